This is an optimization exercise on Yosys and OpenROAD, whose aim is small area, not a production implementation. In this exercise RTL edits were held to simulation tests only and were not proved equivalent to the original. Order is by start time. A run may have started before the one above it ended, and the first run may already hold edits. Some runs may be left out. An edit can pass the tests and still lose a function that they never use. Power and IR drop assume default switching activity.

File: flow/config.mk
export PLATFORM = sky130hd
export DESIGN_NAME = ptr_ring_router_mc
export DESIGN_NICKNAME = ptr_ring_router_mc
export VERILOG_FILES = /design/flow/design.v
export SDC_FILE = /design/flow/constraint.sdc
export NUM_CORES = 4
export LEC_CHECK = 0
export CAP_MARGIN = 20
export CORE_MARGIN = 2
export CORE_UTILIZATION = 35
export SLEW_MARGIN = 20
File: flow/constraint.sdc
create_clock -name core_clock -period 5.5 [get_ports {clk}]
set_input_delay 1.1000 -clock core_clock [delete_from_list [all_inputs] [get_ports {clk}]]
set_output_delay 1.1000 -clock core_clock [all_outputs]
set_load 0.01 [all_outputs]
File: flow/design.v
module ptr_ring_router_mc #(
  parameter int DATA_WIDTH = 128,
  parameter int NODE_NUM   = 128,
  parameter int NUM_CH     = 4,
  parameter int INJ_DEPTH  = 8,
  parameter int EJ_DEPTH   = 8
) (
  input  logic                                  clk,
  input  logic                                  rst,
  input  logic [NUM_CH-1:0]                     lastVld,
  input  logic [NUM_CH*$clog2(NODE_NUM)-1:0]    lastDestCnt,
  input  logic [NUM_CH*DATA_WIDTH-1:0]          lastDat,
  output logic [NUM_CH-1:0]                     nxtVld,
  output logic [NUM_CH*$clog2(NODE_NUM)-1:0]    nxtDestCnt,
  output logic [NUM_CH*DATA_WIDTH-1:0]          nxtDat,
  input  logic                                  l2rWr,
  input  logic [$clog2(NODE_NUM)-1:0]           l2rDest,
  input  logic [DATA_WIDTH-1:0]                 l2rDat,
  output logic                                  l2rFull,
  input  logic                                  r2lRd,
  output logic [DATA_WIDTH-1:0]                 r2lDat,
  output logic                                  r2lEmpty,
  output logic [7:0]                            dropCnt,
  output logic [15:0]                           defCnt
);
  localparam int CNT_W = $clog2(NODE_NUM);
  localparam int PW    = (NUM_CH > 1) ? $clog2(NUM_CH) : 1;
  localparam int IAW   = $clog2(INJ_DEPTH);
  localparam int EAW   = $clog2(EJ_DEPTH);
  localparam int IW    = CNT_W + DATA_WIDTH;
  localparam logic [CNT_W-1:0] MAXC = CNT_W'(NODE_NUM - 1);
  logic [NUM_CH-1:0]            r_nxtVld;
  logic [NUM_CH*CNT_W-1:0]      r_nxtDestCnt;
  logic [NUM_CH*DATA_WIDTH-1:0] r_nxtDat;
  logic [IW-1:0]                r_injMem [INJ_DEPTH];
  logic [IAW:0]                 r_injWp, r_injRp;
  logic [DATA_WIDTH-1:0]        r_ejMem [EJ_DEPTH];
  logic [EAW:0]                 r_ejWp, r_ejRp;
  logic [DATA_WIDTH-1:0]        r_ejLast;
  logic [PW-1:0]                r_ejPtr, r_injPtr;
  logic [7:0]                   r_dropCnt;
  logic w_injEmpty, w_injFull, w_ejEmpty, w_ejFull;
  logic w_destOk, w_injWr, w_drop, w_ejRd, w_ejAcc;
  logic w_ejAny, w_injAny;
  logic [PW-1:0] w_ejIdx, w_injIdx;
  logic [NUM_CH-1:0] w_cand, w_busy;
  logic [IW-1:0] w_injHead;
  logic [NUM_CH-1:0]            w_vld;
  logic [NUM_CH*CNT_W-1:0]      w_dc;
  logic [NUM_CH*DATA_WIDTH-1:0] w_dat;
  assign w_injEmpty = r_injWp == r_injRp;
  assign w_injFull  = (r_injWp[IAW] != r_injRp[IAW]) &&
                      (r_injWp[IAW-1:0] == r_injRp[IAW-1:0]);
  assign w_ejEmpty  = r_ejWp == r_ejRp;
  assign w_ejFull   = (r_ejWp[EAW] != r_ejRp[EAW]) &&
                      (r_ejWp[EAW-1:0] == r_ejRp[EAW-1:0]);
  assign w_destOk = (l2rDest != '0) &&
                    (32'(l2rDest) < NODE_NUM);
  assign w_injWr  = l2rWr && !w_injFull && w_destOk;
  assign w_drop   = l2rWr && !w_injFull && !w_destOk;
  assign w_ejRd   = r2lRd && !w_ejEmpty;
  assign w_injHead = r_injMem[r_injRp[IAW-1:0]];
  always_comb begin
    w_cand = '0;
    for (int i = 0; i < NUM_CH; i++)
      w_cand[i] = lastVld[i] &&
                  (lastDestCnt[i*CNT_W +: CNT_W] == '0);
  end
  always_comb begin
    w_ejAny = 1'b0;
    w_ejIdx = '0;
    for (int k = 0; k < NUM_CH; k++) begin
      if (!w_ejAny && w_cand[(int'(r_ejPtr) + k) % NUM_CH]) begin
        w_ejAny = 1'b1;
        w_ejIdx = PW'((int'(r_ejPtr) + k) % NUM_CH);
      end
    end
  end
  assign w_ejAcc = w_ejAny && (!w_ejFull || r2lRd);
  always_comb begin
    w_busy = '0;
    for (int i = 0; i < NUM_CH; i++)
      w_busy[i] = lastVld[i] &&
                  !(w_ejAcc && (w_ejIdx == PW'(i)));
  end
  always_comb begin
    w_injAny = 1'b0;
    w_injIdx = '0;
    for (int k = 0; k < NUM_CH; k++) begin
      if (!w_injEmpty && !w_injAny &&
          !w_busy[(int'(r_injPtr) + k) % NUM_CH]) begin
        w_injAny = 1'b1;
        w_injIdx = PW'((int'(r_injPtr) + k) % NUM_CH);
      end
    end
  end
  always_comb begin
    w_vld = '0;
    w_dc  = '0;
    w_dat = '0;
    for (int i = 0; i < NUM_CH; i++) begin
      if (w_busy[i]) begin
        w_vld[i] = 1'b1;
        w_dc[i*CNT_W +: CNT_W] = w_cand[i] ? MAXC :
          lastDestCnt[i*CNT_W +: CNT_W] - CNT_W'(1);
        w_dat[i*DATA_WIDTH +: DATA_WIDTH] =
          lastDat[i*DATA_WIDTH +: DATA_WIDTH];
      end else if (w_injAny && (w_injIdx == PW'(i))) begin
        w_vld[i] = 1'b1;
        w_dc[i*CNT_W +: CNT_W] = w_injHead[IW-1 -: CNT_W] - CNT_W'(1);
        w_dat[i*DATA_WIDTH +: DATA_WIDTH] = w_injHead[DATA_WIDTH-1:0];
      end
    end
  end
  always_ff @(posedge clk) begin
    if (w_injWr)
      r_injMem[r_injWp[IAW-1:0]] <= {l2rDest, l2rDat};
    if (w_ejAcc)
      r_ejMem[r_ejWp[EAW-1:0]] <=
        lastDat[int'(w_ejIdx)*DATA_WIDTH +: DATA_WIDTH];
  end
  always_ff @(posedge clk or negedge rst) begin
    if (!rst) begin
      r_nxtVld     <= '0;
      r_nxtDestCnt <= '0;
      r_nxtDat     <= '0;
      r_injWp      <= '0;
      r_injRp      <= '0;
      r_ejWp       <= '0;
      r_ejRp       <= '0;
      r_ejLast     <= '0;
      r_ejPtr      <= '0;
      r_injPtr     <= '0;
      r_dropCnt    <= '0;
    end else begin
      r_nxtVld     <= w_vld;
      r_nxtDestCnt <= w_dc;
      r_nxtDat     <= w_dat;
      if (w_injWr)  r_injWp <= r_injWp + (IAW+1)'(1);
      if (w_injAny) r_injRp <= r_injRp + (IAW+1)'(1);
      if (w_ejAcc)  r_ejWp  <= r_ejWp + (EAW+1)'(1);
      if (w_ejRd) begin
        r_ejRp   <= r_ejRp + (EAW+1)'(1);
        r_ejLast <= r_ejMem[r_ejRp[EAW-1:0]];
      end
      if (w_ejAny)
        r_ejPtr <= PW'((int'(w_ejIdx) + 1) % NUM_CH);
      if (w_injAny)
        r_injPtr <= PW'((int'(w_injIdx) + 1) % NUM_CH);
      if (w_drop && (r_dropCnt != 8'hFF))
        r_dropCnt <= r_dropCnt + 8'd1;
    end
  end
  logic [15:0] r_defCnt;
  logic [16:0] w_defSum;
  always_comb begin
    w_defSum = {1'b0, r_defCnt};
    for (int i = 0; i < NUM_CH; i++)
      w_defSum = w_defSum + 17'(w_busy[i] && w_cand[i]);
  end
  always_ff @(posedge clk or negedge rst) begin
    if (!rst) r_defCnt <= '0;
    else      r_defCnt <= w_defSum[16] ? 16'hFFFF : w_defSum[15:0];
  end
  assign defCnt = r_defCnt;
  assign nxtVld     = r_nxtVld;
  assign nxtDestCnt = r_nxtDestCnt;
  assign nxtDat     = r_nxtDat;
  assign l2rFull    = w_injFull;
  assign r2lEmpty   = w_ejEmpty;
  assign r2lDat     = w_ejEmpty ? r_ejLast : r_ejMem[r_ejRp[EAW-1:0]];
  assign dropCnt    = r_dropCnt;
endmodule
File: flow/run.sh
#!/bin/bash
# synth_recipe.tcl (not shown) runs the flow's synth.tcl, then flattens the netlist and writes it again
# the make line also repeats each setting of config.mk as NAME=value (left out here)
make -C /OpenROAD-flow-scripts/flow DESIGN_CONFIG=/design/flow/config.mk WORK_HOME=/design/flow/orfs CLKGATE_MAP_FILE= SYNTH_SCRIPT=/design/flow/synth_recipe.tcl finish
==> impl_metrics.env, run 1 <==
export IMPL_status="timing/DRC/antenna clean"
export IMPL_postSynthCellCount=6329
export IMPL_crit_path_start="r_ejWp[2]$_DFFE_PN0P_"
export IMPL_clkLatencyLatePin_ns=0.94
export IMPL_clk_root_buffer_cell="clkbuf_16"
export IMPL_cap_violations=0
export IMPL_grt_pass1_vias=67800
export IMPL_power_share_clock=0.278
export IMPL_syn_nets=7034
export IMPL_crit_required_ns=4.40
export IMPL_switching_share=0.356
export IMPL_cts_reportedPaths_clkPinSlew_ns=0.06
export IMPL_cts_sinks=2820
export IMPL_start_util=0.352
export IMPL_p_seq_frac=0.367
export IMPL_synth_flop_cell="edfxtp_1"
export IMPL_min_period_ns=5.18
export IMPL_worstPathArrival_ns=4.08
export IMPL_fin_skew_ns=0.0586
export IMPL_drive_gt1_frac=0.169
export IMPL_crit_fanout=77
export IMPL_gr_total_overflow=0
export IMPL_final_max_slew_violation_count=0
export IMPL_clk_path_buf_depth=4
export IMPL_via_per_inst=5.77
export IMPL_fmax_mhz=193
export IMPL_final_cell_mix="edfxtp_1, clkdlybuf4s50_1, nand2_1"
export IMPL_p_leak_nw=50.2
export IMPL_cts_setup_buffers=0
export IMPL_rows=204
export IMPL_drtIter0Drc=11300
export IMPL_grt_pass1_wl_mm=650
export IMPL_worstMarginPinSlew_ns=1.30
export IMPL_cts_tree="built"
export IMPL_core_sq_um=309000
export IMPL_rsz0062_at_grt="no"
export IMPL_dieArea_sq_um=315000
export IMPL_p_comb_frac=0.355
export IMPL_netlist_area_sq_um=109000
export IMPL_portBuffers=1380
export IMPL_peakVddDrop_mv=0.429
export IMPL_syn2layout_area_growth_pct=29.3
export IMPL_powerDensity_nw_per_um2=548
export IMPL_postCtsHoldBufs=0
export IMPL_cts_resized=0
export IMPL_worst_r2r_endpoint="r_nxtDat[471]$_DFF_PN0_"
export IMPL_die_h_um=562
export IMPL_num_vias=71700
export IMPL_hold_viol=0
export IMPL_place_inst=11700
export IMPL_final_antenna_net_count=0
export IMPL_cts_buffers=314
export IMPL_nNetsFinal=8631
export IMPL_grt_total_usage=0.310
export IMPL_final_setup_viol_count=0
export IMPL_synthArstFlopShare=0.254
export IMPL_hp_class="in2async"
export IMPL_final_common_cell="edfxtp_1"
export IMPL_ys_ff_latch=2820
export IMPL_reg2regPathDepth=14
export IMPL_worstSetupPathType="reg2out"
export IMPL_h_tree_depth=5
export IMPL_r2r_slack_ns=1.18
export IMPL_power_switching_mw=27.4
export IMPL_synth_avg_cell_area_sq_um=17.2
export IMPL_setup_worst_path_start_class="register"
export IMPL_seq_area_frac_synth=0.745
export IMPL_grt_max_degree=134
export IMPL_synth_cell_types=69
export IMPL_drc=0
export IMPL_wire_per_inst_um=40.2
export IMPL_r2r_start="r_ejWp[2]$_DFFE_PN0P_"
export IMPL_whs_ns=0.191
export IMPL_synth_edf_count=2104
export IMPL_die_width_um=562
export IMPL_routabilityCongestion=0.979
export IMPL_hpwl_mm=374
export IMPL_wl_mm=500
export IMPL_cp_end_kind="output pin"
export IMPL_synth_warnings=1
export IMPL_ioPinCount=1381
export IMPL_max_slew_margin=0.105
export IMPL_p_int_mw=49.6
export IMPL_antenna_found_initial=321
export IMPL_finalNonFillerCells=12400
export IMPL_timing_final_crit_share=0.942
export IMPL_first_pass_iters=10
[Yosys cell counts, drive strengths merged (2+ instances only)]
cell type  count  area share
ha            19      0.0022
and3           4     0.00023
nand4         10     0.00058
a2111oi        3     0.00030
mux2           8     0.00083
xor2          28      0.0023
edfxtp      2104        0.58
nor3          15     0.00069
a21oi        144      0.0066
nor3b          8     0.00055
buf          101      0.0045
a222oi       128       0.012
o21ai        691       0.032
nand3         17     0.00087
a22oi          3     0.00021
o31a           2     0.00016
a311o          2     0.00018
clkbuf       292       0.010
nand3b         4     0.00028
mux4         526        0.11
mux2i        264       0.024
fa             3     0.00055
or4            4     0.00028
a211oi         4     0.00028
xnor2         30      0.0024
nor4           6     0.00040
nand2        952       0.033
a31oi          3     0.00017
nand2b         5     0.00029
inv           20     0.00069
or3            4     0.00023
a21o           2     0.00014
and3b          2     0.00016
or2            5     0.00029
o22ai         13     0.00086
o221ai         2     0.00016
a311oi         2     0.00016
o31ai          2     0.00014
nor2b          3     0.00017
nor4b          3     0.00024
nor2         159      0.0055
dfrtp        716        0.16
[routing by layer]
metal / up-vias / global-route usage / wire length (um)
met3: 922 / 0.134 / 70200
met5: - / 0 / 800
li1: 27900 / - / -
met2: 4862 / 0.413 / 204000
met4: 124 / 0.122 / 17500
met1: 37900 / 0.440 / 207000
[flip-flops by register name (all words and copies together) (netlist names)]
signal        cells
r_defCnt         16
r_dropCnt         8
r_ejLast        128
r_ejMem        1024
r_ejPtr           2
r_ejRp            4
r_ejWp            4
r_injMem       1080
r_injPtr          2
r_injRp           4
r_injWp           4
r_nxtDat        512
r_nxtDestCnt     28
r_nxtVld          4
[worst max-delay path: stages, from the launching register on]
cell and delay, ns:
dfrtp_1 0.71, xnor2_1 0.17, nand4_1 0.19, buf_12 0.33, buf_4 0.40, nor2_1 0.07, a21oi_1 0.49, clkdlybuf4s50_1 0.65
[how the worst max path moves through the flow]
stage                     cells after the start                       end  slack (ns)
after floorplan                               4  r_injMem[0][0]$_DFFE_PP_       -1.86
after global placement                       15   r_nxtDat[467]$_DFF_PN0_        0.14
after CTS                                     6                r2lDat[64]        0.19
final                                         7                r2lDat[69]        0.32
after detailed placement                     13   r_nxtDat[471]$_DFF_PN0_        0.06
after global routing                          6                r2lDat[64]        0.14
[power by group through the flow]
| stage | Combinational, mW | Sequential [mW] | Clock [mW] |
|---|---|---|---|
| 2_1_floorplan | 12.0 | 28.2 | 0 |
| 3_3_place_gp | 26.9 | 28.6 | 0 |
| 3_5_place_dp | 27.1 | 28.6 | 0 |
| 4_1_cts | 27.2 | 28.2 | 21.6 |
| 5_1_grt | 28.6 | 28.5 | 22.4 |
| 6_report | 27.3 | 28.3 | 21.4 |
[through the flow]
stage	area, sq um	power, mW	utilization	setup TNS [ns]	setup WS [ns]
after floorplan	109000	40.1	-	-1053.54	-1.86
after global placement	130000	55.5	0.420	0	0.135
after detailed placement	130000	55.7	0.420	0	0.0596
after CTS	140000	77.1	0.454	0	0.185
after global routing	141000	79.5	0.455	0	0.142
final	141000	77.0	0.455	0	0.321
[kinds of logic after synthesis]
group | after synthesis | synth area share
multiplexers | 798 | 0.134
adder cells (fa/ha/maj) | 22 | 0.00274
AND/OR/NAND/NOR | 1205 | 0.0439
buffers and inverters | 413 | 0.0153
flip-flops | 2820 | 0.745
AO/OA/AOI/OAI | 1013 | 0.0539
XOR/XNOR | 58 | 0.00467
[cell type report]
cell class,instances,area [sq um]
well taps,4120,5150
repair buffers,1674,17100
clock buffers,405,8550
multi-input cells,3096,26500
inverters,20,75.1
clock inverters,167,1880
fillers,26700,168000
diodes,126,315
flip-flops and latches,2820,81100
==> inputs of run 2 (changes only) <==
==> flow/design.v (replaced) <==
module ptr_ring_router_mc #(
  parameter int DATA_WIDTH = 128,
  parameter int NODE_NUM   = 128,
  parameter int NUM_CH     = 4,
  parameter int INJ_DEPTH  = 8,
  parameter int EJ_DEPTH   = 8
) (
  input  logic                                  clk,
  input  logic                                  rst,
  input  logic [NUM_CH-1:0]                     lastVld,
  input  logic [NUM_CH*$clog2(NODE_NUM)-1:0]    lastDestCnt,
  input  logic [NUM_CH*DATA_WIDTH-1:0]          lastDat,
  output logic [NUM_CH-1:0]                     nxtVld,
  output logic [NUM_CH*$clog2(NODE_NUM)-1:0]    nxtDestCnt,
  output logic [NUM_CH*DATA_WIDTH-1:0]          nxtDat,
  input  logic                                  l2rWr,
  input  logic [$clog2(NODE_NUM)-1:0]           l2rDest,
  input  logic [DATA_WIDTH-1:0]                 l2rDat,
  output logic                                  l2rFull,
  input  logic                                  r2lRd,
  output logic [DATA_WIDTH-1:0]                 r2lDat,
  output logic                                  r2lEmpty,
  output logic [7:0]                            dropCnt,
  output logic [15:0]                           defCnt
);
  localparam int CNT_W = $clog2(NODE_NUM);
  localparam int PW    = (NUM_CH > 1) ? $clog2(NUM_CH) : 1;
  localparam int IAW   = $clog2(INJ_DEPTH);
  localparam int EAW   = $clog2(EJ_DEPTH);
  localparam int IW    = CNT_W + DATA_WIDTH;
  logic [NUM_CH-1:0]            r_nxtVld;
  logic [NUM_CH*CNT_W-1:0]      r_nxtDestCnt;
  logic [NUM_CH*DATA_WIDTH-1:0] r_nxtDat;
  logic [IW-1:0]                r_injMem [INJ_DEPTH];   
  logic [IAW:0]                 r_injWp, r_injRp;
  logic [DATA_WIDTH-1:0]        r_ejMem [EJ_DEPTH];
  logic [EAW:0]                 r_ejWp, r_ejRp;
  logic [PW-1:0]                r_ejPtr, r_injPtr;
  logic [7:0]                   r_dropCnt;
  logic [15:0]                  r_defCnt;
  logic                         r_ejPopped;    
  logic [INJ_DEPTH-1:0]         r_injRsel;     
  logic [EJ_DEPTH-1:0]          r_ejRsel;      
  logic w_injEmpty, w_injFull, w_ejEmpty, w_ejFull;
  assign w_injEmpty = r_injWp == r_injRp;
  assign w_injFull  = (r_injWp ^ r_injRp) == {1'b1, {IAW{1'b0}}};
  assign w_ejEmpty  = r_ejWp == r_ejRp;
  assign w_ejFull   = (r_ejWp ^ r_ejRp) == {1'b1, {EAW{1'b0}}};
  logic w_injWr, w_drop, w_ejRd;
  assign w_injWr = l2rWr && !w_injFull && (l2rDest != '0);
  assign w_drop  = l2rWr && !w_injFull && (l2rDest == '0);
  assign w_ejRd  = r2lRd && !w_ejEmpty;
  logic [NUM_CH-1:0] w_cand;
  always_comb
    for (int i = 0; i < NUM_CH; i++)
      w_cand[i] = lastVld[i] && (lastDestCnt[i*CNT_W +: CNT_W] == '0);
  logic          w_ejAny;
  logic [PW-1:0] w_ejIdx;
  logic [NUM_CH-1:0] w_ejGnt;
  always_comb begin
    w_ejAny = 1'b0;
    w_ejIdx = '0;
    for (int k = 0; k < NUM_CH; k++) begin
      if (!w_ejAny && w_cand[(int'(r_ejPtr) + k) % NUM_CH]) begin
        w_ejAny = 1'b1;
        w_ejIdx = PW'((int'(r_ejPtr) + k) % NUM_CH);
      end
    end
    w_ejGnt = '0;
    w_ejGnt[w_ejIdx] = w_ejAny;
  end
  logic w_ejAcc;
  assign w_ejAcc = w_ejAny && (!w_ejFull || r2lRd);
  logic [NUM_CH-1:0] w_busy;
  assign w_busy = lastVld & ~(w_ejGnt & {NUM_CH{w_ejAcc}});
  logic          w_injAny;
  logic [PW-1:0] w_injIdx;
  logic [NUM_CH-1:0] w_injGnt;
  always_comb begin
    w_injAny = 1'b0;
    w_injIdx = '0;
    for (int k = 0; k < NUM_CH; k++) begin
      if (!w_injEmpty && !w_injAny &&
          !w_busy[(int'(r_injPtr) + k) % NUM_CH]) begin
        w_injAny = 1'b1;
        w_injIdx = PW'((int'(r_injPtr) + k) % NUM_CH);
      end
    end
    w_injGnt = '0;
    w_injGnt[w_injIdx] = w_injAny;
  end
  logic [IW-1:0]        w_injHead;
  always_comb begin
    w_injHead = '0;
    for (int k = 0; k < INJ_DEPTH; k++)
      w_injHead = w_injHead | (r_injMem[k] & {IW{r_injRsel[k]}});
  end
  logic [DATA_WIDTH-1:0] w_ejHead;
  always_comb begin
    w_ejHead = '0;
    for (int k = 0; k < EJ_DEPTH; k++)
      w_ejHead = w_ejHead | (r_ejMem[k] & {DATA_WIDTH{r_ejRsel[k]}});
  end
  logic [DATA_WIDTH-1:0] w_ejWd;
  always_comb begin
    w_ejWd = '0;
    for (int i = 0; i < NUM_CH; i++)
      w_ejWd = w_ejWd | (lastDat[i*DATA_WIDTH +: DATA_WIDTH] & {DATA_WIDTH{w_ejGnt[i]}});
  end
  logic [NUM_CH-1:0]            w_vld;
  logic [NUM_CH*CNT_W-1:0]      w_dc;
  logic [NUM_CH*DATA_WIDTH-1:0] w_dat;
  always_comb begin
    for (int i = 0; i < NUM_CH; i++) begin
      w_vld[i] = w_busy[i] || w_injGnt[i];
      w_dc[i*CNT_W +: CNT_W] = w_busy[i] ?
        lastDestCnt[i*CNT_W +: CNT_W] - CNT_W'(1) : w_injHead[IW-1 -: CNT_W];
      w_dat[i*DATA_WIDTH +: DATA_WIDTH] = w_busy[i] ?
        lastDat[i*DATA_WIDTH +: DATA_WIDTH] : w_injHead[DATA_WIDTH-1:0];
    end
  end
  always_ff @(posedge clk) begin
    r_nxtDestCnt <= w_dc;
    r_nxtDat     <= w_dat;
    for (int k = 0; k < INJ_DEPTH; k++)
      if (w_injWr && r_injWp[IAW-1:0] == IAW'(k))
        r_injMem[k] <= {l2rDest - CNT_W'(1), l2rDat};
    for (int k = 0; k < EJ_DEPTH; k++)
      if (w_ejAcc && r_ejWp[EAW-1:0] == EAW'(k))
        r_ejMem[k] <= w_ejWd;
  end
  logic [EAW:0]        w_ejWpN, w_ejRpN;
  logic                w_ejEmptyN, w_ejPoppedN;
  logic [EAW-1:0]      w_ejRaN;
  logic [EJ_DEPTH-1:0] w_ejRselN;
  always_comb begin
    w_ejWpN     = r_ejWp + (EAW+1)'(w_ejAcc);
    w_ejRpN     = r_ejRp + (EAW+1)'(w_ejRd);
    w_ejEmptyN  = w_ejWpN == w_ejRpN;
    w_ejPoppedN = r_ejPopped || w_ejRd;
    w_ejRaN     = w_ejRpN[EAW-1:0] - EAW'(w_ejEmptyN);
    w_ejRselN   = '0;
    w_ejRselN[w_ejRaN] = w_ejPoppedN || !w_ejEmptyN;
  end
  logic [2:0]  w_nDef;
  logic [16:0] w_defSum;
  always_comb begin
    w_nDef = 3'(w_cand[0]) + 3'(w_cand[1]) + 3'(w_cand[2]) + 3'(w_cand[3]) -
             3'(w_ejAcc);
    w_defSum = {1'b0, r_defCnt} + 17'(w_nDef);
  end
  always_ff @(posedge clk or negedge rst) begin
    if (!rst) begin
      r_nxtVld  <= '0;
      r_injWp   <= '0;
      r_injRp   <= '0;
      r_ejWp    <= '0;
      r_ejRp    <= '0;
      r_ejPtr   <= '0;
      r_injPtr  <= '0;
      r_dropCnt <= '0;
      r_defCnt  <= '0;
      r_ejPopped <= 1'b0;
      r_injRsel <= INJ_DEPTH'(1);
      r_ejRsel  <= '0;
    end else begin
      if (w_injAny) r_injRsel <= {r_injRsel[INJ_DEPTH-2:0], r_injRsel[INJ_DEPTH-1]};
      r_ejRsel <= w_ejRselN;
      r_nxtVld <= w_vld;
      if (w_injWr)  r_injWp <= r_injWp + (IAW+1)'(1);
      if (w_injAny) r_injRp <= r_injRp + (IAW+1)'(1);
      r_ejWp     <= w_ejWpN;
      r_ejRp     <= w_ejRpN;
      r_ejPopped <= w_ejPoppedN;
      if (w_ejAny)  r_ejPtr  <= w_ejIdx + PW'(1);
      if (w_injAny) r_injPtr <= w_injIdx + PW'(1);
      if (w_drop && (r_dropCnt != 8'hFF))
        r_dropCnt <= r_dropCnt + 8'd1;
      r_defCnt <= w_defSum[16] ? 16'hFFFF : w_defSum[15:0];
    end
  end
  assign nxtVld     = r_nxtVld;
  assign nxtDestCnt = r_nxtDestCnt;
  assign nxtDat     = r_nxtDat;
  assign l2rFull    = w_injFull;
  assign r2lEmpty   = w_ejEmpty;
  assign r2lDat     = w_ejHead;
  assign dropCnt    = r_dropCnt;
  assign defCnt     = r_defCnt;
endmodule
==> flow/flow/run.sh (new file) <==
#!/bin/bash
set -euo pipefail
cd "$(dirname "$0")/.."
export BUFFER_PORTS_ARGS="-buffer_cell sky130_fd_sc_hd__buf_1"
export CTS_ARGS="-sink_clustering_enable -repair_clock_nets -dont_use_dummy_load -buf_list {sky130_fd_sc_hd__clkbuf_4 sky130_fd_sc_hd__clkbuf_8}"
bash standard.sh finish > standard_flow.log 2>&1
==> flow/standard.sh (new file) <==
#!/bin/bash
# synth_recipe.tcl (not shown) runs the flow's synth.tcl, then flattens the netlist and writes it again
# the make line also repeats each setting of config.mk as NAME=value (left out here)
make -C /OpenROAD-flow-scripts/flow DESIGN_CONFIG=/design/flow/config.mk WORK_HOME=/design/flow/orfs CLKGATE_MAP_FILE= SYNTH_SCRIPT=/design/flow/synth_recipe.tcl "${@:-finish}"
--- a/flow/config.mk
+++ b/flow/config.mk
@@ -7,5 +7,5 @@
 export LEC_CHECK = 0
 export CAP_MARGIN = 20
 export CORE_MARGIN = 2
-export CORE_UTILIZATION = 35
+export CORE_UTILIZATION = 60
 export SLEW_MARGIN = 20
removed: flow/run.sh
==> impl_metrics.env, run 2 <==
export IMPL_status="timing/DRC/antenna clean"
export IMPL_hp_class="in2reg"
export IMPL_die_width_um=407
export IMPL_syn_nets=6418
export IMPL_final_cell_mix="edfxtp_1, buf_1, a22oi_1"
export IMPL_synth_comb_area_leader="compound AO/OA/AOI/OAI gates"
export IMPL_nNetsFinal=8069
export IMPL_synth_warnings=3
export IMPL_synth_simple_area_share=0.0319
export IMPL_portBuffers=1380
export IMPL_cp_end_kind="output pin"
export IMPL_hold_viol=0
export IMPL_wl_mm=361
export IMPL_final_antenna_net_count=0
export IMPL_muxShareOfSynthArea=0.0614
export IMPL_core_sq_um=162000
export IMPL_synth_edf_count=2104
export IMPL_clk_path_buf_depth=4
export IMPL_critical_path_cell_chain="buf_4, a22oi_1, nand4_1, buf_1"
export IMPL_die_h_um=407
export IMPL_grt_pass1_vias=61000
export IMPL_ioPinCount=1381
export IMPL_cp_num_buf_inv=2
export IMPL_start_util=0.602
export IMPL_worstPathArrival_ns=3.85
export IMPL_worstSetupPathType="reg2out"
export IMPL_dieArea_sq_um=166000
export IMPL_synthArstFlopShare=0.0240
export IMPL_synth_largest_area_cell="edfxtp_1"
export IMPL_wire_per_inst_um=37.7
export IMPL_rsz0062_at_grt="no"
export IMPL_synthAdderAreaFrac=0.00464
export IMPL_ys_ff_latch=2709
export IMPL_crit_family="flip-flops"
export IMPL_synth_cell_types=72
export IMPL_drive_gt1_frac=0.164
export IMPL_num_vias=64800
export IMPL_reg2regPathDepth=21
export IMPL_finalPower_mw=43.8
export IMPL_syn2layout_area_growth_pct=15.4
export IMPL_powerDensity_nw_per_um2=388
export IMPL_grt_total_usage=0.424
export IMPL_r2r_slack_ns=0.65
export IMPL_cpPeakStageDelay_ns=1.12
export IMPL_rows=148
export IMPL_cts_sinks=2709
export IMPL_cts_resized=0
export IMPL_grt_pass1_wl_mm=489
export IMPL_fmax_mhz=202
export IMPL_worst_slack_ns=0.546
export IMPL_peakVddDrop_mv=0.443
export IMPL_synth_compound_area_share=0.106
export IMPL_seq_area_sq_um=75700
export IMPL_final_max_slew_violation_count=0
export IMPL_hpwl_mm=250
export IMPL_cts_setup_buffers=0
export IMPL_via_per_inst=6.77
export IMPL_crit_slowest_cell="dfrtp_4"
export IMPL_yosysMostFrequentCell="edfxtp_1"
export IMPL_place_ws_ns=-0.337
export IMPL_clkLatencyLatePin_ns=1.08
export IMPL_crit_required_ns=4.40
export IMPL_ys_top_cells_by_count="edfxtp_1, a22oi_1, dfxtp_1"
export IMPL_drc=0
export IMPL_cts_reportedPaths_clkPinSlew_ns=0.07
export IMPL_setup_worst_path_start_class="register"
export IMPL_p_leak_nw=38.4
export IMPL_multi_input_area_sq_um=20700
export IMPL_final_common_cell="edfxtp_1"
export IMPL_largest_reg_flops=1080
export IMPL_synth_avg_cell_area_sq_um=17.1
export IMPL_cap_violations=0
export IMPL_fin_skew_ns=0.0844
export IMPL_crit_path_start="r_ejRsel[4]$_DFF_PN0_"
export IMPL_postSynthCellCount=5700
export IMPL_gr_total_overflow=0
export IMPL_max_slew_margin=0.206
export IMPL_worstMarginPinSlew_ns=1.19
export IMPL_routabilityCongestion=1.12
export IMPL_synth_flop_cell="edfxtp_1"
export IMPL_final_setup_viol_count=0
export IMPL_h_tree_depth=5
export IMPL_path_depth=4
export IMPL_worstSetupEndpoint="r2lDat[46]"
export IMPL_grt_max_degree=129
export IMPL_synth_top_cell_area_share=0.647
export IMPL_clk_root_buffer_cell="clkbuf_8"
export IMPL_antenna_found_initial=100
export IMPL_cts_tree="built"
export IMPL_min_period_ns=4.95
export IMPL_fillers=11100
export IMPL_r2r_start="r_ejWp[2]$_DFF_PN0_"
export IMPL_crit_fanout=65
export IMPL_drtIter0Drc=10900
export IMPL_seq_area_frac_synth=0.774
export IMPL_worst_r2r_endpoint="r_defCnt[11]$_DFF_PN0_"
export IMPL_timing_final_crit_share=0.901
export IMPL_cts_buffers=426
export IMPL_first_pass_iters=6
export IMPL_netlist_area_sq_um=97700
export IMPL_ys_top_cells_by_area="edfxtp_1, dfxtp_1, a22oi_1"
export IMPL_synth_xor_area_share=0.00610
[run 2: changes by cell type in the layout (fill, tap and decap cells not counted), moves of 540 or more]
cell / change
nand2_1: -780
a22oi_1: +1306
clkdlybuf4s50_1: -1367
dfxtp_1: +540
dfrtp_1: -661
buf_1: +1379
[run 2: layout make-up]
type	instances	share of cell area
Sequential cell	2709	0.672
Multi-Input combinational cell	2598	0.184
Timing Repair Buffer	1581	0.0660
Clock buffer	426	0.0520
Tap cell	2175	0.0242
Inverter	35	0.00121
Antenna cell	53	0.00118
[run 2: worst reg2reg max path: cells and delay by family (launching register included)]
family                     cells  cell delay [ns]
and+or+nand+nor                8             1.62
adders and majority gates      5             1.47
DFF                            1             0.68
xor gates and xnor gates       3             0.49
AOI/OAI and AO/OA              2             0.22
buffers and inverters          3             0.19
[run 2: power by group]
| part | total [mW] | switching, mW | internal (mW) | leakage (nW) |
|---|---|---|---|---|
| sequential | 24.4 | 0.816 | 23.6 | 25.7 |
| combinational | 5.61 | 4.07 | 1.53 | 9.69 |
| clock | 13.7 | 6.94 | 6.80 | 3.06 |
| total | 43.8 | 11.8 | 31.9 | 38.4 |
[run 2: cell families (layout without fill, tap and decap cells)]
kind of cell | after synthesis | count (layout)
other cells | 0 | 53
mux | 531 | 531
fa+ha+maj | 35 | 35
flops | 2709 | 2709
buf+inv | 393 | 2042
xor+xnor | 68 | 68
compound gates | 1381 | 1381
simple gates | 583 | 583
[run 2: worst min-delay path by stage]
stage	cells past startpoint	slack (ns)	endpoint	startpoint
3_3_place_gp	2	0.43	r_ejPopped$_DFF_PN0_	r_ejPopped$_DFF_PN0_
2_1_floorplan	2	0.42	r_ejPopped$_DFF_PN0_	r_ejPopped$_DFF_PN0_
6_report	2	0.28	r_nxtDat[283]$_DFF_P_	lastDat[283]
4_1_cts	2	0.21	r_nxtDat[152]$_DFF_P_	lastDat[152]
3_5_place_dp	2	0.44	r_ejPopped$_DFF_PN0_	r_ejPopped$_DFF_PN0_
5_1_grt	2	0.24	r_nxtDat[152]$_DFF_P_	lastDat[152]
[run 2: per-layer routing]
layer	global-route usage	vias to the layer above	wire length, um
met4	0.157	54	13900
met1	0.611	32900	139000
li1	-	26200	-
met5	0	-	351
met2	0.591	4860	155000
met3	0.158	743	52900
[run 2: through the flow]
step	area, sq um	util	instances	hold slack, ns	setup TNS, ns
floorplan	97700	-	5700	0.416	-1015.82
global placement	107000	0.658	9096	0.434	-3.35
detailed placement	107000	0.658	9096	0.438	-4.47
CTS	113000	0.694	9523	0.210	0
global route	113000	0.694	9555	0.243	0
finish	113000	0.695	9577	0.281	0
[run 2: what timing repair did]
action,4_1_cts,5_1_grt
hold buffers,1,0
endpoints found under the setup margin,0,0
endpoints found under the hold margin,11,0
==> inputs of run 3 (changes only) <==
--- a/flow/design.v
+++ b/flow/design.v
@@ -115,8 +115,9 @@
       w_vld[i] = w_busy[i] || w_injGnt[i];
       w_dc[i*CNT_W +: CNT_W] = w_busy[i] ?
         lastDestCnt[i*CNT_W +: CNT_W] - CNT_W'(1) : w_injHead[IW-1 -: CNT_W];
-      w_dat[i*DATA_WIDTH +: DATA_WIDTH] = w_busy[i] ?
-        lastDat[i*DATA_WIDTH +: DATA_WIDTH] : w_injHead[DATA_WIDTH-1:0];
+      w_dat[i*DATA_WIDTH +: DATA_WIDTH] =
+        (lastDat[i*DATA_WIDTH +: DATA_WIDTH] & {DATA_WIDTH{w_busy[i]}}) |
+        (w_injHead[DATA_WIDTH-1:0] & {DATA_WIDTH{w_injGnt[i]}});
     end
   end
   always_ff @(posedge clk) begin
==> flow/flow/run.sh (replaced) <==
#!/bin/bash
set -euo pipefail
cd "$(dirname "$0")/.."
rm -rf scripts_local
cp -r "$FLOW_HOME/scripts" scripts_local
cp flow/abc_area_map.script scripts_local/abc_speed.script
export SCRIPTS_DIR="$PWD/scripts_local"
export BUFFER_PORTS_ARGS="-buffer_cell sky130_fd_sc_hd__buf_1"
export CTS_ARGS="-sink_clustering_enable -repair_clock_nets -dont_use_dummy_load -buf_list {sky130_fd_sc_hd__clkbuf_8} -sink_clustering_size 14 -sink_clustering_max_diameter 50"
bash standard.sh finish > standard_flow.log 2>&1
==> flow/flow/abc_area_map.script (new file) <==
&get -n
&st
&syn2
&dch
&nf -a -R 1000
&st
&synch2
&nf -a -R 1000
&st
&dch -f
&nf -a -R 1000
&put
--- a/flow/config.mk
+++ b/flow/config.mk
@@ -5,7 +5,7 @@
 export SDC_FILE = /design/flow/constraint.sdc
 export NUM_CORES = 4
 export LEC_CHECK = 0
-export CAP_MARGIN = 20
+export CAP_MARGIN = 10
 export CORE_MARGIN = 2
-export CORE_UTILIZATION = 60
-export SLEW_MARGIN = 20
+export CORE_UTILIZATION = 70
+export SLEW_MARGIN = 10
==> impl_metrics.env, run 3 <==
export IMPL_status="did not finish"
export IMPL_stop_stage="3_2_place_iop"
export IMPL_firstError="[ERROR PPL-0024] Number of IO pins (1381) exceeds maximum number of available positions (1342). Increase the die perimeter from 1484.38um to 1878.16um."
export IMPL_synth_avg_cell_area_sq_um=16.9
export IMPL_postSynthCellCount=5571
export IMPL_start_util=0.706
export IMPL_die_width_um=371
export IMPL_rows=134
export IMPL_die_h_um=371
export IMPL_ys_ff_latch=2709
export IMPL_synth_cell_types=44
export IMPL_seq_area_frac_synth=0.802
export IMPL_synth_top_cell_area_share=0.670
export IMPL_netlist_area_sq_um=94300
export IMPL_synth_warnings=3
export IMPL_ys_top_cells_by_count="edfxtp_1, nand2_1, a222oi_1"
export IMPL_syn_nets=6289
export IMPL_synth_flop_cell="edfxtp_1"
export IMPL_ys_top_cells_by_area="edfxtp_1, dfxtp_1, a222oi_1"
export IMPL_yosysMostFrequentCell="edfxtp_1"
export IMPL_synth_largest_area_cell="edfxtp_1"
export IMPL_synthArstFlopShare=0.0240
export IMPL_synth_edf_count=2104
==> run 3: cell types whose count changed after synthesis, moves of 214 or more <==
cell	change
a22oi_1	-1064
mux2_2	-515
o21ai_0	+264
clkbuf_1	-301
a222oi_1	+554
nand4_1	-214
nand2_1	+620
nand3_1	+221
a22o_1	+317
==> run 3: logic make-up after synthesis <==
group / after synthesis / share of synthesized area
flip-flops: 2709 / 0.802
AO/OA/AOI/OAI: 1490 / 0.130
AND/OR/NAND/NOR: 1244 / 0.0559
XOR/XNOR: 63 / 0.00585
adder cells (fa/ha/maj): 35 / 0.00480
buffers and inverters: 28 / 0.00111
multiplexers: 2 / 0.000239
==> inputs of run 4 (changes only) <==
==> flow/flow/abc_area_map.script (replaced) <==
&get -n
&st
&syn2
&dch -f
&nf -a -R 1000
&mfs
&st
&dch -f
&nf -a -R 1000
&mfs
&put
--- a/flow/config.mk
+++ b/flow/config.mk
@@ -7,5 +7,5 @@
 export LEC_CHECK = 0
 export CAP_MARGIN = 10
 export CORE_MARGIN = 2
-export CORE_UTILIZATION = 70
+export CORE_UTILIZATION = 60
 export SLEW_MARGIN = 10
==> impl_metrics.env, run 4 <==
export IMPL_min_period_ns=5.12
export IMPL_synth_cell_types=44
export IMPL_hp_class="in2reg"
export IMPL_max_slew_margin=0.216
export IMPL_final_antenna_net_count=0
export IMPL_postSynthCellCount=5342
export IMPL_cts_setup_buffers=0
export IMPL_via_per_inst=6.89
export IMPL_setup_tns_ns=0
export IMPL_cts_resized=0
export IMPL_start_util=0.603
export IMPL_cts_reportedPaths_clkPinSlew_ns=0.09
export IMPL_yosysMostFrequentCell="edfxtp_1"
export IMPL_nNetsFinal=7892
export IMPL_synthArstFlopShare=0.0240
export IMPL_powerDensity_nw_per_um2=396
export IMPL_crit_family="simple AND/OR/NAND/NOR gates"
export IMPL_clkLatencyLatePin_ns=0.96
export IMPL_synth_warnings=3
export IMPL_crit_fanout=53
export IMPL_grt_max_degree=91
export IMPL_crit_path_start="lastDestCnt[10]"
export IMPL_timing_final_crit_share=0.931
export IMPL_wl_mm=315
export IMPL_crit_slowest_cell="o21ai_0"
export IMPL_p_leak_nw=36.7
export IMPL_synth_top_cell_area_share=0.672
export IMPL_clk_path_buf_depth=3
export IMPL_die_h_um=400
export IMPL_grt_total_usage=0.381
export IMPL_peakVddDrop_mv=0.928
export IMPL_wire_per_inst_um=33.9
export IMPL_dieArea_sq_um=160000
export IMPL_worstPathArrival_ns=5.97
export IMPL_gr_total_overflow=0
export IMPL_grt_pass1_vias=60100
export IMPL_rows=145
export IMPL_synth_largest_area_cell="edfxtp_1"
export IMPL_die_width_um=400
export IMPL_worstMarginPinSlew_ns=1.18
export IMPL_netlist_area_sq_um=94000
export IMPL_hp_start="lastDat[463]"
export IMPL_cap_violations=0
export IMPL_ys_top_cells_by_area="edfxtp_1, dfxtp_1, a222oi_1"
export IMPL_hold_viol=0
export IMPL_final_setup_viol_count=0
export IMPL_crit_required_ns=6.35
export IMPL_syn2layout_area_growth_pct=14.7
export IMPL_final_common_cell="edfxtp_1"
export IMPL_r2r_start="r_ejWp[1]$_DFF_PN0_"
export IMPL_cts_sinks=2709
export IMPL_cts_buffers=223
export IMPL_grt_pass1_wl_mm=433
export IMPL_synth_avg_cell_area_sq_um=17.6
export IMPL_hpwl_mm=202
export IMPL_ys_ff_latch=2709
export IMPL_cp_end_kind="register"
export IMPL_fmax_mhz=195
export IMPL_drc=0
export IMPL_drive_gt1_frac=0.0697
export IMPL_whs_ns=0.364
export IMPL_critical_path_cell_chain="buf_1, nor4_4, and4b_1, clkinv_2, a22oi_1, nor2_1, a211oi_2, clkinv_2, ha_4, nand2b_1, nor2_4, a21boi_4, mux2i_1, o21ai_0, clkinv_1, nor3_1, nand2_1, nand2_1, o211ai_1, ha_1, nor2_1, and3_4, buf_12, a22o_1"
export IMPL_routabilityCongestion=0.982
export IMPL_cpPeakStageDelay_ns=0.39
export IMPL_setup_worst_path_start_class="primary input"
export IMPL_final_cell_mix="edfxtp_1, buf_1, nand2_1"
export IMPL_r2r_slack_ns=0.77
export IMPL_first_pass_iters=15
export IMPL_antenna_found_initial=81
export IMPL_worstSetupPathType="in2reg"
export IMPL_synth_flop_cell="edfxtp_1"
export IMPL_largest_reg_flops=1080
export IMPL_h_tree_depth=4
export IMPL_synth_edf_count=2104
export IMPL_final_max_slew_violation_count=0
export IMPL_rsz0062_at_grt="no"
export IMPL_clk_root_buffer_cell="clkbuf_8"
export IMPL_core_sq_um=156000
export IMPL_status="timing/DRC/antenna clean"
export IMPL_ys_top_cells_by_count="edfxtp_1, nand2_1, dfxtp_1"
export IMPL_cp_num_buf_inv=5
export IMPL_drtIter0Drc=11100
export IMPL_fin_skew_ns=0.108
export IMPL_portBuffers=1380
export IMPL_syn_nets=6060
export IMPL_cts_tree="built"
export IMPL_num_vias=64000
export IMPL_seq_area_frac_synth=0.805
export IMPL_ioPinCount=1381
## run 4: changes by cell type after synthesis, sizes merged, moves of 5 or more
cell    previous run  this run
a221oi            60        49
a222oi           554       530
a22o             317       433
a22oi            245       290
a31oi              2         7
and3              11        43
nand2            790       586
nand3            236       168
nand4             48        78
nor2              98        64
o21ai            270       143
or4                0         6
## run 4: worst paths after layout
check / endpoint / cells after the start
worst min register to register: r_ejPopped$_DFF_PN0_ / 2
max in group asynchronous: r_ejRsel[0]$_DFF_PN0_ / 3
worst max-delay path: r_nxtDat[20]$_DFF_P_ / 24
worst max register to register: r_nxtDat[20]$_DFF_P_ / 19
min in group asynchronous: r_nxtVld[2]$_DFF_PN0_ / 2
worst min-delay path: r_nxtDat[463]$_DFF_P_ / 3
## run 4: layout make-up
type / instances / area, sq um
Clock buffer: 223 / 3070
Tap cell: 2058 / 2570
Multi-Input combinational cell: 2604 / 18500
Inverter: 29 / 111
Antenna cell: 62 / 155
Fill cell: 10800 / 48000
Timing Repair Buffer: 1607 / 7750
Sequential cell: 2709 / 75700
## run 4: cell families after synthesis
| kind of cell | Yosys count | synth area share |
|---|---|---|
| muxes | 7 | 0.000799 |
| DFF | 2709 | 0.805 |
| AOI/OAI and AO/OA | 1501 | 0.136 |
| and+or+nand+nor | 1001 | 0.0473 |
| adders and majority gates | 35 | 0.00482 |
| buffers and inverters | 29 | 0.00116 |
| xor gates and xnor gates | 60 | 0.00559 |
## run 4: power by group
group | switching (mW) | internal [mW]
logic | 6.39 | 2.32
clock network | 6.05 | 3.59
registers | 0.789 | 23.5
## run 4: metrics by stage
step / util / total power, mW / instances / setup slack, ns / area [sq um]
after global placement: 0.671 / 33.1 / 9006 / -0.315 / 105000
final: 0.692 / 42.7 / 9292 / 0.381 / 108000
after global routing: 0.692 / 43.8 / 9271 / 0.0851 / 108000
after detailed placement: 0.671 / 33.2 / 9006 / -0.399 / 105000
after CTS: 0.691 / 42.5 / 9230 / 0.591 / 108000
after floorplan: - / 28.1 / 5342 / -13.47 / 94100
## run 4: per-layer routing
metal | up-vias | GRT usage | share of wire
li1 | 26300 | - | -
met1 | 32100 | 0.512 | 0.36
met2 | 4782 | 0.585 | 0.46
met3 | 732 | 0.0955 | 0.12
met4 | 30 | 0.192 | 0.053
met5 | - | 0.00121 | 0.00064
## run 4: repair_timing
action / CTS / global route
setup endpoints to repair: 0 / 0
hold endpoints to repair: 4 / 0
hold buffers: 1 / 0
## run 4: worst register-to-register path, cell delays in order, from the launching register on
cell      delay, ns
dfrtp_1        0.49
xnor2_1        0.21
nand3_1        0.14
nor3_1         0.50
buf_4          0.23
clkinv_1       0.06
buf_4          0.16
a21boi_4       0.16
mux2i_1        0.10
o21ai_0        0.39
clkinv_1       0.14
nor3_1         0.29
nand2_1        0.12
nand2_1        0.09
o211ai_1       0.09
ha_1           0.38
nor2_1         0.23
and3_4         0.28
buf_12         0.23
a22o_1         0.41
==> inputs of run 5 (changes only) <==
==> flow/flow/abc_area_map.script (replaced) <==
&get -n
&st
&syn2
&dch
&nf -a -R 1000
&st
&synch2
&nf -a -R 1000
&st
&dch -f
&nf -a -R 1000
&put
--- a/flow/config.mk
+++ b/flow/config.mk
@@ -5,7 +5,7 @@
 export SDC_FILE = /design/flow/constraint.sdc
 export NUM_CORES = 4
 export LEC_CHECK = 0
-export CAP_MARGIN = 10
+export CAP_MARGIN = 20
 export CORE_MARGIN = 2
 export CORE_UTILIZATION = 60
-export SLEW_MARGIN = 10
+export SLEW_MARGIN = 20
==> impl_metrics.env, run 5 <==
export IMPL_status="timing/DRC/antenna clean"
export IMPL_cts_reportedPaths_clkPinSlew_ns=0.09
export IMPL_setup_worst_path_start_class="register"
export IMPL_synth_edf_count=2104
export IMPL_synth_warnings=3
export IMPL_fin_skew_ns=0.0709
export IMPL_final_setup_viol_count=0
export IMPL_gr_total_overflow=0
export IMPL_r2r_slack_ns=0.56
export IMPL_synth_top_cell_area_share=0.670
export IMPL_synth_flop_cell="edfxtp_1"
export IMPL_whs_ns=0.171
export IMPL_clkLatencyLatePin_ns=0.95
export IMPL_cts_setup_buffers=0
export IMPL_worstPathArrival_ns=5.73
export IMPL_drtIter0Drc=11500
export IMPL_wl_mm=315
export IMPL_setup_tns_ns=0
export IMPL_place_area_sq_um=105000
export IMPL_grt_pass1_wl_mm=443
export IMPL_h_tree_depth=4
export IMPL_powerDensity_nw_per_um2=467
export IMPL_synth_compound_area_share=0.130
export IMPL_hold_viol=0
export IMPL_synth_simple_area_share=0.0559
export IMPL_die_h_um=401
export IMPL_synth_xor_area_share=0.00585
export IMPL_finalNonFillerCells=9504
export IMPL_rsz0062_at_grt="no"
export IMPL_drive_gt1_frac=0.0691
export IMPL_rows=145
export IMPL_fin_util=0.693
export IMPL_p_leak_nw=37.0
export IMPL_grt_max_degree=130
export IMPL_syn2layout_area_growth_pct=14.8
export IMPL_final_cell_mix="edfxtp_1, buf_1, nand2_1"
export IMPL_drc=0
export IMPL_num_vias=64500
export IMPL_peakVddDrop_mv=0.426
export IMPL_synthArstFlopShare=0.0240
export IMPL_ys_ff_latch=2709
export IMPL_synthAdderAreaFrac=0.00480
export IMPL_ys_top_cells_by_area="edfxtp_1, dfxtp_1, a222oi_1"
export IMPL_grt_total_usage=0.382
export IMPL_place_inst=9239
export IMPL_muxShareOfSynthArea=0.000239
export IMPL_reg2regPathDepth=20
export IMPL_routabilityCongestion=0.963
export IMPL_worstMarginPinSlew_ns=1.16
export IMPL_cp_end_kind="register"
export IMPL_fillers=10900
export IMPL_synth_avg_cell_area_sq_um=16.9
export IMPL_cts_sinks=2709
export IMPL_syn_nets=6289
export IMPL_clk_root_buffer_cell="clkbuf_8"
export IMPL_hpwl_mm=203
export IMPL_final_common_cell="edfxtp_1"
export IMPL_timing_final_crit_share=0.899
export IMPL_synth_largest_area_cell="edfxtp_1"
export IMPL_synth_cell_types=44
export IMPL_fmax_mhz=202
export IMPL_ys_top_cells_by_count="edfxtp_1, nand2_1, a222oi_1"
export IMPL_r2r_start="r_ejWp[1]$_DFF_PN0_"
export IMPL_synth_comb_area_leader="compound AO/OA/AOI/OAI gates"
export IMPL_clk_path_buf_depth=3
export IMPL_antenna_found_initial=76
export IMPL_start_util=0.604
export IMPL_netlist_area_sq_um=94300
export IMPL_hp_class="in2async"
export IMPL_wire_per_inst_um=33.1
export IMPL_crit_required_ns=6.29
export IMPL_final_area_sq_um=108000
export IMPL_ioPinCount=1381
export IMPL_nNetsFinal=8125
export IMPL_cts_tree="built"
export IMPL_seq_area_frac_synth=0.802
export IMPL_max_slew_margin=0.227
export IMPL_core_sq_um=156000
export IMPL_portBuffers=1380
export IMPL_final_antenna_net_count=0
export IMPL_worst_r2r_endpoint="r_defCnt[13]$_DFF_PN0_"
export IMPL_grt_pass1_vias=61700
export IMPL_cap_violations=0
export IMPL_min_period_ns=4.94
export IMPL_dieArea_sq_um=160000
export IMPL_worstSetupPathType="reg2reg"
export IMPL_yosysMostFrequentCell="edfxtp_1"
export IMPL_largest_reg_flops=1080
export IMPL_crit_fanout=8
export IMPL_final_max_slew_violation_count=0
export IMPL_via_per_inst=6.79
export IMPL_die_width_um=401
export IMPL_first_pass_iters=10
export IMPL_postSynthCellCount=5571
export IMPL_cts_buffers=224
-- run 5: changes by cell type after synthesis, moves of 32 or more --
| cell | previous run | this run |
|---|---|---|
| nor2_1 | 64 | 98 |
| and3_1 | 43 | 11 |
| o21ai_0 | 143 | 270 |
| a22oi_1 | 290 | 245 |
| nand3_1 | 168 | 236 |
| a22o_1 | 433 | 317 |
| nand2_1 | 586 | 790 |
-- run 5: metal layers --
metal / GRT usage / vias up / routed length, um
met5: 0 / - / 234
met4: 0.199 / 36 / 17400
met3: 0.0867 / 734 / 35600
met2: 0.604 / 4701 / 150000
met1: 0.501 / 32200 / 112000
li1: - / 26900 / -
-- run 5: logic make-up after synthesis --
group | after synthesis
mux | 2
simple gates | 1244
compound gates | 1490
xor+xnor | 63
flops | 2709
fa+ha+maj | 35
buf+inv | 28
-- run 5: power by group --
| part | internal [mW] | switching (mW) |
|---|---|---|
| registers | 25.2 | 1.78 |
| clock network | 3.61 | 6.04 |
| logic | 4.36 | 9.51 |
-- run 5: worst max path at each step --
stage	startpoint	to	slack, ns	depth (start not counted)
final	r_ejWp[1]$_DFF_PN0_	r_defCnt[13]$_DFF_PN0_	0.56	20
after global routing	r_ejWp[1]$_DFF_PN0_	r_defCnt[13]$_DFF_PN0_	0.12	20
after CTS	r_ejWp[1]$_DFF_PN0_	r_defCnt[13]$_DFF_PN0_	0.47	20
after detailed placement	lastDestCnt[7]	r_defCnt[3]$_DFF_PN0_	-0.34	25
after global placement	lastDestCnt[7]	r_defCnt[3]$_DFF_PN0_	-0.22	25
after floorplan	lastDestCnt[9]	r_nxtDat[384]$_DFF_P_	-9.59	20
-- run 5: cell type report --
cell class | count | area [sq um] | area share
flip-flops and latches | 2709 | 75700 | 0.699
multi-input cells | 2834 | 18900 | 0.174
repair buffers | 1610 | 7820 | 0.0723
clock buffers | 224 | 3080 | 0.0285
well taps | 2058 | 2570 | 0.0238
inverters | 28 | 115 | 0.00106
diodes | 41 | 103 | 0.000948
-- run 5: worst max-delay path: stages, from the launching register on --
cell and delay [ns]:
dfrtp_1 0.50, xnor2_1 0.26, nand3_1 0.23, o31ai_2 0.37, clkinv_1 0.15, ha_1 0.34, xnor2_1 0.14, ha_1 0.28
ha_1 0.15, clkinv_1 0.08, fa_1 0.55, clkinv_1 0.10, fa_1 0.41, a21oi_1 0.24, nor2_1 0.10, and2_0 0.17
and4_1 0.22, and2_0 0.22, nand2_1 0.11, buf_4 0.15, nand2_1 0.05
-- run 5: through the flow --
stage / setup slack (ns) / power [mW]
after floorplan: -9.59 / 33.4
after global placement: -0.220 / 40.8
after detailed placement: -0.336 / 41.0
after CTS: 0.474 / 50.3
after global routing: 0.120 / 52.2
final: 0.556 / 50.5
-- run 5: repair_timing --
item                       in CTS  in global routing
hold endpoints to repair        0                  0
hold buffers                    0                  0
resized for setup               0                  1
setup endpoints to repair       0                  5
==> inputs of run 6 (changes only) <==
==> flow/flow/run.sh (replaced) <==
#!/bin/bash
set -euo pipefail
cd "$(dirname "$0")/.."
rm -rf scripts_local
cp -r "$FLOW_HOME/scripts" scripts_local
cp flow/abc_area_map.script scripts_local/abc_speed.script
export SCRIPTS_DIR="$PWD/scripts_local"
export BUFFER_PORTS_ARGS="-buffer_cell sky130_fd_sc_hd__buf_1"
export CTS_ARGS="-sink_clustering_enable -repair_clock_nets -dont_use_dummy_load -buf_list {sky130_fd_sc_hd__clkbuf_8} -sink_clustering_size 18 -sink_clustering_max_diameter 40"
bash standard.sh finish > standard_flow.log 2>&1
==> flow/flow/abc_area_map.script (replaced) <==
&get -n
&st
&syn2
&dch -f
&nf -a -R 1000
&mfs
&st
&dch -f
&nf -a -R 1000
&mfs
&put
--- a/flow/config.mk
+++ b/flow/config.mk
@@ -5,7 +5,7 @@
 export SDC_FILE = /design/flow/constraint.sdc
 export NUM_CORES = 4
 export LEC_CHECK = 0
-export CAP_MARGIN = 20
+export CAP_MARGIN = 10
 export CORE_MARGIN = 2
 export CORE_UTILIZATION = 60
-export SLEW_MARGIN = 20
+export SLEW_MARGIN = 10
==> impl_metrics.env, run 6 <==
export IMPL_status="timing/DRC/antenna clean"
export IMPL_final_antenna_net_count=0
export IMPL_syn2layout_area_growth_pct=16.0
export IMPL_synth_edf_count=2104
export IMPL_fillers=10800
export IMPL_cp_end_kind="register"
export IMPL_die_h_um=400
export IMPL_synth_top_cell_area_share=0.672
export IMPL_wl_met1_mm=115
export IMPL_hpwl_mm=202
export IMPL_grt_total_usage=0.384
export IMPL_clk_root_buffer_cell="clkbuf_8"
export IMPL_synth_cell_types=44
export IMPL_postSynthCellCount=5342
export IMPL_finalPower_mw=44.5
export IMPL_nNetsFinal=7983
export IMPL_postCtsHoldBufs=1
export IMPL_worstMarginPinSlew_ns=1.19
export IMPL_routabilityCongestion=0.982
export IMPL_clkLatencyLatePin_ns=1.03
export IMPL_crit_path_start="lastDestCnt[10]"
export IMPL_ys_ff_latch=2709
export IMPL_setup_worst_path_start_class="primary input"
export IMPL_num_vias=64400
export IMPL_cts_reportedPaths_clkPinSlew_ns=0.08
export IMPL_setup_tns_ns=0
export IMPL_min_period_ns=5.07
export IMPL_synth_avg_cell_area_sq_um=17.6
export IMPL_cts_setup_buffers=0
export IMPL_highest_layer="met5"
export IMPL_synth_largest_area_cell="edfxtp_1"
export IMPL_crit_fanout=48
export IMPL_wl_met3_mm=36.8
export IMPL_hold_viol=0
export IMPL_crit_required_ns=6.40
export IMPL_clk_path_buf_depth=4
export IMPL_final_cell_mix="edfxtp_1, buf_1, nand2_1"
export IMPL_max_slew_margin=0.209
export IMPL_drc=0
export IMPL_drtIter0Drc=11100
export IMPL_largest_reg_flops=1080
export IMPL_met2_length_mm=148
export IMPL_drive_gt1_frac=0.0814
export IMPL_seq_area_frac_synth=0.805
export IMPL_wire_per_inst_um=33.8
export IMPL_cts_buffers=314
export IMPL_syn_nets=6060
export IMPL_portBuffers=1380
export IMPL_gr_total_overflow=0
export IMPL_dieArea_sq_um=160000
export IMPL_h_tree_depth=5
export IMPL_final_setup_viol_count=0
export IMPL_p_leak_nw=37.3
export IMPL_ys_top_cells_by_count="edfxtp_1, nand2_1, dfxtp_1"
export IMPL_fin_skew_ns=0.113
export IMPL_antenna_found_initial=78
export IMPL_synth_warnings=3
export IMPL_die_width_um=400
export IMPL_fmax_mhz=197
export IMPL_r2r_start="r_ejWp[1]$_DFF_PN0_"
export IMPL_netlist_area_sq_um=94000
export IMPL_hp_class="in2reg"
export IMPL_wl_mm=317
export IMPL_timing_final_crit_share=0.922
export IMPL_rows=145
export IMPL_hp_start="lastDat[106]"
export IMPL_seq_area_sq_um=75700
export IMPL_grt_max_degree=91
export IMPL_start_util=0.603
export IMPL_cts_resized=0
export IMPL_ys_top_cells_by_area="edfxtp_1, dfxtp_1, a222oi_1"
export IMPL_final_common_cell="edfxtp_1"
export IMPL_powerDensity_nw_per_um2=408
export IMPL_synthArstFlopShare=0.0240
export IMPL_worstSetupPathType="in2reg"
export IMPL_cts_tree="built"
export IMPL_cap_violations=0
export IMPL_ioPinCount=1381
export IMPL_multi_input_area_sq_um=18500
export IMPL_peakVddDrop_mv=0.937
export IMPL_grt_pass1_vias=61100
export IMPL_yosysMostFrequentCell="edfxtp_1"
export IMPL_final_max_slew_violation_count=0
export IMPL_core_sq_um=156000
export IMPL_via_per_inst=6.87
export IMPL_synth_flop_cell="edfxtp_1"
export IMPL_first_pass_iters=9
export IMPL_grt_pass1_wl_mm=436
export IMPL_cts_sinks=2709
export IMPL_worstPathArrival_ns=5.97
export IMPL_rsz0062_at_grt="no"
[run 6: cell count changes after synthesis, moves of 24 or more]
| cell | change |
|---|---|
| nand2_1 | -204 |
| o21ai_0 | -127 |
| a22o_1 | +116 |
| nand3_1 | -68 |
| a22oi_1 | +45 |
| nor2_1 | -34 |
| and3_1 | +32 |
| nand4_1 | +30 |
| a222oi_1 | -24 |
[run 6: final timing paths]
check / slack (ns) / cells past startpoint / endpoint
min reg2reg: 0.46 / 2 / r_ejPopped$_DFF_PN0_
min in group asynchronous: 0.58 / 2 / r_defCnt[8]$_DFF_PN0_
max: 0.43 / 25 / r_nxtDat[354]$_DFF_P_
max in group asynchronous: 3.59 / 3 / r_injRsel[2]$_DFFE_PN0N_
max reg2reg: 0.77 / 20 / r_nxtDat[354]$_DFF_P_
min: 0.31 / 3 / r_nxtDat[106]$_DFF_P_
[run 6: stage by stage]
stage	cell area [sq um]	hold WS [ns]	worst slack, ns	std cells	util
floorplan	94100	0.412	-13.47	5342	-
global placement	105000	0.428	-0.315	9006	0.671
detailed placement	105000	0.427	-0.399	9006	0.671
CTS	109000	0.243	0.627	9321	0.699
global route	109000	0.287	0.131	9357	0.700
finish	109000	0.311	0.427	9376	0.700
[run 6: cells by family after synthesis]
logic type / Yosys count / synth area share
muxes: 7 / 0.000799
buffers and inverters: 29 / 0.00116
AOI/OAI and AO/OA: 1501 / 0.136
DFF: 2709 / 0.805
and+or+nand+nor: 1001 / 0.0473
adders and majority gates: 35 / 0.00482
xor gates and xnor gates: 60 / 0.00559
[run 6: report_power, final]
| group | internal, mW | switching (mW) | leakage (nW) |
|---|---|---|---|
| registers | 23.5 | 0.795 | 25.7 |
| logic | 2.32 | 6.40 | 9.38 |
| clock network | 5.07 | 6.39 | 2.26 |
| total | 30.9 | 13.6 | 37.3 |
[run 6: critical path, stage by stage]
cell	delay (ns)
buf_1	0.14
nor4_4	0.31
and4b_1	0.34
clkinv_2	0.10
a22oi_1	0.17
nor2_1	0.07
a211oi_2	0.22
clkinv_2	0.13
ha_4	0.28
nand2b_1	0.16
nor2_4	0.06
a21boi_4	0.13
mux2i_1	0.10
o21ai_0	0.39
clkinv_1	0.14
nor3_1	0.29
nand2_1	0.12
nand2_1	0.08
o211ai_1	0.08
ha_1	0.39
nand2_1	0.09
nor2_1	0.14
and2_4	0.30
buf_12	0.26
a22o_1	0.19
[run 6: cell type report]
class,count,area share
inverters,29,0.00102
flip-flops and latches,2709,0.694
diodes,55,0.00126
clock buffers,314,0.0396
multi-input cells,2604,0.170
well taps,2058,0.0236
repair buffers,1607,0.0711
[run 6: layer usage]
layer | global-route usage | vias to the layer above
li1 | - | 26500
met1 | 0.513 | 32400
met2 | 0.593 | 4712
met3 | 0.0950 | 784
met4 | 0.192 | 42
met5 | 0.00151 | -
==> inputs of run 7 (changes only) <==
--- a/flow/design.v
+++ b/flow/design.v
@@ -113,8 +113,9 @@
   always_comb begin
     for (int i = 0; i < NUM_CH; i++) begin
       w_vld[i] = w_busy[i] || w_injGnt[i];
-      w_dc[i*CNT_W +: CNT_W] = w_busy[i] ?
-        lastDestCnt[i*CNT_W +: CNT_W] - CNT_W'(1) : w_injHead[IW-1 -: CNT_W];
+      w_dc[i*CNT_W +: CNT_W] =
+        ((lastDestCnt[i*CNT_W +: CNT_W] - CNT_W'(1)) & {CNT_W{w_busy[i]}}) |
+        (w_injHead[IW-1 -: CNT_W] & {CNT_W{w_injGnt[i]}});
       w_dat[i*DATA_WIDTH +: DATA_WIDTH] =
         (lastDat[i*DATA_WIDTH +: DATA_WIDTH] & {DATA_WIDTH{w_busy[i]}}) |
         (w_injHead[DATA_WIDTH-1:0] & {DATA_WIDTH{w_injGnt[i]}});
==> flow/flow/run.sh (replaced) <==
#!/bin/bash
set -euo pipefail
cd "$(dirname "$0")/.."
rm -rf scripts_local
cp -r "$FLOW_HOME/scripts" scripts_local
cp flow/abc_area_map.script scripts_local/abc_speed.script
export SCRIPTS_DIR="$PWD/scripts_local"
export BUFFER_PORTS_ARGS="-buffer_cell sky130_fd_sc_hd__buf_1"
export CTS_ARGS="-sink_clustering_enable -repair_clock_nets -dont_use_dummy_load -buf_list {sky130_fd_sc_hd__clkbuf_8} -sink_clustering_size 17 -sink_clustering_max_diameter 55"
bash standard.sh finish > standard_flow.log 2>&1
==> impl_metrics.env, run 7 <==
export IMPL_ys_ff_latch=2709
export IMPL_reg2regPathDepth=22
export IMPL_synth_top_cell_area_share=0.673
export IMPL_powerDensity_nw_per_um2=401
export IMPL_cts_reportedPaths_clkPinSlew_ns=0.09
export IMPL_grt_pass1_vias=59800
export IMPL_cts_resized=0
export IMPL_grt_max_degree=109
export IMPL_cts_sinks=2709
export IMPL_setup_tns_ns=0
export IMPL_final_antenna_net_count=0
export IMPL_cap_violations=0
export IMPL_clkLatencyLatePin_ns=0.97
export IMPL_seq_area_frac_synth=0.805
export IMPL_synth_avg_cell_area_sq_um=17.6
export IMPL_drive_gt1_frac=0.0762
export IMPL_cts_buffers=191
export IMPL_postCtsHoldBufs=0
export IMPL_h_tree_depth=4
export IMPL_syn_nets=6049
export IMPL_drc=0
export IMPL_clk_path_buf_depth=3
export IMPL_setup_worst_path_start_class="register"
export IMPL_crit_path_start="r_ejWp[2]$_DFF_PN0_"
export IMPL_crit_fanout=8
export IMPL_worstSetupPathType="reg2reg"
export IMPL_yosysMostFrequentCell="edfxtp_1"
export IMPL_place_ws_ns=-0.363
export IMPL_num_vias=64100
export IMPL_p_leak_nw=36.3
export IMPL_nNetsFinal=7909
export IMPL_synth_flop_cell="edfxtp_1"
export IMPL_status="timing/DRC/antenna clean"
export IMPL_cts_tree="built"
export IMPL_antenna_found_initial=64
export IMPL_worst_r2r_endpoint="r_defCnt[12]$_DFF_PN0_"
export IMPL_ys_top_cells_by_area="edfxtp_1, dfxtp_1, a222oi_1"
export IMPL_worstSetupEndpoint="r_defCnt[12]$_DFF_PN0_"
export IMPL_routabilityCongestion=0.968
export IMPL_cp_end_kind="register"
export IMPL_worstPathArrival_ns=5.79
export IMPL_ys_top_cells_by_count="edfxtp_1, nand2_1, a222oi_1"
export IMPL_wl_mm=320
export IMPL_largest_reg_flops=1080
export IMPL_final_setup_viol_count=0
export IMPL_timing_final_crit_share=0.914
export IMPL_via_per_inst=6.90
export IMPL_hp_class="in2async"
export IMPL_wire_per_inst_um=34.5
export IMPL_rsz0062_at_grt="no"
export IMPL_die_width_um=400
export IMPL_gr_total_overflow=0
export IMPL_first_pass_iters=10
export IMPL_grt_pass1_wl_mm=441
export IMPL_place_area_sq_um=105000
export IMPL_drtIter0Drc=12000
export IMPL_max_slew_margin=0.198
export IMPL_hold_viol=0
export IMPL_crit_required_ns=6.26
export IMPL_min_period_ns=5.03
export IMPL_grt_total_usage=0.391
export IMPL_final_max_slew_violation_count=0
export IMPL_peakVddDrop_mv=0.706
export IMPL_final_common_cell="edfxtp_1"
export IMPL_final_area_sq_um=108000
export IMPL_synth_edf_count=2104
export IMPL_final_cell_mix="edfxtp_1, buf_1, nand2_1"
export IMPL_clk_root_buffer_cell="clkbuf_8"
export IMPL_worst_slack_ns=0.474
export IMPL_portBuffers=1380
export IMPL_cts_setup_buffers=0
export IMPL_core_sq_um=156000
export IMPL_r2r_slack_ns=0.47
export IMPL_hpwl_mm=208
export IMPL_r2r_start="r_ejWp[2]$_DFF_PN0_"
export IMPL_syn2layout_area_growth_pct=14.6
export IMPL_worstMarginPinSlew_ns=1.20
export IMPL_die_h_um=400
export IMPL_rows=145
export IMPL_start_util=0.603
export IMPL_ioPinCount=1381
export IMPL_synth_largest_area_cell="edfxtp_1"
export IMPL_finalPower_mw=43.2
export IMPL_fmax_mhz=199
export IMPL_dieArea_sq_um=160000
export IMPL_postSynthCellCount=5331
export IMPL_synthArstFlopShare=0.0240
export IMPL_netlist_area_sq_um=93900
export IMPL_synth_warnings=3
export IMPL_fin_skew_ns=0.0880
export IMPL_synth_cell_types=49
## run 7: worst min path at each step
| stage | end | from | cells past startpoint | slack (ns) |
|---|---|---|---|---|
| after floorplan | r_ejPopped$_DFF_PN0_ | r_ejPopped$_DFF_PN0_ | 2 | 0.41 |
| after global placement | r_ejPopped$_DFF_PN0_ | r_ejPopped$_DFF_PN0_ | 2 | 0.43 |
| after detailed placement | r_ejPopped$_DFF_PN0_ | r_ejPopped$_DFF_PN0_ | 2 | 0.43 |
| after CTS | r_dropCnt[7]$_DFFE_PN0P_ | rst | 1 | 0.09 |
| after global routing | r_dropCnt[7]$_DFFE_PN0P_ | rst | 1 | 0.15 |
| final | r_dropCnt[7]$_DFFE_PN0P_ | rst | 1 | 0.17 |
## run 7: metal layers
metal / vias to the layer above / global-route usage / part of all wire
met1: 32400 / 0.517 / 0.36
met5: - / 0.00545 / 0.0011
met4: 34 / 0.185 / 0.048
li1: 26300 / - / -
met2: 4706 / 0.610 / 0.48
met3: 695 / 0.101 / 0.12
## run 7: cell families after synthesis
group,count (synthesis),share of synthesized area
buf+inv,28,0.00112
simple gates,987,0.0463
flops,2709,0.805
mux,6,0.000933
fa+ha+maj,35,0.00482
xor+xnor,64,0.00597
compound gates,1502,0.136
## run 7: worst max-delay path, stage by stage (launching register included)
cell and delay, ns:
dfrtp_1 0.60, xnor2_1 0.17, nand3_1 0.15, nor3_1 0.20, buf_4 0.19, clkinv_1 0.13
nand2_1 0.13, clkinv_1 0.10, ha_1 0.33, xor2_1 0.17, ha_1 0.28, ha_1 0.16
clkinv_1 0.10, fa_1 0.45, xnor2_1 0.15, ha_1 0.29, and2_0 0.19, o2111ai_1 0.14
buf_4 0.17, nor3_1 0.38, nand2_1 0.12, a21boi_0 0.17, o21ai_0 0.10
## run 7: through the flow
stage	util	std cells	hold WS, ns
final	0.691	9296	0.167
after global routing	0.690	9279	0.155
after CTS	0.690	9247	0.0875
after detailed placement	0.673	9056	0.427
after global placement	0.673	9056	0.426
after floorplan	-	5331	0.412
## run 7: final cells by class
cell class                 instances  area, sq um
timing repair buffer            1667         7990
multi-input combinational       2594        18500
inverter                          28          150
clock buffer                     191         2630
antenna                           49          123
sequential                      2709        75700
fill                           10900        48200
tap                             2058         2570
## run 7: where the power goes
group | leakage [nW] | internal [mW] | total [mW] | switching, mW
clock | 1.37 | 3.11 | 9.02 | 5.92
sequential | 25.3 | 23.5 | 24.3 | 0.734
combinational | 9.60 | 3.00 | 9.90 | 6.90
total | 36.3 | 29.6 | 43.2 | 13.6
==> inputs of run 8 (changes only) <==
==> flow/flow/run.sh (replaced) <==
#!/bin/bash
set -euo pipefail
cd "$(dirname "$0")/.."
rm -rf scripts_local
cp -r "$FLOW_HOME/scripts" scripts_local
cp flow/abc_area_map.script scripts_local/abc_speed.script
export SCRIPTS_DIR="$PWD/scripts_local"
export BUFFER_PORTS_ARGS="-buffer_cell sky130_fd_sc_hd__buf_1"
export CTS_ARGS="-sink_clustering_enable -repair_clock_nets -dont_use_dummy_load -buf_list {sky130_fd_sc_hd__clkbuf_8} -sink_clustering_size 14 -sink_clustering_max_diameter 50"
bash standard.sh finish > standard_flow.log 2>&1
==> impl_metrics.env, run 8 <==
export IMPL_cts_tree="built"
export IMPL_final_common_cell="edfxtp_1"
export IMPL_hold_viol=0
export IMPL_cpPeakStageDelay_ns=0.59
export IMPL_whs_ns=0.109
export IMPL_num_vias=64300
export IMPL_ys_top_cells_by_area="edfxtp_1, dfxtp_1, a222oi_1"
export IMPL_final_area_sq_um=108000
export IMPL_worst_slack_ns=0.589
export IMPL_crit_family="adder cells"
export IMPL_seq_area_frac_synth=0.805
export IMPL_crit_fanout=8
export IMPL_synth_cell_types=49
export IMPL_cp_end_kind="register"
export IMPL_setup_worst_path_start_class="register"
export IMPL_grt_max_degree=109
export IMPL_drive_gt1_frac=0.0802
export IMPL_final_antenna_net_count=0
export IMPL_fin_util=0.693
export IMPL_synth_edf_count=2104
export IMPL_final_setup_viol_count=0
export IMPL_postSynthCellCount=5331
export IMPL_portBuffers=1380
export IMPL_path_depth=22
export IMPL_die_width_um=400
export IMPL_rsz0062_at_grt="no"
export IMPL_muxShareOfSynthArea=0.000933
export IMPL_die_h_um=400
export IMPL_h_tree_depth=4
export IMPL_grt_pass1_vias=60300
export IMPL_hpwl_mm=208
export IMPL_max_slew_margin=0.210
export IMPL_yosysMostFrequentCell="edfxtp_1"
export IMPL_critical_path_cell_chain="xnor2_1, nand3_1, nor3_1, buf_4, clkinv_1, nand2_1, clkinv_1, ha_1, xor2_1, ha_1, ha_1, clkinv_1, fa_1, xnor2_1, ha_1, and2_0, o2111ai_1, buf_4, nor3_1, nand2_1, a21boi_0, o21ai_0"
export IMPL_dieArea_sq_um=160000
export IMPL_r2r_slack_ns=0.59
export IMPL_grt_total_usage=0.391
export IMPL_synth_simple_area_share=0.0463
export IMPL_final_max_slew_violation_count=0
export IMPL_hp_class="in2async"
export IMPL_postCtsHoldBufs=0
export IMPL_netlist_area_sq_um=93900
export IMPL_wl_met1_mm=114
export IMPL_highest_layer="met5"
export IMPL_largest_reg_flops=1080
export IMPL_powerDensity_nw_per_um2=406
export IMPL_synthArstFlopShare=0.0240
export IMPL_cts_setup_buffers=0
export IMPL_place_inst=9056
export IMPL_cts_buffers=222
export IMPL_synthAdderAreaFrac=0.00482
export IMPL_min_period_ns=4.91
export IMPL_nNetsFinal=7940
export IMPL_cp_num_buf_inv=5
export IMPL_synth_avg_cell_area_sq_um=17.6
export IMPL_cap_violations=0
export IMPL_fmax_mhz=204
export IMPL_wl_met3_mm=38.3
export IMPL_worstPathArrival_ns=5.76
export IMPL_first_pass_iters=14
export IMPL_syn2layout_area_growth_pct=15.1
export IMPL_reg2regPathDepth=22
export IMPL_start_util=0.603
export IMPL_met2_length_mm=152
export IMPL_gr_total_overflow=0
export IMPL_clk_path_buf_depth=3
export IMPL_crit_slowest_cell="dfrtp_1"
export IMPL_synth_comb_area_leader="compound AO/OA/AOI/OAI gates"
export IMPL_core_sq_um=156000
export IMPL_cts_resized=0
export IMPL_fin_skew_ns=0.0865
export IMPL_peakVddDrop_mv=0.703
export IMPL_finalPower_mw=43.8
export IMPL_drtIter0Drc=11600
export IMPL_cts_reportedPaths_clkPinSlew_ns=0.08
export IMPL_via_per_inst=6.89
export IMPL_clk_root_buffer_cell="clkbuf_8"
export IMPL_wl_mm=321
export IMPL_fillers=10800
export IMPL_synth_warnings=3
export IMPL_ys_ff_latch=2709
export IMPL_path_common_cell="ha_1"
export IMPL_synth_top_cell_area_share=0.673
export IMPL_syn_nets=6049
export IMPL_timing_final_crit_share=0.893
export IMPL_place_ws_ns=-0.363
export IMPL_synth_compound_area_share=0.136
export IMPL_p_leak_nw=36.5
export IMPL_grt_pass1_wl_mm=441
export IMPL_final_cell_mix="edfxtp_1, buf_1, nand2_1"
export IMPL_crit_required_ns=6.35
export IMPL_place_area_sq_um=105000
export IMPL_finalNonFillerCells=9326
export IMPL_antenna_found_initial=73
export IMPL_synth_flop_cell="edfxtp_1"
export IMPL_clkLatencyLatePin_ns=1.00
export IMPL_routabilityCongestion=0.968
export IMPL_cts_sinks=2709
export IMPL_status="timing/DRC/antenna clean"
export IMPL_ioPinCount=1381
export IMPL_worstSetupPathType="reg2reg"
export IMPL_synth_largest_area_cell="edfxtp_1"
export IMPL_rows=145
export IMPL_drc=0
export IMPL_worstMarginPinSlew_ns=1.19
export IMPL_ys_top_cells_by_count="edfxtp_1, nand2_1, a222oi_1"
export IMPL_synth_xor_area_share=0.00597
export IMPL_setup_tns_ns=0
export IMPL_wire_per_inst_um=34.4
run 8: final timing paths:
path,end,from
hold reg to reg,r_ejPopped$_DFF_PN0_,r_ejPopped$_DFF_PN0_
setup reg to reg,r_defCnt[12]$_DFF_PN0_,r_ejWp[2]$_DFF_PN0_
min in group core_clock,r_nxtDat[420]$_DFF_P_,lastDat[420]
setup / recovery,r_defCnt[12]$_DFF_PN0_,r_ejWp[2]$_DFF_PN0_
hold / removal,r_dropCnt[7]$_DFFE_PN0P_,rst
max in group asynchronous,r_ejRsel[4]$_DFF_PN0_,rst
run 8: cell families (layout without fill, tap and decap cells):
| logic type | count (synthesis) | in the layout |
|---|---|---|
| flip-flops | 2709 | 2709 |
| AO/OA/AOI/OAI | 1502 | 1502 |
| AND/OR/NAND/NOR | 987 | 987 |
| XOR/XNOR | 64 | 64 |
| adder cells (fa/ha/maj) | 35 | 35 |
| buffers and inverters | 28 | 1917 |
| multiplexers | 6 | 6 |
| other | 0 | 48 |
run 8: area by class of cell:
class,count,area [sq um],share of cell area
Antenna cell,48,120,0.00111
Multi-Input combinational cell,2594,18500,0.171
Timing Repair Buffer,1667,7990,0.0739
Sequential cell,2709,75700,0.700
Clock buffer,222,3060,0.0283
Inverter,28,150,0.00139
Tap cell,2058,2570,0.0238
run 8: report_power, final:
group / switching [mW] / total, mW / internal (mW) / leakage [nW]
Combinational: 6.90 / 9.90 / 3.00 / 9.60
Clock: 6.10 / 9.67 / 3.58 / 1.60
Sequential: 0.734 / 24.3 / 23.5 / 25.3
run 8: per-layer routing:
layer / GRT usage / vias to the layer above
li1: - / 26400
met1: 0.516 / 32400
met2: 0.609 / 4749
met3: 0.102 / 757
met4: 0.189 / 38
met5: 0.00666 / -

==> static timing again, ports no longer ideal <==
Ports are ideal in the flow. The routed layouts listed here were re-timed in OpenROAD.
Step 1: set_driving_cell puts a clkbuf_16 on clk and a buf_2 on each other input, an assumption about the parent block.
Step 2, shift: input delay + t, output delay - t, t = (earliest + latest rising clock arrival at the registers) / 2. This alone moves slack from input paths to output paths.
Three values: ideal, step 1, step 2; two values: the first two.
| run | shift t [ns] | slack for setup (ns) | slew at the worst register clock pin (ns) |
|---|---|---|---|
| run 1 | 1.010 | 0.321 / 0.217 / -0.082 | 0.07 / 0.07 |
| run 2 | 1.138 | 0.546 / 0.455 / -0.424 | 0.07 / 0.07 |
| run 4 | 0.999 | 0.381 / 0.438 / -0.561 | 0.09 / 0.09 |
| run 5 | 0.996 | 0.556 / 0.556 / -0.320 | 0.10 / 0.10 |
| run 6 | 1.068 | 0.427 / 0.487 / -0.581 | 0.10 / 0.10 |
| run 7 | 1.014 | 0.474 / 0.474 / -0.448 | 0.11 / 0.11 |
| run 8 | 1.050 | 0.589 / 0.589 / -0.373 | 0.09 / 0.09 |
Met with ideal ports but missed after step 2: setup timing in every run listed. For run 6, which loses most, drivers alone change the setup slack by +0.060 ns; drivers and shift together by -1.008 ns.
